From an optimization exercise on the open Yosys and OpenROAD flow, aimed at small area, a short achievable clock period and few clock cycles per item; shortcuts taken in it are not production practice.
RTL that was checked went through simulation tests only; none was proved equivalent to the original.
Order is by start time. A run may have started before the one above it ended, and the first run may already hold edits.
Some runs may be left out. An edit can pass the tests and still lose a function that they never use.
Function not checked in run 2: the RTL went through the layout flow alone.

$ cat design/flow/config.mk
export PLATFORM = sky130hd
export DESIGN_NAME = mult_unit_top
export DESIGN_NICKNAME = mult_unit_top
export VERILOG_FILES = /design/flow/design.v
export SDC_FILE = /design/flow/constraint.sdc
export NUM_CORES = 4
export LEC_CHECK = 0
export CAP_MARGIN = 20
export CORE_MARGIN = 2
export CORE_UTILIZATION = 40
export SLEW_MARGIN = 20
$ cat design/flow/constraint.sdc
create_clock -name core_clock -period 10.0 [get_ports {clock}]
set_input_delay 2.0000 -clock core_clock [delete_from_list [all_inputs] [get_ports {clock}]]
set_output_delay 2.0000 -clock core_clock [all_outputs]
set_load 0.01 [all_outputs]
$ cat design/flow/design.v
package rv_core_pkg;
    localparam int DATA_BITS = 32;
    localparam int PHYS_TAG_BITS = 6;
    localparam int BRANCH_DEPTH = 4;
    typedef logic [DATA_BITS-1:0]     data_t;
    typedef logic [PHYS_TAG_BITS-1:0] phys_reg_t;
    typedef logic [BRANCH_DEPTH-1:0] branch_mask_t;
    typedef enum logic [1:0] {
        MUL    = 2'd0,  
        MULH   = 2'd1,  
        MULHSU = 2'd2,  
        MULHU  = 2'd3   
    } mult_func_t;
    typedef struct packed {
        data_t        source_1;
        data_t        source_2;
        mult_func_t   func;
        phys_reg_t    dest_tag;
        branch_mask_t branch_mask;
    } mult_issue_t;
    typedef struct packed {
        data_t        result;
        phys_reg_t    dest_tag;
        branch_mask_t branch_mask;
    } cdb_packet_t;
    function automatic logic branch_killed(
        input branch_mask_t mask,
        input branch_mask_t squash
    );
        branch_killed = |(mask & squash);
    endfunction
    function automatic branch_mask_t branch_cleared(
        input branch_mask_t mask,
        input branch_mask_t clear
    );
        branch_cleared = mask & ~clear;
    endfunction
endpackage
package mult_pkg;
    localparam int PRODUCT_BITS = 64;  
    localparam int MULT_STAGES = 4;
    localparam int SLICE_BITS = PRODUCT_BITS / MULT_STAGES;
    typedef logic [PRODUCT_BITS-1:0] product_t;
    typedef logic [SLICE_BITS-1:0]   slice_t;
    typedef struct packed {
        product_t                  partial_sum;   
        product_t                  multiplier;    
        product_t                  multiplicand;  
        logic [1:0]                func;          
        logic [5:0]                dest_tag;      
        logic [3:0]                branch_mask;   
    } mult_work_t;
endpackage
`timescale 1ns/1ns
module mult_stage (
    input  logic                      clock,
    input  logic                      reset,
    input  logic                      in_valid,
    output logic                      in_ready,
    input  mult_pkg::mult_work_t      in_work,
    output logic                      out_valid,
    input  logic                      out_ready,
    output mult_pkg::mult_work_t      out_work,
    input  rv_core_pkg::branch_mask_t squash_mask,
    input  rv_core_pkg::branch_mask_t clear_mask
);
    logic       valid_q;
    mult_pkg::mult_work_t work_q;
    mult_pkg::mult_work_t next_work;
    mult_pkg::slice_t     slice;
    logic       in_killed;
    logic       held_killed;
    assign in_killed   = rv_core_pkg::branch_killed(in_work.branch_mask, squash_mask);
    assign held_killed = rv_core_pkg::branch_killed(work_q.branch_mask, squash_mask);
    assign in_ready = !valid_q || out_ready;
    assign out_valid = valid_q && !held_killed;
    assign out_work  = work_q;
    always_comb begin
        slice                  = in_work.multiplier[mult_pkg::SLICE_BITS-1:0];
        next_work              = in_work;
        next_work.partial_sum  = in_work.partial_sum + mult_pkg::product_t'(slice) * in_work.multiplicand;
        next_work.multiplier   = in_work.multiplier >> mult_pkg::SLICE_BITS;
        next_work.multiplicand = in_work.multiplicand << mult_pkg::SLICE_BITS;
        next_work.branch_mask  = rv_core_pkg::branch_cleared(in_work.branch_mask, clear_mask);
    end
    always_ff @(posedge clock) begin
        if (reset) begin
            valid_q <= 1'b0;
        end else if (in_ready) begin
            valid_q <= in_valid && !in_killed;  
        end else if (held_killed) begin
            valid_q <= 1'b0;
        end
    end
    always_ff @(posedge clock) begin
        if (in_ready && in_valid) begin
            work_q <= next_work;
        end else begin
            work_q.branch_mask <= rv_core_pkg::branch_cleared(work_q.branch_mask, clear_mask);
        end
    end
endmodule
`timescale 1ns/1ns
module mult_unit (
    input  logic                      clock,
    input  logic                      reset,
    input  logic                      issue_valid,
    output logic                      issue_ready,
    input  rv_core_pkg::mult_issue_t  issue,
    output logic                      cdb_valid,
    input  logic                      cdb_ready,
    output rv_core_pkg::cdb_packet_t  cdb,
    input  rv_core_pkg::branch_mask_t squash_mask,
    input  rv_core_pkg::branch_mask_t clear_mask
);
    logic [mult_pkg::MULT_STAGES:0] chain_valid;
    logic [mult_pkg::MULT_STAGES:0] chain_ready;
    localparam int WORK_BITS = 3 * mult_pkg::PRODUCT_BITS + 12;  
    logic [(mult_pkg::MULT_STAGES+1)*WORK_BITS-1:0] chain_work;  
    mult_pkg::mult_work_t issue_work;
    mult_pkg::mult_work_t final_work;
    rv_core_pkg::data_t      result_word;
    always_comb begin
        issue_work.partial_sum = '0;
        issue_work.func        = issue.func;
        issue_work.dest_tag    = issue.dest_tag;
        issue_work.branch_mask = issue.branch_mask;
        case (issue.func)
            rv_core_pkg::MUL, rv_core_pkg::MULH, rv_core_pkg::MULHSU: begin
                issue_work.multiplicand = {{rv_core_pkg::DATA_BITS{issue.source_1[rv_core_pkg::DATA_BITS-1]}},
                                           issue.source_1};
            end
            default: begin
                issue_work.multiplicand = {{rv_core_pkg::DATA_BITS{1'b0}}, issue.source_1};
            end
        endcase
        case (issue.func)
            rv_core_pkg::MUL, rv_core_pkg::MULH: begin
                issue_work.multiplier = {{rv_core_pkg::DATA_BITS{issue.source_2[rv_core_pkg::DATA_BITS-1]}},
                                         issue.source_2};
            end
            default: begin
                issue_work.multiplier = {{rv_core_pkg::DATA_BITS{1'b0}}, issue.source_2};
            end
        endcase
    end
    assign chain_valid[0] = issue_valid;
    assign chain_work[0 +: WORK_BITS] = issue_work;
    assign issue_ready    = chain_ready[0];
    assign chain_ready[mult_pkg::MULT_STAGES] = cdb_ready;
    for (genvar i = 0; i < mult_pkg::MULT_STAGES; i++) begin : stage_g
        mult_stage stage_i (
            .clock       (clock),
            .reset       (reset),
            .in_valid    (chain_valid[i]),
            .in_ready    (chain_ready[i]),
            .in_work     (chain_work[i*WORK_BITS +: WORK_BITS]),
            .out_valid   (chain_valid[i+1]),
            .out_ready   (chain_ready[i+1]),
            .out_work    (chain_work[(i+1)*WORK_BITS +: WORK_BITS]),
            .squash_mask (squash_mask),
            .clear_mask  (clear_mask)
        );
    end
    assign final_work = chain_work[mult_pkg::MULT_STAGES*WORK_BITS +: WORK_BITS];
    always_comb begin
        if (final_work.func == rv_core_pkg::MUL) begin
            result_word = final_work.partial_sum[rv_core_pkg::DATA_BITS-1:0];
        end else begin
            result_word = final_work.partial_sum[mult_pkg::PRODUCT_BITS-1:rv_core_pkg::DATA_BITS];
        end
    end
    assign cdb_valid       = chain_valid[mult_pkg::MULT_STAGES];  
    assign cdb.result      = result_word;
    assign cdb.dest_tag    = final_work.dest_tag;
    assign cdb.branch_mask = rv_core_pkg::branch_cleared(final_work.branch_mask, clear_mask);
endmodule
`timescale 1ns/1ns
module mult_unit_top (
    input  logic        clock,
    input  logic        reset,
    input  logic        issue_valid,
    output logic        issue_ready,
    input  logic [31:0] issue_source_1,
    input  logic [31:0] issue_source_2,
    input  logic [1:0]  issue_func,
    input  logic [5:0]  issue_dest_tag,
    input  logic [3:0]  issue_branch_mask,
    output logic        cdb_valid,
    input  logic        cdb_ready,
    output logic [31:0] cdb_result,
    output logic [5:0]  cdb_dest_tag,
    output logic [3:0]  cdb_branch_mask,
    input  logic [3:0]  squash_mask,
    input  logic [3:0]  clear_mask
);
    rv_core_pkg::mult_issue_t issue;
    rv_core_pkg::cdb_packet_t cdb;
    assign issue.source_1    = issue_source_1;
    assign issue.source_2    = issue_source_2;
    assign issue.func        = rv_core_pkg::mult_func_t'(issue_func);
    assign issue.dest_tag    = issue_dest_tag;
    assign issue.branch_mask = issue_branch_mask;
    mult_unit unit_i (
        .clock       (clock),
        .reset       (reset),
        .issue_valid (issue_valid),
        .issue_ready (issue_ready),
        .issue       (issue),
        .cdb_valid   (cdb_valid),
        .cdb_ready   (cdb_ready),
        .cdb         (cdb),
        .squash_mask (squash_mask),
        .clear_mask  (clear_mask)
    );
    assign cdb_result      = cdb.result;
    assign cdb_dest_tag    = cdb.dest_tag;
    assign cdb_branch_mask = cdb.branch_mask;
endmodule
$ cat design/flow/run.sh
#!/bin/bash
# synth_recipe.tcl (not shown) runs the flow's synth.tcl, then flattens the netlist and writes it again
# the make line also repeats each setting of config.mk as NAME=value (left out here)
make -C /OpenROAD-flow-scripts/flow DESIGN_CONFIG=/design/flow/config.mk WORK_HOME=/design/flow/orfs CLKGATE_MAP_FILE= SYNTH_SCRIPT=/design/flow/synth_recipe.tcl finish
==> impl_metrics.csv, run 1 <==
group,metric,value,unit
grt,grt_overflow,0,
logic_synthesis,ys.warnings.count,2,
logic_synthesis,ys_top_cells_by_count,"1330 x inv_1, 1262 x fa_1, 866 x nand2_1, 393 x and2_1, 388 x edfxtp_1",
worst_hold_path,min-delay-start,"unit_i.stage_g[2].stage_i.work_q[11]$_DFFE_PP_",
clock_tree,cts_root_buf,"clkbuf_16",
sta,min_period,9.55,ns
die,dieArea,0.158,sq mm
sta,min_period_over_period,0.955,
clock_tree,htree_levels,2,
die,std_cell_rows,144,
logic_synthesis,synth_top_area_cell,"fa_1",
die,core_area,0.154,sq mm
clock_tree,clock_path_buffers,3,
logic_synthesis,ys_seq_elements,408,
worst_setup_path,cp_num_buf_inv,4,
routing,drt-total-wl,163,mm
sta,relSlewSlack,0.309,
worst_hold_path,hold_class,"flip-flop to flip-flop",
sta,finalSetupTns,0,ns
run_status,status,"timing/DRC/antenna clean",
worst_setup_path,r2r-start,"unit_i.stage_g[0].stage_i.work_q[77]$_DFFE_PP_",
grt,grt_pass1_wl,261,mm
logic_synthesis,synth.avg_cell_area,10.1,sq um
worst_setup_path,start_kind,"flip-flop",
final_layout,num-nets-final,7929,
logic_synthesis,synth-async-reset-ratio,0,
worst_setup_path,required,10.41,ns
place,portBuffers,131,
logic_synthesis,synth-main-ff-cell,"edfxtp_1",
worst_setup_path,worstPathArrival,9.96,ns
routing,viasPerCell,5.07,
grt,grt_start_max_net_pins,78,
worst_setup_path,crit_slowest_cell,"edfxtp_1",
worst_setup_path,crit_path_end_kind,"flip-flop",
logic_synthesis,yosysSeqAreaShare,0.195,
worst_setup_path,cp_common_cell,"fa_1",
logic_synthesis,synthesis.nets,7817,
routing,vias,42100,
routing,drt_pre_antenna_iters,7,
die,die_h,397,um
routing,ant_nets,0,
clock_tree,cts_made_buffers,51,
place,place_congestion,0.898,
job,max-cap-violations,0,
logic_synthesis,synth_top_area_frac,0.408,
grt,antenna_found_initial,3,
logic_synthesis,synth_cell_type_count,84,
die,die_x,397,um
die,io_pins,132,
logic_synthesis,synth.area.top_cells,"fa_1 41%, edfxtp_1 19%, inv_1 8.1%, ha_1 7.4%, nand2_1 5.3%",
worst_setup_path,cpPeakStageDelay,0.79,ns
grt,first_global_vias,45600,
clock_tree,clkTransAtPathRegs,0.06,ns
worst_setup_path,crit_start,"unit_i.stage_g[0].stage_i.work_q[77]$_DFFE_PP_",
sta,max_slew.worst_pin.slew,1.04,ns
grt,grt.total_usage,0.213,
final_layout,instances_no_fill,8298,
place,placedCellCount,8200,
clock_tree,cts_tree,"built",
sta,slew_violations,0,
final_layout,syn_to_final_growth,9.56,%
routing,avgRoutedWirePerCell,19.6,um
sta,fin_skew,0.0719,ns
sta,hold_viol,0,
worst_setup_path,critPathMaxFanout,15,
logic_synthesis,yosysMostFrequentCell,"inv_1",
die,start_util,0.402,
sta,setup_violations,0,
sta,rsz0062_at_grt,"no",
logic_synthesis,netlist_instances,6099,
clock_tree,insertion_delay,0.67,ns
logic_synthesis,synth_edf_count,388,
clock_tree,hold_buffers,0,
logic_synthesis,synth_area,0.0619,sq mm
final_layout,drive_gt1_frac,0.0435,
place,dp_hpwl,136,mm
worst_setup_path,path_class,"flip-flop to flip-flop",
sta,fmax,105,MHz
worst_setup_path,crit_family,"adder cells",
clock_tree,cts.sinks,408,
routing,drt-initial-drc-count,2818,
routing,drc,0,
[metrics by stage]
step	utilization	hold slack, ns	setup WS, ns	instance area, sq um
after detailed placement	0.429	0.405	0.570	66000
after global placement	0.429	0.401	0.553	66000
after global routing	0.441	0.393	0.0622	67800
after CTS	0.440	0.379	0.517	67800
after floorplan	-	0.400	1.64	61900
final	0.441	0.377	0.450	67800
[logic make-up (layout without fill, tap and decap cells)]
| family | after synthesis | in the layout | share of synthesized area |
|---|---|---|---|
| XOR/XNOR | 253 | 253 | 0.0360 |
| AO/OA/AOI/OAI | 656 | 656 | 0.0675 |
| multiplexers | 33 | 33 | 0.00598 |
| AND/OR/NAND/NOR | 1587 | 1587 | 0.120 |
| buffers and inverters | 1532 | 1683 | 0.0933 |
| adder cells (fa/ha/maj) | 1630 | 1630 | 0.483 |
| flip-flops | 408 | 408 | 0.195 |
| other | 0 | 4 | 0 |
[area by class of cell]
type | count | area (sq um)
Fill cell | 14800 | 86100
Multi-Input combinational cell | 4159 | 44100
Sequential cell | 408 | 12100
Inverter | 1331 | 5010
Tap cell | 2044 | 2560
Timing Repair Buffer | 260 | 2350
Clock buffer | 55 | 1290
Clock inverter | 37 | 460
Antenna cell | 4 | 10.0
[flip-flops by register name (all words and copies together), names as in the netlist]
register                        flops
unit_i.stage_g.stage_i.work_q     404
unit_i.stage_g.stage_i.valid_q      4
[per-layer routing]
metal	vias to the layer above	GRT usage	share of wire
met5	-	0	0
met4	0	0.0499	0.022
met3	208	0.0255	0.058
met2	1154	0.348	0.47
met1	21700	0.305	0.45
li1	19000	-	-
[cells in the final DEF (no fill, tap or decap), types with 22 or more instances in the layout]
master,count
fa_1,1262
and2_1,393
o21bai_1,34
inv_1,1326
ha_1,368
mux2_2,32
nand3_1,37
nand2_1,866
o21ai_0,113
a21oi_1,222
clkbuf_16,51
clkdlybuf4s50_1,130
xnor2_1,190
a21o_1,81
nor2b_1,22
nor2_1,115
nand4_1,26
xor2_1,62
edfxtp_1,388
buf_4,123
nor3_1,46
a211oi_1,23
o21a_1,34
[worst register-to-register path, delay by kind of cell, from the launching register on]
family                   cells  cell delay [ns]
buffers and inverters        4             0.45
AO/OA/AOI/OAI               12             2.74
XOR/XNOR                     2             0.56
AND/OR/NAND/NOR              7             0.94
adder cells (fa/ha/maj)      8             3.81
flip-flops                   1             0.79
[timing repair]
item | in CTS | in global routing
setup buffers | 0 | 2
setup endpoints to repair | 0 | 1
resized for setup | 0 | 2
[worst paths after layout]
kind | to | slack, ns | depth (start not counted)
worst max register to register | unit_i.stage_g[1].stage_i.work_q[203]$_DFFE_PP_ | 0.45 | 33
worst min register to register | unit_i.stage_g[3].stage_i.work_q[11]$_DFFE_PP_ | 0.38 | 0
worst min-delay path | unit_i.stage_g[3].stage_i.work_q[11]$_DFFE_PP_ | 0.38 | 0
worst max-delay path | unit_i.stage_g[1].stage_i.work_q[203]$_DFFE_PP_ | 0.45 | 33
Testbench counts, summed over its fixed seeds: cycles 2,080, items 2,048.
Power of run 1 is not shown: default switching activity piles up to over one toggle a cycle in this logic, so the estimate is an artifact.
## Run 2: large edit since run 1, in outline
design/flow/design.v: 219 -> 2025 lines; modules unchanged: 1
  mult_fa: new, 10 lines
  mult_ha: new, 9 lines
  mult_tree: new, 1813 lines, shown in part
  mult_unit: edited, 74 -> 107 lines
  removed: mult_stage
  code outside the modules changed too, not shown
==> module mult_fa as of run 2 <==
module mult_fa (
    input  logic a,
    input  logic b,
    input  logic ci,
    output logic s,
    output logic co
);
    assign s  = a ^ b ^ ci;
    assign co = (a & b) | (ci & (a ^ b));
endmodule
==> module mult_ha as of run 2 <==
module mult_ha (
    input  logic a,
    input  logic b,
    output logic s,
    output logic co
);
    assign s  = a ^ b;
    assign co = a & b;
endmodule
==> module mult_tree as of run 2, first 32 of 1813 lines <==
module mult_tree (
    input  logic [32:0] x,
    input  logic [16:0] one,    
    input  logic [16:0] two,    
    input  logic [16:0] neg,    
    output logic [63:0] s,
    output logic [63:0] c
);
    wire pp_0_0 = ((one[0] & x[0])) ^ neg[0];
    wire pp_0_1 = ((one[0] & x[1]) | (two[0] & x[0])) ^ neg[0];
    wire pp_0_2 = ((one[0] & x[2]) | (two[0] & x[1])) ^ neg[0];
    wire pp_0_3 = ((one[0] & x[3]) | (two[0] & x[2])) ^ neg[0];
    wire pp_0_4 = ((one[0] & x[4]) | (two[0] & x[3])) ^ neg[0];
    wire pp_0_5 = ((one[0] & x[5]) | (two[0] & x[4])) ^ neg[0];
    wire pp_0_6 = ((one[0] & x[6]) | (two[0] & x[5])) ^ neg[0];
    wire pp_0_7 = ((one[0] & x[7]) | (two[0] & x[6])) ^ neg[0];
    wire pp_0_8 = ((one[0] & x[8]) | (two[0] & x[7])) ^ neg[0];
    wire pp_0_9 = ((one[0] & x[9]) | (two[0] & x[8])) ^ neg[0];
    wire pp_0_10 = ((one[0] & x[10]) | (two[0] & x[9])) ^ neg[0];
    wire pp_0_11 = ((one[0] & x[11]) | (two[0] & x[10])) ^ neg[0];
    wire pp_0_12 = ((one[0] & x[12]) | (two[0] & x[11])) ^ neg[0];
    wire pp_0_13 = ((one[0] & x[13]) | (two[0] & x[12])) ^ neg[0];
    wire pp_0_14 = ((one[0] & x[14]) | (two[0] & x[13])) ^ neg[0];
    wire pp_0_15 = ((one[0] & x[15]) | (two[0] & x[14])) ^ neg[0];
    wire pp_0_16 = ((one[0] & x[16]) | (two[0] & x[15])) ^ neg[0];
    wire pp_0_17 = ((one[0] & x[17]) | (two[0] & x[16])) ^ neg[0];
    wire pp_0_18 = ((one[0] & x[18]) | (two[0] & x[17])) ^ neg[0];
    wire pp_0_19 = ((one[0] & x[19]) | (two[0] & x[18])) ^ neg[0];
    wire pp_0_20 = ((one[0] & x[20]) | (two[0] & x[19])) ^ neg[0];
    wire pp_0_21 = ((one[0] & x[21]) | (two[0] & x[20])) ^ neg[0];
    wire pp_0_22 = ((one[0] & x[22]) | (two[0] & x[21])) ^ neg[0];
    wire pp_0_23 = ((one[0] & x[23]) | (two[0] & x[22])) ^ neg[0];
==> module mult_unit as of run 2 <==
module mult_unit (
    input  logic                      clock,
    input  logic                      reset,
    input  logic                      issue_valid,
    output logic                      issue_ready,
    input  rv_core_pkg::mult_issue_t  issue,
    output logic                      cdb_valid,
    input  logic                      cdb_ready,
    output rv_core_pkg::cdb_packet_t  cdb,
    input  rv_core_pkg::branch_mask_t squash_mask,
    input  rv_core_pkg::branch_mask_t clear_mask
);
    logic                      a_valid;
    logic [32:0]               a_x;         
    logic [16:0]               a_one;       
    logic [16:0]               a_two;
    logic [16:0]               a_neg;
    logic                      a_low;       
    rv_core_pkg::phys_reg_t    a_tag;
    rv_core_pkg::branch_mask_t a_mask;
    logic                      b_valid;
    logic [31:0]               b_sum;
    logic [31:0]               b_carry;
    logic [3:0]                b_gen;       
    logic [3:0]                b_prop;      
    rv_core_pkg::phys_reg_t    b_tag;
    rv_core_pkg::branch_mask_t b_mask;
    logic        stall;
    logic        in_killed;
    logic        a_killed;
    logic        b_killed;
    logic        x_signed;
    logic        y_signed;
    logic [63:0] tree_s;
    logic [63:0] tree_c;
    logic [34:0] y;
    logic [3:0]  low_gen;
    logic [3:0]  low_prop;
    logic        low_carry;
    assign in_killed = rv_core_pkg::branch_killed(issue.branch_mask, squash_mask);
    assign a_killed  = rv_core_pkg::branch_killed(a_mask, squash_mask);
    assign b_killed  = rv_core_pkg::branch_killed(b_mask, squash_mask);
    assign stall       = b_valid && !cdb_ready;
    assign issue_ready = !stall;
    assign x_signed = issue.func != rv_core_pkg::MULHU;
    assign y_signed = issue.func == rv_core_pkg::MUL || issue.func == rv_core_pkg::MULH;
    always_ff @(posedge clock) begin
        if (reset) begin
            a_valid <= 1'b0;
            b_valid <= 1'b0;
        end else if (!stall) begin
            a_valid <= issue_valid && !in_killed;
            b_valid <= a_valid && !a_killed;
        end else begin
            a_valid <= a_valid && !a_killed;
            b_valid <= b_valid && !b_killed;
        end
    end
    always_ff @(posedge clock) begin
        if (!stall) begin
            a_x    <= {x_signed && issue.source_1[31], issue.source_1};
            for (int j = 0; j < 17; j++) begin
                a_one[j] <= y[2*j+1] ^ y[2*j];
                a_two[j] <= (y[2*j+2] && !y[2*j+1] && !y[2*j]) || (!y[2*j+2] && y[2*j+1] && y[2*j]);
                a_neg[j] <= y[2*j+2];
            end
            a_low  <= issue.func == rv_core_pkg::MUL;
            a_tag  <= issue.dest_tag;
            a_mask <= rv_core_pkg::branch_cleared(issue.branch_mask, clear_mask);
        end else begin
            a_mask <= rv_core_pkg::branch_cleared(a_mask, clear_mask);
        end
    end
    assign y = {{2{y_signed && issue.source_2[31]}}, issue.source_2, 1'b0};
    mult_tree tree_i (
        .x (a_x),
        .one (a_one),
        .two (a_two),
        .neg (a_neg),
        .s (tree_s),
        .c (tree_c)
    );
    always_comb begin
        for (int k = 0; k < 4; k++) begin
            low_gen[k]  = 9'(tree_s[8*k +: 8]) + 9'(tree_c[8*k +: 8]) >= 9'd256;
            low_prop[k] = &(tree_s[8*k +: 8] | tree_c[8*k +: 8]);
        end
    end
    always_ff @(posedge clock) begin
        if (!stall) begin
            b_sum   <= a_low ? tree_s[31:0] : tree_s[63:32];
            b_carry <= a_low ? tree_c[31:0] : tree_c[63:32];
            b_gen   <= a_low ? 4'b0 : low_gen;
            b_prop  <= low_prop;
            b_tag   <= a_tag;
            b_mask  <= rv_core_pkg::branch_cleared(a_mask, clear_mask);
        end else begin
            b_mask  <= rv_core_pkg::branch_cleared(b_mask, clear_mask);
        end
    end
    assign low_carry = b_gen[3] || (b_prop[3] && (b_gen[2] || (b_prop[2] &&
                       (b_gen[1] || (b_prop[1] && b_gen[0])))));
    assign cdb_valid       = b_valid && !b_killed;
    assign cdb.result      = b_sum + b_carry + {31'b0, low_carry};
    assign cdb.dest_tag    = b_tag;
    assign cdb.branch_mask = rv_core_pkg::branch_cleared(b_mask, clear_mask);
endmodule
--- a/design/flow/config.mk
+++ b/design/flow/config.mk
@@ -7,2 +7,3 @@
 export LEC_CHECK = 0
+export ABC_CLOCK_PERIOD_IN_PS = 4500
 export CAP_MARGIN = 20
@@ -10,2 +11,3 @@
 export CORE_UTILIZATION = 40
+export SETUP_SLACK_MARGIN = 5.0
 export SLEW_MARGIN = 20
==> run 2 against run 1 <==
Clock skew is 0.036 ns lower. Via count is 37% lower. First-iteration DRC count is 20% higher. Still clean. Highest routed layer is now met5. Critical endpoint is now cdb_result[30]. Sequential cell count is 231 lower. Routed wire length is 24% lower. Core utilization is 3.9 points higher. Synthesized cell count is 46% lower. Register-to-register slack better by 4.3 ns.
==> impl_metrics.csv, run 2 <==
group,metric,value,unit
clock_tree,clkTransAtPathRegs,0.10,ns
grt,antenna_found_initial,10,
routing,viasPerCell,6.00,
clock_tree,cts_tree,"built",
logic_synthesis,ys_top_cells_by_count,"518 x inv_1, 513 x a22oi_1, 480 x fa_1, 468 x xnor2_1, 311 x clkbuf_1",
grt,grt_pass1_wl,182,mm
logic_synthesis,netlist_instances,3281,
worst_setup_path,crit_chain,"nor2b_1, o21ai_1, nand2b_1, fa_2, fa_2, a211oi_4, o21ai_2, a211oi_2, o21ai_2, a211oi_2, xnor2_1, buf_2",
sta,fin_skew,0.0355,ns
worst_setup_path,worstPathArrival,3.52,ns
final_layout,top_regs,"unit_i.a_x (33), unit_i.b_carry (32), unit_i.b_sum (32)",
clock_tree,cts.sinks,177,
logic_synthesis,synth_cell_type_count,66,
final_layout,num-nets-final,4040,
worst_hold_path,hold_class,"flip-flop to flip-flop",
sta,relSlewSlack,0.316,
die,core_area,0.0793,sq mm
clock_tree,htree_levels,4,
worst_setup_path,start_kind,"flip-flop",
sta,max_slew.worst_pin.slew,1.03,ns
logic_synthesis,yosysMostFrequentCell,"inv_1",
place,dp_hpwl,73.1,mm
grt,met2_usage,0.458,
final_layout,drive_gt1_frac,0.148,
sta,rsz0062_at_grt,"yes",
logic_synthesis,synth-main-ff-cell,"edfxtp_1",
routing,avgRoutedWirePerCell,28.2,um
grt,busiest_layer,"met2",
sta,fmax,181,MHz
sta,hold_viol,0,
routing,drt-initial-drc-count,3392,
routing,vias,26400,
sta,setup_violations,0,
sta,min_period,5.52,ns
die,die_h,287,um
final_layout,largest_register_ffs,33,
place,portBuffers,131,
logic_synthesis,synth.avg_cell_area,9.79,sq um
die,dieArea,0.0826,sq mm
place,place_congestion,0.977,
sta,finalSetupTns,0,ns
sta,slew_violations,0,
logic_synthesis,ys.warnings.count,1,
final_layout,final_cell_mix,"513 x inv_1, 469 x a22oi_1, 464 x xnor2_1, 460 x fa_1, 167 x edfxtp_1",
worst_setup_path,path_class,"flip-flop to primary output",
final_layout,layout.cells.most_common,"inv_1",
sta,min_period_over_period,0.552,
final_layout,top_register,"unit_i.a_x",
logic_synthesis,synthesis.nets,3986,
logic_synthesis,yosysSeqAreaShare,0.162,
die,die_x,287,um
logic_synthesis,synth_area,0.0321,sq mm
grt,met1_usage,0.372,
worst_setup_path,cpPeakStageDelay,0.47,ns
clock_tree,clock_path_buffers,2,
routing,drc,0,
logic_synthesis,synth.area.top_cells,"fa_1 30%, edfxtp_1 16%, xnor2_1 13%, a22oi_1 12%, inv_1 6.1%",
clock_tree,insertion_delay,0.53,ns
run_status,status,"timing/DRC/antenna clean",
grt,grt.total_usage,0.303,
logic_synthesis,synth-async-reset-ratio,0,
die,start_util,0.405,
die,std_cell_rows,103,
clock_tree,cts_made_buffers,17,
grt,met3_usage,0.113,
routing,drt-total-wl,124,mm
logic_synthesis,ys_seq_elements,177,
final_layout,syn_to_final_growth,18.4,%
worst_setup_path,required,8.00,ns
worst_setup_path,critPathMaxFanout,2,
logic_synthesis,synth_top_area_cell,"fa_1",
logic_synthesis,synth_edf_count,167,
logic_synthesis,synth_top_area_frac,0.299,
worst_setup_path,crit_slowest_cell,"edfxtp_1",
grt,grt_start_max_net_pins,74,
routing,drt_pre_antenna_iters,6,
grt,first_global_vias,27100,
die,io_pins,132,
clock_tree,cts_root_buf,"clkbuf_16",
worst_setup_path,crit_path_end_kind,"primary output",
grt,grt_overflow,0,
job,max-cap-violations,0,
routing,ant_nets,0,
run 2: logic make-up after synthesis:
logic type               Yosys count  share of synthesized area
AND/OR/NAND/NOR                  228                     0.0339
XOR/XNOR                         622                      0.170
adder cells (fa/ha/maj)          617                      0.353
AO/OA/AOI/OAI                    698                      0.157
buffers and inverters            878                      0.104
multiplexers                      61                     0.0208
flip-flops                       177                      0.162
run 2: timing repair:
item | CTS | global route
cloned | 36 | 1
resized for setup | 374 | 63
pin swaps | 55 | 42
setup endpoints to repair | 84 | 43
hold buffers | 0 | 0
setup buffers | 121 | 19
run 2: routing by layer:
layer | wire (um) | vias to the layer above | part of all wire
met5 | 89 | - | 0.00072
met4 | 8020 | 14 | 0.065
met3 | 16800 | 498 | 0.13
met2 | 53800 | 1980 | 0.43
met1 | 45500 | 13100 | 0.37
li1 | - | 10800 | -
run 2: per-stage QoR:
stage	std cells	area, sq um	setup slack (ns)	utilization	hold slack (ns)
6_report	4398	38000	4.48	0.480	0.428
4_1_cts	4377	37600	4.40	0.475	0.426
3_3_place_gp	4189	34000	3.90	0.429	0.401
5_1_grt	4397	38000	4.24	0.480	0.440
3_5_place_dp	4189	34000	3.85	0.429	0.407
2_1_floorplan	3281	32200	5.00	-	0.400
run 2: area by class of cell:
cell class | count | area (sq um)
fill | 7256 | 41200
inverter | 519 | 1970
clock buffer | 17 | 425
timing repair buffer | 392 | 4830
timing repair inverter | 2 | 17.5
clock inverter | 14 | 143
tap | 1050 | 1310
sequential | 177 | 5220
multi-input combinational | 2226 | 24100
antenna | 1 | 2.50
run 2: final timing paths:
kind                              startpoint                             to  slack, ns  cells after the start
setup / recovery  unit_i.b_prop[2]$_DFFE_PN_                 cdb_result[30]       4.48                     12
hold / removal     unit_i.a_tag[4]$_DFFE_PN_      unit_i.b_tag[4]$_DFFE_PN_       0.43                      0
setup reg to reg   unit_i.a_one[1]$_DFFE_PN_  unit_i.b_gen[3]$_SDFFCE_PP0N_       4.76                     16
hold reg to reg    unit_i.a_tag[4]$_DFFE_PN_      unit_i.b_tag[4]$_DFFE_PN_       0.43                      0
run 2: critical path, delay by kind of cell (launching register included):
kind,cells,cell delay (ns)
fa+ha+maj,2,0.78
simple gates,2,0.27
xor+xnor,1,0.17
flops,1,0.47
buf+inv,1,0.17
compound gates,6,1.14
Power of run 2 is left out for the same reason.
--- run 3: outline of the changes from run 2 ---
design/flow/design.v: 2025 -> 2660 lines; modules unchanged: 1
  mult_fa: edited, 10 -> 9 lines
  mult_pp: new, 10 lines
  mult_ppn: new, 10 lines
  mult_pp0: new, 8 lines
  mult_ha: edited, 9 -> 8 lines
  mult_tree: edited, 1813 -> 2389 lines, shown in part
  mult_unit: edited, 107 -> 140 lines
==> module mult_fa as of run 3 <==
module mult_fa (
    input  logic a,
    input  logic b,
    input  logic ci,
    output logic s,
    output logic co
);
    assign {co, s} = a + b + ci;
endmodule
==> module mult_pp as of run 3 <==
module mult_pp (
    input  logic one,
    input  logic two,
    input  logic neg,
    input  logic a,
    input  logic a1,
    output logic p
);
    assign p = ((one & a) | (two & a1)) ^ neg;
endmodule
==> module mult_ppn as of run 3 <==
module mult_ppn (
    input  logic one,
    input  logic two,
    input  logic neg,
    input  logic a,
    input  logic a1,
    output logic p
);
    assign p = ~(((one & a) | (two & a1)) ^ neg);
endmodule
==> module mult_pp0 as of run 3 <==
module mult_pp0 (
    input  logic one,
    input  logic neg,
    input  logic a,
    output logic p
);
    assign p = (one & a) ^ neg;
endmodule
==> module mult_ha as of run 3 <==
module mult_ha (
    input  logic a,
    input  logic b,
    output logic s,
    output logic co
);
    assign {co, s} = a + b;
endmodule
==> module mult_tree as of run 3, first 37 of 2389 lines <==
module mult_tree (
    input  logic [32:0] x,
    input  logic [16:0] one,    
    input  logic [16:0] two,    
    input  logic [16:0] neg,    
    output logic [63:0] s,
    output logic [63:0] c
);
    wire pp_0_0;
    mult_pp0 p_0_0 (.one(one[0]), .neg(neg[0]), .a(x[0]), .p(pp_0_0));
    wire pp_0_1;
    mult_pp p_0_1 (.one(one[0]), .two(two[0]), .neg(neg[0]), .a(x[1]), .a1(x[0]), .p(pp_0_1));
    wire pp_0_2;
    mult_pp p_0_2 (.one(one[0]), .two(two[0]), .neg(neg[0]), .a(x[2]), .a1(x[1]), .p(pp_0_2));
    wire pp_0_3;
    mult_pp p_0_3 (.one(one[0]), .two(two[0]), .neg(neg[0]), .a(x[3]), .a1(x[2]), .p(pp_0_3));
    wire pp_0_4;
    mult_pp p_0_4 (.one(one[0]), .two(two[0]), .neg(neg[0]), .a(x[4]), .a1(x[3]), .p(pp_0_4));
    wire pp_0_5;
    mult_pp p_0_5 (.one(one[0]), .two(two[0]), .neg(neg[0]), .a(x[5]), .a1(x[4]), .p(pp_0_5));
    wire pp_0_6;
    mult_pp p_0_6 (.one(one[0]), .two(two[0]), .neg(neg[0]), .a(x[6]), .a1(x[5]), .p(pp_0_6));
    wire pp_0_7;
    mult_pp p_0_7 (.one(one[0]), .two(two[0]), .neg(neg[0]), .a(x[7]), .a1(x[6]), .p(pp_0_7));
    wire pp_0_8;
    mult_pp p_0_8 (.one(one[0]), .two(two[0]), .neg(neg[0]), .a(x[8]), .a1(x[7]), .p(pp_0_8));
    wire pp_0_9;
    mult_pp p_0_9 (.one(one[0]), .two(two[0]), .neg(neg[0]), .a(x[9]), .a1(x[8]), .p(pp_0_9));
    wire pp_0_10;
    mult_pp p_0_10 (.one(one[0]), .two(two[0]), .neg(neg[0]), .a(x[10]), .a1(x[9]), .p(pp_0_10));
    wire pp_0_11;
    mult_pp p_0_11 (.one(one[0]), .two(two[0]), .neg(neg[0]), .a(x[11]), .a1(x[10]), .p(pp_0_11));
    wire pp_0_12;
    mult_pp p_0_12 (.one(one[0]), .two(two[0]), .neg(neg[0]), .a(x[12]), .a1(x[11]), .p(pp_0_12));
    wire pp_0_13;
    mult_pp p_0_13 (.one(one[0]), .two(two[0]), .neg(neg[0]), .a(x[13]), .a1(x[12]), .p(pp_0_13));
    wire pp_0_14;
==> module mult_unit, changes in run 3 <==
@@ -23,4 +23,4 @@
     logic [31:0]               b_carry;
-    logic [3:0]                b_gen;       
-    logic [3:0]                b_prop;      
+    logic [7:0]                b_gen;       
+    logic [7:0]                b_prop;      
     rv_core_pkg::phys_reg_t    b_tag;
@@ -36,5 +36,10 @@
     logic [34:0] y;
-    logic [3:0]  low_gen;
-    logic [3:0]  low_prop;
+    logic [7:0]  low_gen;
+    logic [7:0]  low_prop;
     logic        low_carry;
+    logic [31:0] bit_gen;
+    logic [31:0] bit_prop;
+    logic [6*32-1:0] tree_gen;    
+    logic [6*32-1:0] tree_prop;
+    logic [31:0] carry_in;
     assign in_killed = rv_core_pkg::branch_killed(issue.branch_mask, squash_mask);
@@ -83,5 +88,9 @@
     always_comb begin
-        for (int k = 0; k < 4; k++) begin
-            low_gen[k]  = 9'(tree_s[8*k +: 8]) + 9'(tree_c[8*k +: 8]) >= 9'd256;
-            low_prop[k] = &(tree_s[8*k +: 8] | tree_c[8*k +: 8]);
+        for (int k = 0; k < 8; k++) begin
+            logic [3:0] g;
+            logic [3:0] p;
+            g = tree_s[4*k +: 4] & tree_c[4*k +: 4];
+            p = tree_s[4*k +: 4] | tree_c[4*k +: 4];
+            low_gen[k]  = g[3] | (p[3] & (g[2] | (p[2] & (g[1] | (p[1] & g[0])))));
+            low_prop[k] = &p;
         end
@@ -92,3 +101,3 @@
             b_carry <= a_low ? tree_c[31:0] : tree_c[63:32];
-            b_gen   <= a_low ? 4'b0 : low_gen;
+            b_gen   <= a_low ? 8'b0 : low_gen;
             b_prop  <= low_prop;
@@ -100,6 +109,30 @@
     end
-    assign low_carry = b_gen[3] || (b_prop[3] && (b_gen[2] || (b_prop[2] &&
-                       (b_gen[1] || (b_prop[1] && b_gen[0])))));
+    always_comb begin
+        low_carry = b_gen[0];
+        for (int k = 1; k < 8; k++) begin
+            low_carry = b_gen[k] | (b_prop[k] & low_carry);
+        end
+    end
+    assign bit_gen  = b_sum & b_carry;
+    assign bit_prop = b_sum ^ b_carry;
+    assign tree_gen[31:0]  = bit_gen;
+    assign tree_prop[31:0] = bit_prop;
+    for (genvar l = 1; l < 6; l++) begin : ks_level_g
+        for (genvar i = 0; i < 32; i++) begin : ks_bit_g
+            if (i >= (1 << (l - 1))) begin : join_g
+                assign tree_gen[32*l + i]  = tree_gen[32*(l-1) + i] |
+                                             (tree_prop[32*(l-1) + i] & tree_gen[32*(l-1) + i - (1 << (l - 1))]);
+                assign tree_prop[32*l + i] = tree_prop[32*(l-1) + i] & tree_prop[32*(l-1) + i - (1 << (l - 1))];
+            end else begin : pass_g
+                assign tree_gen[32*l + i]  = tree_gen[32*(l-1) + i];
+                assign tree_prop[32*l + i] = tree_prop[32*(l-1) + i];
+            end
+        end
+    end
+    assign carry_in[0] = low_carry;
+    for (genvar i = 1; i < 32; i++) begin : carry_g
+        assign carry_in[i] = tree_gen[32*5 + i - 1] | (tree_prop[32*5 + i - 1] & low_carry);
+    end
     assign cdb_valid       = b_valid && !b_killed;
-    assign cdb.result      = b_sum + b_carry + {31'b0, low_carry};
+    assign cdb.result      = bit_prop ^ carry_in;
     assign cdb.dest_tag    = b_tag;
removed: design/flow/run.sh
==> design/flow/flow/run.sh (new file) <==
#!/bin/bash
set -o pipefail
bash standard.sh SETUP_SLACK_MARGIN=5.4 finish > flow.log 2>&1
==> design/flow/standard.sh (new file) <==
#!/bin/bash
# synth_recipe.tcl (not shown) runs the flow's synth.tcl, then flattens the netlist and writes it again
# the make line also repeats each setting of config.mk as NAME=value (left out here)
make -C /OpenROAD-flow-scripts/flow DESIGN_CONFIG=/design/flow/config.mk WORK_HOME=/design/flow/orfs CLKGATE_MAP_FILE= SYNTH_SCRIPT=/design/flow/synth_recipe.tcl "${@:-finish}"
==> run 3 against run 2 <==
Still clean. Design area down 4.7%. Largest cell class unchanged. Via count down 6.4%. First-iteration DRC count down 5.2%. Critical path type unchanged. Cell count down 10%. Core utilization up 0.55 points. Synthesized cell count down 11%. Die area down 5.6%. Sequential cell count up 8. Critical path depth up 1.
==> impl_metrics.csv, run 3 <==
group,metric,value,unit
final_layout,largest_register_ffs,33,
logic_synthesis,synth_area,0.0303,sq mm
final_layout,syn_to_final_growth,19.7,%
logic_synthesis,synth-main-ff-cell,"edfxtp_1",
final_layout,top_regs,"unit_i.a_x (33), unit_i.b_carry (32), unit_i.b_sum (32)",
die,core_area,0.0747,sq mm
sta,finalSetupTns,0,ns
die,io_pins,132,
final_layout,num-nets-final,3633,
logic_synthesis,ys.warnings.count,1,
final_layout,top_register,"unit_i.a_x",
logic_synthesis,synth-async-reset-ratio,0,
place,place_congestion,0.889,
clock_tree,cts.sinks,185,
logic_synthesis,ys_seq_elements,185,
sta,max_slew.worst_pin.slew,0.998,ns
routing,drc,0,
final_layout,layout.cells.most_common,"a22oi_1",
sta,hold_viol,0,
routing,drt-initial-drc-count,3216,
sta,relSlewSlack,0.335,
worst_setup_path,r2r_cells,16,
sta,min_period,5.25,ns
logic_synthesis,synth_top_area_frac,0.317,
grt,first_global_vias,26400,
final_layout,design_area,0.0362,sq mm
clock_tree,cts_tree,"built",
grt,grt.total_usage,0.298,
clock_tree,insertion_delay,0.52,ns
sta,fin_skew,0.0223,ns
worst_setup_path,required,8.00,ns
die,dieArea,0.0779,sq mm
clock_tree,htree_levels,4,
routing,avgRoutedWirePerCell,29.0,um
clock_tree,clock_path_buffers,2,
sta,fmax,190,MHz
worst_setup_path,critPathMaxFanout,3,
sta,setup_violations,0,
worst_setup_path,start_kind,"flip-flop",
grt,grt_start_max_net_pins,69,
sta,slew_violations,0,
die,die_h,279,um
routing,viasPerCell,6.25,
routing,vias,24700,
die,std_cell_rows,100,
job,max-cap-violations,0,
logic_synthesis,synth_cell_type_count,52,
run_status,status,"timing/DRC/antenna clean",
routing,drt_pre_antenna_iters,7,
clock_tree,cts_root_buf,"clkbuf_16",
logic_synthesis,synth_top_area_cell,"fa_1",
sta,min_period_over_period,0.525,
logic_synthesis,netlist_instances,2908,
place,placed_area,0.0323,sq mm
grt,grt_pass1_wl,171,mm
logic_synthesis,synth_edf_count,175,
logic_synthesis,synth.area.top_cells,"fa_1 32%, edfxtp_1 17%, a22oi_1 13%, xnor2_1 9.3%, xor2_1 8.6%",
clock_tree,cts_made_buffers,17,
grt,antenna_found_initial,0,
logic_synthesis,synth.avg_cell_area,10.4,sq um
routing,drt-total-wl,115,mm
worst_setup_path,path_class,"flip-flop to primary output",
final_layout,fillCellCount,6633,
worst_hold_path,holdPathStages,0,
routing,ant_nets,0,
logic_synthesis,synthesis.nets,3569,
grt,grt_overflow,0,
logic_synthesis,yosysMostFrequentCell,"a22oi_1",
worst_setup_path,worstPathArrival,3.25,ns
die,die_x,279,um
final_layout,final_cell_mix,"450 x a22oi_1, 405 x fa_1, 309 x xnor2_1, 288 x xor2_1, 251 x inv_1",
place,dp_hpwl,69.5,mm
die,start_util,0.405,
worst_hold_path,hold_class,"flip-flop to flip-flop",
final_layout,drive_gt1_frac,0.204,
logic_synthesis,yosysSeqAreaShare,0.180,
clock_tree,clkTransAtPathRegs,0.09,ns
logic_synthesis,ys_top_cells_by_count,"516 x a22oi_1, 480 x fa_1, 322 x xnor2_1, 297 x xor2_1, 295 x clkbuf_1",
worst_setup_path,crit_path_end_kind,"primary output",
place,portBuffers,131,
sta,rsz0062_at_grt,"yes",
==> run 3: area by class of cell <==
| type | instances | area (sq um) | area share |
|---|---|---|---|
| flip-flops and latches | 185 | 5460 | 0.150 |
| repair buffers | 381 | 4090 | 0.113 |
| inverters | 268 | 1060 | 0.0292 |
| clock buffers | 18 | 439 | 0.0121 |
| well taps | 969 | 1210 | 0.0334 |
| multi-input cells | 2117 | 23800 | 0.656 |
| clock inverters | 14 | 191 | 0.00528 |
| diodes | 1 | 2.50 | 0.0000690 |
| repair inverters | 2 | 17.5 | 0.000483 |
==> run 3: repair_timing <==
item                       in CTS  in global routing
hold buffers                    0                  0
setup buffers                  92                 57
pin swaps                     133                153
resized for setup             465                176
cloned                         15                  0
setup endpoints to repair     102                 71
==> run 3: per-layer routing <==
layer,share of wire,vias to the layer above,global-route usage
li1,-,9903,-
met1,0.36,12300,0.370
met2,0.44,1980,0.448
met3,0.13,504,0.101
met4,0.065,0,0.181
met5,0,-,0
==> run 3: metrics by stage <==
step                      setup WS, ns  hold WS, ns   util  instances
after floorplan                   5.20        0.400      -       2908
after global placement            3.91        0.400  0.433       3758
after detailed placement          3.87        0.405  0.433       3758
after CTS                         4.74        0.415  0.471       3897
after global routing              4.62        0.437  0.485       3954
final                             4.75        0.421  0.485       3955
==> run 3: path summary, 6_finish.rpt <==
path                                   start                            end  slack, ns
hold / removal     unit_i.a_tag[1]$_DFFE_PN_      unit_i.b_tag[1]$_DFFE_PN_       0.42
setup reg to reg   unit_i.a_one[2]$_DFFE_PN_  unit_i.b_gen[5]$_SDFFCE_PP0N_       5.12
hold reg to reg    unit_i.a_tag[1]$_DFFE_PN_      unit_i.b_tag[1]$_DFFE_PN_       0.42
setup / recovery  unit_i.b_sum[17]$_DFFE_PN_                 cdb_result[31]       4.75
==> run 3: cells by family (layout without fill, tap and decap cells) <==
| group | after synthesis | count (layout) | synth area share |
|---|---|---|---|
| other | 0 | 1 | 0 |
| buffers and inverters | 606 | 683 | 0.0751 |
| DFF | 185 | 185 | 0.180 |
| and+or+nand+nor | 191 | 191 | 0.0287 |
| muxes | 45 | 45 | 0.0154 |
| AOI/OAI and AO/OA | 679 | 679 | 0.162 |
| xor gates and xnor gates | 619 | 619 | 0.179 |
| adders and majority gates | 583 | 583 | 0.359 |
==> run 3: critical path, stage by stage, from the launching register on <==
cell and delay, ns:
edfxtp_1 0.42, ha_4 0.27, and3_4 0.18, a221o_1 0.34
a21oi_2 0.25, o311ai_4 0.15, a31oi_4 0.18, buf_12 0.14
buf_6 0.10, o21bai_4 0.05, a21o_1 0.22, a21oi_2 0.14
xnor2_1 0.13, buf_2 0.15
Testbench counts for the RTL of run 3, summed over its fixed seeds: cycles 2,064, items 2,048.
Power of run 3 is left out for the same reason.
==> run 4, diff against run 3 <==
==> design/flow/flow/run.sh (replaced) <==
#!/bin/bash
set -o pipefail
bash standard.sh SETUP_SLACK_MARGIN=5.8 finish > flow.log 2>&1
==> run 4 against run 3 <==
Worst hold slack better by 0.0083 ns. Fmax shrank 0.60%. Global-route usage up 0.96 points.
==> impl_metrics.csv, run 4 <==
group,metric,value,unit
logic_synthesis,synth-xor-area-share,0.179,
worst_setup_path,path_class,"flip-flop to primary output",
routing,drc,0,
logic_synthesis,yosysSeqAreaShare,0.180,
final_layout,top_register,"unit_i.a_x",
worst_setup_path,crit_family,"compound AO/OA/AOI/OAI gates",
logic_synthesis,muxShareOfSynthArea,0.0154,
grt,antenna_found_initial,1,
sta,hold_viol,0,
logic_synthesis,synth_top_area_frac,0.317,
logic_synthesis,netlist_instances,2908,
worst_setup_path,crit_slowest_cell,"edfxtp_1",
routing,ant_nets,0,
clock_tree,cts_tree,"built",
routing,drt_pre_antenna_iters,7,
logic_synthesis,synthSimpleGateAreaFrac,0.0287,
die,core_area,0.0747,sq mm
worst_setup_path,cp_common_cell,"a21oi_2",
clock_tree,insertion_delay,0.52,ns
logic_synthesis,synthesis.nets,3569,
place,portBuffers,131,
clock_tree,cts_made_buffers,17,
run_status,status,"timing/DRC/antenna clean",
worst_setup_path,cpPeakStageDelay,0.42,ns
worst_setup_path,start_kind,"flip-flop",
logic_synthesis,ys.warnings.count,1,
worst_setup_path,cp_num_buf_inv,3,
worst_setup_path,worst-path-stages,13,
grt,grt_overflow,0,
routing,viasPerCell,6.29,
sta,min_period_over_period,0.529,
grt,grt_pass1_wl,176,mm
die,die_x,279,um
final_layout,design_area,0.0376,sq mm
sta,relSlewSlack,0.258,
grt,first_global_vias,27100,
final_layout,largest_register_ffs,33,
routing,drt-initial-drc-count,2881,
final_layout,final_cell_mix,"392 x a22oi_1, 329 x fa_1, 300 x xnor2_1, 283 x xor2_1, 240 x inv_1",
clock_tree,htree_levels,4,
logic_synthesis,ys_top_cells_by_count,"516 x a22oi_1, 480 x fa_1, 322 x xnor2_1, 297 x xor2_1, 295 x clkbuf_1",
logic_synthesis,synth_area,0.0303,sq mm
worst_setup_path,crit_path_end_kind,"primary output",
sta,finalSetupTns,0,ns
logic_synthesis,synth_edf_count,175,
worst_setup_path,r2r_cells,14,
place,dp_hpwl,69.5,mm
logic_synthesis,synth.avg_cell_area,10.4,sq um
worst_setup_path,r2r_end,"unit_i.b_gen[6]$_SDFFCE_PP0N_",
place,place_congestion,0.920,
logic_synthesis,synth_fa_ha_area_frac,0.359,
logic_synthesis,ys_seq_elements,185,
die,start_util,0.405,
logic_synthesis,synth.area.top_cells,"fa_1 32%, edfxtp_1 17%, a22oi_1 13%, xnor2_1 9.3%, xor2_1 8.6%",
sta,fmax,189,MHz
grt,grt_start_max_net_pins,78,
sta,slew_violations,0,
logic_synthesis,synth_comb_area_leader,"adder cells",
sta,setup_violations,0,
logic_synthesis,synth_top_area_cell,"fa_1",
clock_tree,cts_root_buf,"clkbuf_16",
sta,min_period,5.29,ns
final_layout,syn_to_final_growth,24.3,%
logic_synthesis,synth-main-ff-cell,"edfxtp_1",
logic_synthesis,yosysMostFrequentCell,"a22oi_1",
final_layout,num-nets-final,3667,
routing,avgRoutedWirePerCell,30.2,um
sta,hold_ws,0.430,ns
worst_setup_path,crit_chain,"ha_4, a21o_1, a221o_1, a21oi_2, o311ai_4, a31oi_4, a21oi_4, a21oi_2, buf_4, buf_6, o21ai_2, xor2_1, buf_2",
sta,max_slew.worst_pin.slew,1.11,ns
clock_tree,clock_path_buffers,2,
grt,grt.total_usage,0.307,
job,max-cap-violations,0,
die,std_cell_rows,100,
clock_tree,hold_buffers,0,
logic_synthesis,synth_cell_type_count,52,
die,io_pins,132,
worst_setup_path,crit_start,"unit_i.b_sum[17]$_DFFE_PN_",
worst_hold_path,hold_class,"flip-flop to flip-flop",
sta,rsz0062_at_grt,"yes",
sta,fin_skew,0.0181,ns
worst_setup_path,crit_end,"cdb_result[28]",
worst_setup_path,reg2reg_slack,5.11,ns
worst_setup_path,required,8.00,ns
clock_tree,clkTransAtPathRegs,0.08,ns
logic_synthesis,synth-async-reset-ratio,0,
final_layout,top_regs,"unit_i.a_x (33), unit_i.b_carry (32), unit_i.b_sum (32)",
worst_setup_path,worstPathArrival,3.29,ns
die,die_h,279,um
routing,drt-total-wl,120,mm
sta,final.setup.worst_slack,4.71,ns
worst_setup_path,r2r-start,"unit_i.a_two[8]$_DFFE_PN_",
final_layout,drive_gt1_frac,0.278,
place,place_ws,3.90,ns
final_layout,layout.cells.most_common,"a22oi_1",
clock_tree,cts.sinks,185,
routing,vias,25100,
logic_synthesis,synth_compound_area_frac,0.162,
place,placed_area,0.0326,sq mm
die,dieArea,0.0779,sq mm
worst_setup_path,critPathMaxFanout,4,
## run 4: worst register-to-register path: cells and delay by family (launching register included)
family	cells	cell delay [ns]
and+or+nand+nor	2	0.15
AOI/OAI and AO/OA	1	0.17
xor gates and xnor gates	1	0.20
adders and majority gates	8	3.47
buffers and inverters	2	0.42
DFF	1	0.34
## run 4: per-stage QoR
step,utilization,std cells
global placement,0.436,3758
floorplan,-,2908
detailed placement,0.436,3758
global route,0.504,3988
CTS,0.484,3919
finish,0.504,3989
## run 4: kinds of logic (layout without fill, tap and decap cells)
kind of cell	after synthesis	in the layout
AO/OA/AOI/OAI	679	679
XOR/XNOR	619	619
buffers and inverters	606	717
adder cells (fa/ha/maj)	583	583
AND/OR/NAND/NOR	191	191
flip-flops	185	185
multiplexers	45	45
other	0	1
## run 4: layout make-up
| type | instances | area (sq um) |
|---|---|---|
| sequential | 185 | 5460 |
| multi-input combinational | 2117 | 24600 |
| fill | 6407 | 37100 |
| tap | 969 | 1210 |
| timing repair buffer | 415 | 4700 |
| antenna | 1 | 2.50 |
| timing repair inverter | 2 | 17.5 |
| clock buffer | 18 | 439 |
| clock inverter | 14 | 149 |
| inverter | 268 | 1060 |
## run 4: what timing repair did
action / CTS / global route
endpoints found under the setup margin: 189 / 106
gates resized for setup: 659 / 243
setup buffers: 110 / 67
hold endpoints to repair: 0 / 0
pin swaps: 213 / 171
gates cloned: 19 / 2
## run 4: layer usage
metal / track usage / routed length, um / part of all wire
met5: 0.00438 / 9 / 0.000075
met4: 0.197 / 8690 / 0.072
met3: 0.114 / 16300 / 0.14
met2: 0.465 / 52500 / 0.44
met1: 0.368 / 42800 / 0.36
## run 4: how the worst min path moves through the flow
stage / startpoint / to / slack (ns) / cells after the start
2_1_floorplan: unit_i.a_tag[0]$_DFFE_PN_ / unit_i.b_tag[0]$_DFFE_PN_ / 0.40 / 0
3_3_place_gp: unit_i.a_tag[0]$_DFFE_PN_ / unit_i.b_tag[0]$_DFFE_PN_ / 0.40 / 0
3_5_place_dp: unit_i.a_tag[3]$_DFFE_PN_ / unit_i.b_tag[3]$_DFFE_PN_ / 0.41 / 0
4_1_cts: unit_i.a_tag[3]$_DFFE_PN_ / unit_i.b_tag[3]$_DFFE_PN_ / 0.43 / 0
5_1_grt: unit_i.a_tag[4]$_DFFE_PN_ / unit_i.b_tag[4]$_DFFE_PN_ / 0.44 / 0
6_report: unit_i.a_tag[4]$_DFFE_PN_ / unit_i.b_tag[4]$_DFFE_PN_ / 0.43 / 0
Power of run 4 is left out for the same reason.
==> run 5, diff against run 4 <==
==> design/flow/run.sh (new file) <==
#!/bin/bash
# synth_recipe.tcl (not shown) runs the flow's synth.tcl, then flattens the netlist and writes it again
# the make line also repeats each setting of config.mk as NAME=value (left out here)
make -C /OpenROAD-flow-scripts/flow DESIGN_CONFIG=/design/flow/config.mk WORK_HOME=/design/flow/orfs CLKGATE_MAP_FILE= SYNTH_SCRIPT=/design/flow/synth_recipe.tcl finish
removed: design/flow/flow/run.sh
removed: design/flow/standard.sh
==> run 5 against run 4 <==
Still clean on timing, DRC and antenna. Clock-buffer cell count rose by 1. Critical endpoint is now cdb_result[31]. Non-clock buffer count fell by 70. Register-to-register slack got worse by 0.12 ns. Die area did not move. Core utilization fell by 3.0 points.
==> impl_metrics.csv, run 5 <==
group,metric,value,unit
final_layout,instances_no_fill,3920,
place,dp_hpwl,69.7,mm
clock_tree,hold_buffers,0,
grt,grt.total_usage,0.285,
routing,avgRoutedWirePerCell,29.1,um
die,die_h,279,um
final_layout,fillCellCount,6737,
sta,fmax,192,MHz
worst_setup_path,crit_path_end_kind,"primary output",
logic_synthesis,synth_cell_type_count,52,
logic_synthesis,synth_area,0.0303,sq mm
sta,setup_violations,0,
worst_setup_path,critPathMaxFanout,3,
routing,vias,24600,
grt,antenna_found_initial,6,
sta,hold_viol,0,
worst_setup_path,required,8.00,ns
clock_tree,clkTransAtPathRegs,0.08,ns
place,placedCellCount,3754,
clock_tree,htree_levels,4,
clock_tree,cts.sinks,185,
logic_synthesis,synth.area.top_cells,"fa_1 32%, edfxtp_1 17%, a22oi_1 13%, xnor2_1 9.3%, xor2_1 8.6%",
logic_synthesis,yosysSeqAreaShare,0.180,
die,start_util,0.405,
sta,fin_skew,0.0180,ns
worst_setup_path,start_kind,"flip-flop",
grt,met1_usage,0.351,
logic_synthesis,synth-async-reset-ratio,0,
final_layout,drive_gt1_frac,0.138,
place,portBuffers,131,
sta,rsz0062_at_grt,"yes",
routing,ant_nets,0,
grt,met3_usage,0.0925,
routing,drt-total-wl,114,mm
run_status,status,"timing/DRC/antenna clean",
worst_setup_path,path_class,"flip-flop to primary output",
worst_setup_path,worstPathArrival,3.21,ns
logic_synthesis,synth-main-ff-cell,"edfxtp_1",
final_layout,syn_to_final_growth,16.8,%
clock_tree,cts_made_buffers,17,
clock_tree,insertion_delay,0.52,ns
grt,grt_start_max_net_pins,81,
sta,min_period_over_period,0.521,
die,core_area,0.0747,sq mm
logic_synthesis,ys_top_cells_by_count,"516 x a22oi_1, 480 x fa_1, 322 x xnor2_1, 297 x xor2_1, 295 x clkbuf_1",
clock_tree,cts_tree,"built",
sta,finalSetupTns,0,ns
sta,slew_violations,0,
sta,min_period,5.21,ns
routing,drc,0,
logic_synthesis,synth_top_area_cell,"fa_1",
die,std_cell_rows,100,
worst_hold_path,hold_class,"flip-flop to flip-flop",
sta,relSlewSlack,0.352,
die,die_x,279,um
grt,grt_overflow,0,
routing,drt-initial-drc-count,3458,
logic_synthesis,synthesis.nets,3569,
final_layout,top_register,"unit_i.a_x",
routing,viasPerCell,6.27,
die,io_pins,132,
job,max-cap-violations,0,
grt,first_global_vias,26100,
logic_synthesis,synth_top_area_frac,0.317,
logic_synthesis,netlist_instances,2908,
final_layout,top_regs,"unit_i.a_x (33), unit_i.b_carry (32), unit_i.b_sum (32)",
final_layout,final_cell_mix,"485 x a22oi_1, 466 x fa_1, 318 x xnor2_1, 288 x xor2_1, 259 x inv_1",
logic_synthesis,yosysMostFrequentCell,"a22oi_1",
sta,max_slew.worst_pin.slew,0.972,ns
grt,grt_pass1_wl,165,mm
logic_synthesis,ys.warnings.count,1,
routing,drt_pre_antenna_iters,7,
grt,met2_usage,0.438,
clock_tree,cts_root_buf,"clkbuf_16",
final_layout,num-nets-final,3598,
logic_synthesis,synth_edf_count,175,
final_layout,largest_register_ffs,33,
logic_synthesis,synth.avg_cell_area,10.4,sq um
grt,busiest_layer,"met2",
die,dieArea,0.0779,sq mm
logic_synthesis,ys_seq_elements,185,
final_layout,layout.cells.most_common,"a22oi_1",
place,place_congestion,0.923,
clock_tree,clock_path_buffers,2,
## run 5: cell counts after synthesis
No cell type changed its count.
## run 5: final timing paths
check / startpoint / to / slack (ns) / depth (start not counted)
worst max-delay path: unit_i.b_carry[17]$_DFFE_PN_ / cdb_result[31] / 4.79 / 12
worst min-delay path: unit_i.a_tag[0]$_DFFE_PN_ / unit_i.b_tag[0]$_DFFE_PN_ / 0.43 / 0
worst max register to register: unit_i.a_one[0]$_DFFE_PN_ / unit_i.b_gen[7]$_SDFFCE_PP0N_ / 4.99 / 16
worst min register to register: unit_i.a_tag[0]$_DFFE_PN_ / unit_i.b_tag[0]$_DFFE_PN_ / 0.43 / 0
## run 5: layout make-up
class                   instances  area [sq um]  share of cell area
multi-input cells            2117         23200               0.656
well taps                     969          1210              0.0343
flip-flops and latches        185          5460               0.154
repair inverters                3          26.3            0.000743
clock buffers                  19           453              0.0128
clock inverters                13           128             0.00361
inverters                     268          1050              0.0297
diodes                          1          2.50           0.0000707
repair buffers                345          3860               0.109
## run 5: worst max-delay path: stages, from the launching register on
cell      delay [ns]
edfxtp_1        0.43
ha_4            0.27
a21o_1          0.19
a221o_1         0.36
a21oi_2         0.23
o311ai_4        0.14
a31oi_4         0.26
buf_6           0.15
o21bai_4        0.06
a21o_1          0.19
a21oi_2         0.15
xnor2_1         0.13
buf_2           0.15
## run 5: stage by stage
stage	worst slack [ns]	hold slack, ns	instance area (sq um)	utilization
after floorplan	5.01	0.400	30300	-
after global placement	3.80	0.402	32200	0.431
after detailed placement	3.75	0.411	32200	0.431
after CTS	4.72	0.426	34100	0.456
after global routing	4.62	0.434	35400	0.474
final	4.79	0.425	35400	0.474
## run 5: logic make-up after synthesis
kind of cell             Yosys count  synth area share
flip-flops                       185             0.180
XOR/XNOR                         619             0.179
buffers and inverters            606            0.0751
adder cells (fa/ha/maj)          583             0.359
AND/OR/NAND/NOR                  191            0.0287
AO/OA/AOI/OAI                    679             0.162
multiplexers                      45            0.0154
## run 5: metal layers
layer | share of wire | routed length [um] | vias up
li1 | - | - | 9836
met1 | 0.36 | 41400 | 12300
met2 | 0.43 | 49600 | 1907
met3 | 0.13 | 15200 | 510
met4 | 0.070 | 7940 | 6
met5 | 0.00035 | 40 | -
## run 5: what timing repair did
action / CTS / global route
gates resized for setup: 263 / 146
gates cloned: 10 / 14
setup buffers: 53 / 55
pin swaps: 44 / 67
setup endpoints to repair: 90 / 35
Power of run 5 is not shown: the default activity estimate is doubtful for this run.
==> run 6, diff against run 5 <==
--- a/design/flow/config.mk
+++ b/design/flow/config.mk
@@ -10,3 +10,4 @@
 export CORE_MARGIN = 2
-export CORE_UTILIZATION = 40
+export CORE_UTILIZATION = 65
+export PLACE_DENSITY = 0.78
 export SETUP_SLACK_MARGIN = 5.0
==> run 6 against run 5 <==
Still clean. Core utilization increased by 27 points. Non-clock buffer count decreased by 55. Worst hold slack got worse by 0.014 ns. Critical path type unchanged.
==> impl_metrics.csv, run 6 <==
group,metric,value,unit
sta,slew_violations,0,
die,std_cell_rows,79,
worst_setup_path,path_class,"flip-flop to primary output",
worst_setup_path,cp_common_cell,"a21o_1",
grt,grt_start_max_net_pins,69,
die,core_area,0.0463,sq mm
final_layout,largest_register_ffs,33,
logic_synthesis,yosysSeqAreaShare,0.180,
final_layout,seqCellArea,0.00546,sq mm
logic_synthesis,synth_top_area_frac,0.317,
logic_synthesis,synth_edf_count,175,
final_layout,final_cell_mix,"489 x a22oi_1, 462 x fa_1, 316 x xnor2_1, 291 x xor2_1, 259 x inv_1",
routing,drt-initial-drc-count,3801,
clock_tree,cts.sinks,185,
sta,max_slew.worst_pin.slew,0.921,ns
die,dieArea,0.0483,sq mm
clock_tree,clock_path_buffers,2,
final_layout,num-nets-final,3542,
place,place_congestion,0.966,
place,place_ws,3.89,ns
sta,rsz0062_at_grt,"yes",
final_layout,drive_gt1_frac,0.122,
run_status,status,"timing/DRC/antenna clean",
final_layout,top_regs,"unit_i.a_x (33), unit_i.b_carry (32), unit_i.b_sum (32)",
sta,fmax,193,MHz
die,die_h,220,um
sta,hold_ws,0.411,ns
sta,finalSetupTns,0,ns
logic_synthesis,synthesis.nets,3569,
logic_synthesis,ys_top_cells_by_count,"516 x a22oi_1, 480 x fa_1, 322 x xnor2_1, 297 x xor2_1, 295 x clkbuf_1",
routing,avgRoutedWirePerCell,31.0,um
final_layout,layout.cells.most_common,"a22oi_1",
logic_synthesis,netlist_instances,2908,
worst_setup_path,worstPathArrival,3.19,ns
sta,hold_viol,0,
logic_synthesis,yosysMostFrequentCell,"a22oi_1",
clock_tree,cts_tree,"built",
logic_synthesis,ys_seq_elements,185,
sta,relSlewSlack,0.386,
worst_setup_path,critPathMaxFanout,3,
worst_setup_path,crit_path_end_kind,"primary output",
worst_setup_path,cpPeakStageDelay,0.42,ns
clock_tree,insertion_delay,0.52,ns
die,die_x,220,um
logic_synthesis,synth_cell_type_count,52,
place,portBuffers,131,
worst_setup_path,start_kind,"flip-flop",
routing,drc,0,
final_layout,final_core_util,0.739,
grt,grt_pass1_wl,159,mm
final_layout,diodes,0,
sta,fin_skew,0.0241,ns
logic_synthesis,synth-async-reset-ratio,0,
routing,ant_nets,0,
routing,drt-total-wl,108,mm
logic_synthesis,synth_area,0.0303,sq mm
sta,min_period,5.19,ns
worst_setup_path,crit_slowest_cell,"edfxtp_1",
grt,grt.total_usage,0.455,
clock_tree,cts_made_buffers,17,
grt,grt_overflow,0,
clock_tree,htree_levels,4,
logic_synthesis,synth_top_area_cell,"fa_1",
clock_tree,cts_root_buf,"clkbuf_16",
logic_synthesis,synth.area.top_cells,"fa_1 32%, edfxtp_1 17%, a22oi_1 13%, xnor2_1 9.3%, xor2_1 8.6%",
worst_hold_path,hold_class,"flip-flop to flip-flop",
worst_setup_path,crit_chain,"ha_4, a21o_1, a221o_1, a21oi_4, o311ai_4, a31oi_4, buf_6, o21bai_4, a21o_1, a21oi_2, xnor2_1, buf_2",
grt,antenna_found_initial,4,
job,max-cap-violations,0,
worst_setup_path,required,8.00,ns
die,start_util,0.655,
final_layout,top_register,"unit_i.a_x",
sta,setup_violations,0,
die,io_pins,132,
routing,drt_pre_antenna_iters,7,
grt,first_global_vias,26300,
worst_setup_path,cp_num_buf_inv,2,
logic_synthesis,synth-main-ff-cell,"edfxtp_1",
clock_tree,clkTransAtPathRegs,0.09,ns
sta,final.setup.worst_slack,4.81,ns
worst_setup_path,crit_family,"compound AO/OA/AOI/OAI gates",
logic_synthesis,ys.warnings.count,1,
routing,viasPerCell,7.19,
sta,min_period_over_period,0.519,
routing,vias,25200,
final_layout,syn_to_final_growth,13.0,%
place,dp_hpwl,66.0,mm
final_layout,multi_input_area,0.0232,sq mm
logic_synthesis,synth.avg_cell_area,10.4,sq um
final_layout,fillCellCount,3250,
## run 6: cell counts after synthesis
No cell type changed its count.
## run 6: metal layers
metal,track usage,routed length (um)
met2,0.649,45900
met5,0,47
met4,0.260,7490
met3,0.231,19200
met1,0.555,35700
## run 6: final timing paths
kind,start,endpoint,slack [ns],depth (start not counted)
worst max-delay path,unit_i.b_sum[17]$_DFFE_PN_,cdb_result[31],4.81,12
worst min-delay path,unit_i.a_tag[3]$_DFFE_PN_,unit_i.b_tag[3]$_DFFE_PN_,0.41,0
worst max register to register,unit_i.a_two[0]$_DFFE_PN_,unit_i.b_sum[1]$_DFFE_PN_,4.85,13
worst min register to register,unit_i.a_tag[3]$_DFFE_PN_,unit_i.b_tag[3]$_DFFE_PN_,0.41,0
## run 6: final cells by class
type	instances	share of cell area
well taps	607	0.0222
repair buffers	290	0.0918
flip-flops and latches	185	0.160
repair inverters	2	0.000512
clock buffers	19	0.0130
multi-input cells	2117	0.679
clock inverters	13	0.00362
inverters	268	0.0306
## run 6: cells by family after synthesis
kind of cell / after synthesis / share of synthesized area
mux: 45 / 0.0154
flops: 185 / 0.180
simple gates: 191 / 0.0287
xor+xnor: 619 / 0.179
buf+inv: 606 / 0.0751
compound gates: 679 / 0.162
fa+ha+maj: 583 / 0.359
## run 6: repair_timing
action | 4_1_cts | 5_1_grt
endpoints found under the setup margin | 64 | 33
cloned | 3 | 8
resized for setup | 225 | 194
hold buffers | 0 | 0
pin swaps | 41 | 55
setup buffers | 32 | 32
## run 6: metrics by stage
step | area (sq um) | std cells
floorplan | 30300 | 2908
CTS | 33100 | 3461
detailed placement | 31700 | 3394
global route | 34200 | 3501
global placement | 31700 | 3394
finish | 34200 | 3501
## run 6: worst reg2reg max path: stages, from the launching register on
cell	delay (ns)
edfxtp_1	0.52
buf_6	0.18
buf_8	0.13
buf_4	0.13
buf_4	0.19
a22oi_1	0.19
xnor2_1	0.17
fa_1	0.47
fa_1	0.47
fa_1	0.51
fa_1	0.43
fa_1	0.50
fa_1	0.48
o21ai_0	0.49
Power of run 6 is not shown: the default activity estimate is doubtful for this run.
## Run 7: large edit since run 6, in outline
design/flow/design.v: 2660 -> 1546 lines; modules unchanged: 3
  mult_tree: edited, 2389 -> 1243 lines, shown in part
  mult_unit: edited, 140 -> 200 lines
  removed: mult_pp, mult_ppn, mult_pp0
==> module mult_tree, changes in run 7, first 39 of 3329 lines <==
@@ -2,5 +2,8 @@
     input  logic [32:0] x,
-    input  logic [16:0] one,    
-    input  logic [16:0] two,    
-    input  logic [16:0] neg,    
+    input  logic [34:0] t,      
+    input  logic [10:0] m1,     
+    input  logic [10:0] m2,     
+    input  logic [10:0] m3,     
+    input  logic [10:0] m4,     
+    input  logic [10:0] neg,    
     output logic [63:0] s,
@@ -8,2254 +11,1105 @@
 );
-    wire pp_0_0;
-    mult_pp0 p_0_0 (.one(one[0]), .neg(neg[0]), .a(x[0]), .p(pp_0_0));
-    wire pp_0_1;
-    mult_pp p_0_1 (.one(one[0]), .two(two[0]), .neg(neg[0]), .a(x[1]), .a1(x[0]), .p(pp_0_1));
-    wire pp_0_2;
-    mult_pp p_0_2 (.one(one[0]), .two(two[0]), .neg(neg[0]), .a(x[2]), .a1(x[1]), .p(pp_0_2));
-    wire pp_0_3;
-    mult_pp p_0_3 (.one(one[0]), .two(two[0]), .neg(neg[0]), .a(x[3]), .a1(x[2]), .p(pp_0_3));
-    wire pp_0_4;
-    mult_pp p_0_4 (.one(one[0]), .two(two[0]), .neg(neg[0]), .a(x[4]), .a1(x[3]), .p(pp_0_4));
-    wire pp_0_5;
-    mult_pp p_0_5 (.one(one[0]), .two(two[0]), .neg(neg[0]), .a(x[5]), .a1(x[4]), .p(pp_0_5));
-    wire pp_0_6;
-    mult_pp p_0_6 (.one(one[0]), .two(two[0]), .neg(neg[0]), .a(x[6]), .a1(x[5]), .p(pp_0_6));
-    wire pp_0_7;
-    mult_pp p_0_7 (.one(one[0]), .two(two[0]), .neg(neg[0]), .a(x[7]), .a1(x[6]), .p(pp_0_7));
-    wire pp_0_8;
-    mult_pp p_0_8 (.one(one[0]), .two(two[0]), .neg(neg[0]), .a(x[8]), .a1(x[7]), .p(pp_0_8));
-    wire pp_0_9;
-    mult_pp p_0_9 (.one(one[0]), .two(two[0]), .neg(neg[0]), .a(x[9]), .a1(x[8]), .p(pp_0_9));
-    wire pp_0_10;
-    mult_pp p_0_10 (.one(one[0]), .two(two[0]), .neg(neg[0]), .a(x[10]), .a1(x[9]), .p(pp_0_10));
-    wire pp_0_11;
-    mult_pp p_0_11 (.one(one[0]), .two(two[0]), .neg(neg[0]), .a(x[11]), .a1(x[10]), .p(pp_0_11));
-    wire pp_0_12;
==> module mult_unit as of run 7 <==
module mult_unit (
    input  logic                      clock,
    input  logic                      reset,
    input  logic                      issue_valid,
    output logic                      issue_ready,
    input  rv_core_pkg::mult_issue_t  issue,
    output logic                      cdb_valid,
    input  logic                      cdb_ready,
    output rv_core_pkg::cdb_packet_t  cdb,
    input  rv_core_pkg::branch_mask_t squash_mask,
    input  rv_core_pkg::branch_mask_t clear_mask
);
    logic                      a_valid;
    logic [32:0]               a_x;         
    logic [34:1]               a_x3;        
    logic [10:0]               a_m1;        
    logic [10:0]               a_m2;        
    logic [10:0]               a_m3;
    logic [10:0]               a_m4;
    logic [10:0]               a_neg;       
    logic                      a_low;       
    rv_core_pkg::phys_reg_t    a_tag;
    rv_core_pkg::branch_mask_t a_mask;
    logic                      b_valid;
    logic [31:0]               b_sum;
    logic [31:0]               b_carry;
    logic [11:0]               b_gen;       
    logic [11:1]               b_prop;      
    rv_core_pkg::phys_reg_t    b_tag;
    rv_core_pkg::branch_mask_t b_mask;
    logic                      c_valid;
    logic [31:0]               c_result;
    rv_core_pkg::phys_reg_t    c_tag;
    rv_core_pkg::branch_mask_t c_mask;
    logic        stall;
    logic        c_killed;
    logic [31:0] result;
    logic        in_killed;
    logic        a_killed;
    logic        b_killed;
    logic        x_signed;
    logic        y_signed;
    logic [63:0] tree_s;
    logic [63:0] tree_c;
    logic [33:0] y;
    logic [32:0] x;
    logic [34:0] x3;
    logic [10:0] dig_m1;
    logic [10:0] dig_m2;
    logic [10:0] dig_m3;
    logic [10:0] dig_m4;
    logic [10:0] dig_neg;
    logic [11:0] low_gen;
    logic [11:1] low_prop;
    logic        low_carry;
    logic [31:0] bit_gen;
    logic [31:0] bit_prop;
    logic [6*32-1:0] tree_gen;    
    logic [6*32-1:0] tree_prop;
    logic [31:0] carry_in;
    assign in_killed = rv_core_pkg::branch_killed(issue.branch_mask, squash_mask);
    assign a_killed  = rv_core_pkg::branch_killed(a_mask, squash_mask);
    assign b_killed  = rv_core_pkg::branch_killed(b_mask, squash_mask);
    assign c_killed  = rv_core_pkg::branch_killed(c_mask, squash_mask);
    assign stall       = c_valid && !cdb_ready;
    assign issue_ready = !stall;
    assign x_signed = issue.func != rv_core_pkg::MULHU;
    assign y_signed = issue.func == rv_core_pkg::MUL || issue.func == rv_core_pkg::MULH;
    always_ff @(posedge clock) begin
        if (reset) begin
            a_valid <= 1'b0;
            b_valid <= 1'b0;
            c_valid <= 1'b0;
        end else if (!stall) begin
            a_valid <= issue_valid && !in_killed;
            b_valid <= a_valid && !a_killed;
            c_valid <= b_valid && !b_killed;
        end else begin
            a_valid <= a_valid && !a_killed;
            b_valid <= b_valid && !b_killed;
            c_valid <= c_valid && !c_killed;
        end
    end
    always_ff @(posedge clock) begin
        if (!stall) begin
            a_x    <= x;
            a_x3   <= x3[34:1];
            a_m1   <= dig_m1;
            a_m2   <= dig_m2;
            a_m3   <= dig_m3;
            a_m4   <= dig_m4;
            a_neg  <= dig_neg;
            a_low  <= issue.func == rv_core_pkg::MUL;
            a_tag  <= issue.dest_tag;
            a_mask <= rv_core_pkg::branch_cleared(issue.branch_mask, clear_mask);
        end else begin
            a_mask <= rv_core_pkg::branch_cleared(a_mask, clear_mask);
        end
    end
    assign y  = {y_signed && issue.source_2[31], issue.source_2, 1'b0};
    assign x  = {x_signed && issue.source_1[31], issue.source_1};
    assign x3 = {{2{x[32]}}, x} + {x[32], x, 1'b0};
    always_comb begin
        for (int j = 0; j < 11; j++) begin
            logic [2:0] v;
            logic       n;
            v = 3'(y[3*j+2]) * 3'd2 + 3'(y[3*j+1]) + 3'(y[3*j]);
            n = y[3*j+3];
            dig_m1[j]  = n ? v == 3'd3 : v == 3'd1;
            dig_m2[j]  = v == 3'd2;
            dig_m3[j]  = n ? v == 3'd1 : v == 3'd3;
            dig_m4[j]  = n ? v == 3'd0 : v == 3'd4;
            dig_neg[j] = n;
        end
    end
    mult_tree tree_i (
        .x (a_x),
        .t   ({a_x3, a_x[0]}),
        .m1  (a_m1),
        .m2  (a_m2),
        .m3  (a_m3),
        .m4  (a_m4),
        .neg (a_neg),
        .s (tree_s),
        .c (tree_c)
    );
    always_comb begin
        for (int k = 0; k < 4; k++) begin
            logic [3:0] g;
            logic [3:0] p;
            g = tree_s[4*k +: 4] & tree_c[4*k +: 4];
            p = tree_s[4*k +: 4] | tree_c[4*k +: 4];
            low_gen[k] = (g[3] | (p[3] & g[2])) | ((p[3] & p[2]) & (g[1] | (p[1] & g[0])));
            if (k > 0) begin
                low_prop[k] = &p;
            end
        end
        for (int k = 4; k < 12; k++) begin
            logic [1:0] g;
            logic [1:0] p;
            g = tree_s[2*k+8 +: 2] & tree_c[2*k+8 +: 2];
            p = tree_s[2*k+8 +: 2] | tree_c[2*k+8 +: 2];
            low_gen[k]  = g[1] | (p[1] & g[0]);
            low_prop[k] = &p;
        end
    end
    always_ff @(posedge clock) begin
        if (!stall) begin
            b_sum   <= a_low ? tree_s[31:0] : tree_s[63:32];
            b_carry <= a_low ? tree_c[31:0] : tree_c[63:32];
            b_gen   <= a_low ? 12'b0 : low_gen;
            b_prop  <= low_prop;
            b_tag   <= a_tag;
            b_mask  <= rv_core_pkg::branch_cleared(a_mask, clear_mask);
        end else begin
            b_mask  <= rv_core_pkg::branch_cleared(b_mask, clear_mask);
        end
    end
    always_comb begin
        low_carry = b_gen[0];
        for (int k = 1; k < 12; k++) begin
            low_carry = b_gen[k] | (b_prop[k] & low_carry);
        end
    end
    assign bit_gen  = b_sum & b_carry;
    assign bit_prop = b_sum ^ b_carry;
    assign tree_gen[31:0]  = bit_gen;
    assign tree_prop[31:0] = bit_prop;
    for (genvar l = 1; l < 6; l++) begin : ks_level_g
        for (genvar i = 0; i < 32; i++) begin : ks_bit_g
            if ((i >> (l - 1)) % 2 == 1) begin : join_g
                localparam int J = ((i >> (l - 1)) << (l - 1)) - 1;    
                assign tree_gen[32*l + i]  = tree_gen[32*(l-1) + i] |
                                             (tree_prop[32*(l-1) + i] & tree_gen[32*(l-1) + J]);
                assign tree_prop[32*l + i] = tree_prop[32*(l-1) + i] & tree_prop[32*(l-1) + J];
            end else begin : pass_g
                assign tree_gen[32*l + i]  = tree_gen[32*(l-1) + i];
                assign tree_prop[32*l + i] = tree_prop[32*(l-1) + i];
            end
        end
    end
    assign carry_in[0] = low_carry;
    for (genvar i = 1; i < 32; i++) begin : carry_g
        assign carry_in[i] = tree_gen[32*5 + i - 1] | (tree_prop[32*5 + i - 1] & low_carry);
    end
    assign result = bit_prop ^ carry_in;
    always_ff @(posedge clock) begin
        if (!stall) begin
            c_result <= result;
            c_tag    <= b_tag;
            c_mask   <= rv_core_pkg::branch_cleared(b_mask, clear_mask);
        end else begin
            c_mask   <= rv_core_pkg::branch_cleared(c_mask, clear_mask);
        end
    end
    assign cdb_valid       = c_valid && !c_killed;
    assign cdb.result      = c_result;
    assign cdb.dest_tag    = c_tag;
    assign cdb.branch_mask = rv_core_pkg::branch_cleared(c_mask, clear_mask);
endmodule
removed: design/flow/run.sh
==> design/flow/flow/run.sh (new file) <==
#!/bin/bash
set -o pipefail
bash standard.sh SETUP_SLACK_MARGIN=5.4 "BUFFER_PORTS_ARGS=-buffer_cell sky130_fd_sc_hd__buf_2" finish > flow.log 2>&1
==> design/flow/standard.sh (new file) <==
#!/bin/bash
# synth_recipe.tcl (not shown) runs the flow's synth.tcl, then flattens the netlist and writes it again
# the make line also repeats each setting of config.mk as NAME=value (left out here)
make -C /OpenROAD-flow-scripts/flow DESIGN_CONFIG=/design/flow/config.mk WORK_HOME=/design/flow/orfs CLKGATE_MAP_FILE= SYNTH_SCRIPT=/design/flow/synth_recipe.tcl "${@:-finish}"
==> run 7 against run 6 <==
Clock skew shrank 0.0083 ns. Area after synthesis grew 5.4%. Fmax grew 6.7%. Non-clock buffer count shrank 22. Cell count grew 4.3%. Worst hold slack gained 0.0079 ns. Highest routed layer unchanged.
==> impl_metrics.csv, run 7 <==
group,metric,value,unit
worst_setup_path,r2r-start,"unit_i.a_x3[27]$_DFFE_PN_",
final_layout,layout.cells.most_common,"a22o_1",
final_layout,multi_input_area,0.0216,sq mm
final_layout,top_register,"unit_i.a_x3",
job,max-cap-violations,0,
grt,grt.total_usage,0.431,
clock_tree,cts_made_buffers,29,
worst_setup_path,worstPathArrival,2.86,ns
logic_synthesis,ys.warnings.count,1,
sta,hold_viol,0,
place,dp_hpwl,70.9,mm
logic_synthesis,synth.avg_cell_area,10.3,sq um
routing,drt-initial-drc-count,4732,
die,std_cell_rows,81,
clock_tree,clock_path_buffers,3,
grt,antenna_found_initial,4,
place,portBuffers,131,
logic_synthesis,yosysMostFrequentCell,"clkbuf_1",
logic_synthesis,ys_top_cells_by_count,"362 x clkbuf_1, 339 x a221oi_1, 338 x a22o_1, 290 x fa_1, 275 x xor2_1",
sta,min_period,4.86,ns
worst_hold_path,min-delay-start,"unit_i.b_tag[3]$_DFFE_PN_",
sta,fin_skew,0.0158,ns
final_layout,largest_register_ffs,34,
clock_tree,insertion_delay,0.58,ns
final_layout,num-nets-final,3531,
logic_synthesis,synth_cell_type_count,73,
worst_setup_path,reg2reg_slack,5.40,ns
logic_synthesis,netlist_instances,3105,
grt,grt_overflow,0,
clock_tree,clkTransAtPathRegs,0.06,ns
logic_synthesis,ys_seq_elements,274,
die,die_x,226,um
final_layout,seqCellArea,0.00808,sq mm
worst_setup_path,r2r_cells,13,
clock_tree,cts.sinks,274,
die,start_util,0.656,
worst_hold_path,hold_class,"flip-flop to flip-flop",
run_status,status,"timing/DRC/antenna clean",
sta,relSlewSlack,0.327,
logic_synthesis,synth_top_area_cell,"edfxtp_1",
worst_setup_path,crit_path_end_kind,"primary output",
logic_synthesis,synth_top_area_frac,0.244,
logic_synthesis,synth-main-ff-cell,"edfxtp_1",
logic_synthesis,synthesis.nets,3626,
final_layout,syn_to_final_growth,7.35,%
clock_tree,cts_root_buf,"clkbuf_16",
worst_hold_path,holdPathStages,0,
sta,max_slew.worst_pin.slew,1.01,ns
logic_synthesis,yosysSeqAreaShare,0.253,
logic_synthesis,synth_edf_count,259,
clock_tree,cts_tree,"built",
final_layout,fillCellCount,3576,
die,dieArea,0.0509,sq mm
logic_synthesis,synth.area.top_cells,"edfxtp_1 24%, fa_1 18%, a221oi_1 9.3%, a22o_1 9.3%, xor2_1 7.5%",
clock_tree,htree_levels,1,
routing,drt_pre_antenna_iters,8,
final_layout,final_cell_mix,"338 x a22o_1, 323 x a221oi_1, 285 x fa_1, 275 x xor2_1, 259 x edfxtp_1",
worst_setup_path,critPathMaxFanout,2,
die,io_pins,132,
grt,grt_start_max_net_pins,78,
routing,vias,27400,
sta,rsz0062_at_grt,"yes",
logic_synthesis,synth_area,0.0319,sq mm
worst_setup_path,path_class,"primary input to primary output",
die,die_h,226,um
grt,grt_pass1_wl,164,mm
place,place_congestion,0.969,
sta,setup_violations,0,
sta,finalSetupTns,0,ns
routing,viasPerCell,7.51,
worst_setup_path,required,8.00,ns
final_layout,drive_gt1_frac,0.122,
die,core_area,0.0486,sq mm
sta,fmax,206,MHz
routing,drt-total-wl,112,mm
logic_synthesis,synth-async-reset-ratio,0,
routing,avgRoutedWirePerCell,30.6,um
sta,min_period_over_period,0.486,
routing,ant_nets,0,
grt,first_global_vias,26900,
worst_setup_path,start_kind,"primary input",
routing,drc,0,
worst_hold_path,worst_hold_path.endpoint,"unit_i.c_tag[3]$_DFFE_PN_",
worst_setup_path,r2r_end,"unit_i.b_gen[11]$_SDFFCE_PP0N_",
sta,slew_violations,0,
==> run 7: cell count changes in the layout (fill, tap and decap cells not counted), sizes merged, moves of 39 or more <==
cell,change
a22o,+337
inv,-39
clkdlybuf4s50,-92
ha,+50
xnor2,-144
edfxtp,+84
a22oi,-492
a221oi,+333
fa,-190
buf,+94
==> run 7: worst max-delay path by stage <==
stage	startpoint	to	cells after the start
2_1_floorplan	cdb_ready	issue_ready	4
3_3_place_gp	cdb_ready	issue_ready	5
3_5_place_dp	cdb_ready	issue_ready	5
4_1_cts	squash_mask[0]	cdb_valid	5
5_1_grt	squash_mask[0]	cdb_valid	5
6_report	squash_mask[0]	cdb_valid	5
==> run 7: cell type report <==
class,count,area share
Sequential cell,274,0.236
Tap cell,622,0.0227
Clock inverter,16,0.00362
Inverter,240,0.0271
Clock buffer,35,0.0218
Timing Repair Buffer,268,0.0575
Multi-Input combinational cell,2194,0.630
Timing Repair inverter,3,0.00113
Antenna cell,1,0.0000731
==> run 7: metrics by stage <==
| step | area (sq um) | cells | setup slack, ns | utilization | hold WS [ns] |
|---|---|---|---|---|---|
| 6_report | 34200 | 3653 | 5.14 | 0.704 | 0.419 |
| 5_1_grt | 34200 | 3652 | 5.11 | 0.704 | 0.423 |
| 4_1_cts | 33700 | 3626 | 5.24 | 0.693 | 0.420 |
| 3_5_place_dp | 32600 | 3561 | 4.94 | 0.670 | 0.406 |
| 3_3_place_gp | 32600 | 3561 | 4.96 | 0.670 | 0.400 |
| 2_1_floorplan | 31900 | 3105 | 4.99 | - | 0.400 |
==> run 7: logic make-up (layout without fill, tap and decap cells) <==
| group | count (synthesis) | after routing | synth area share |
|---|---|---|---|
| and+or+nand+nor | 291 | 291 | 0.0447 |
| adders and majority gates | 436 | 436 | 0.239 |
| muxes | 37 | 37 | 0.0122 |
| AOI/OAI and AO/OA | 977 | 977 | 0.252 |
| other | 0 | 1 | 0 |
| buffers and inverters | 637 | 562 | 0.0749 |
| xor gates and xnor gates | 453 | 453 | 0.124 |
| DFF | 274 | 274 | 0.253 |
==> run 7: critical path, stage by stage <==
cell,delay [ns]
buf_8,0.10
a22o_1,0.20
a221oi_2,0.21
and2_1,0.20
buf_2,0.15
==> run 7: what timing repair did <==
action                                  in CTS  in global routing
endpoints found under the setup margin       8                 28
gates resized for setup                     23                 62
gates cloned                                 1                  7
hold buffers                                 0                  0
setup buffers                               13                 19
pin swaps                                    4                  7
==> run 7: routing by layer <==
| metal | share of wire | up-vias | GRT usage |
|---|---|---|---|
| met4 | 0.076 | 8 | 0.251 |
| li1 | - | 11300 | - |
| met1 | 0.34 | 13200 | 0.540 |
| met5 | 0.0010 | - | 0.00880 |
| met3 | 0.15 | 684 | 0.145 |
| met2 | 0.43 | 2318 | 0.650 |
Testbench counts for the RTL of run 7, summed over its fixed seeds: cycles 2,072, items 2,048.
Power of run 7 is not shown: the default activity estimate is doubtful for this run.
==> run 8, diff against run 7 <==
--- a/design/flow/design.v
+++ b/design/flow/design.v
@@ -1330,4 +1330,4 @@
     logic [31:0]               b_carry;
-    logic [11:0]               b_gen;       
-    logic [11:1]               b_prop;      
+    logic [15:0]               b_gen;       
+    logic [15:0]               b_prop;      
     rv_core_pkg::phys_reg_t    b_tag;
@@ -1356,4 +1356,4 @@
     logic [10:0] dig_neg;
-    logic [11:0] low_gen;
-    logic [11:1] low_prop;
+    logic [15:0] low_gen;
+    logic [15:0] low_prop;
     logic        low_carry;
@@ -1431,17 +1431,7 @@
     always_comb begin
-        for (int k = 0; k < 4; k++) begin
-            logic [3:0] g;
-            logic [3:0] p;
-            g = tree_s[4*k +: 4] & tree_c[4*k +: 4];
-            p = tree_s[4*k +: 4] | tree_c[4*k +: 4];
-            low_gen[k] = (g[3] | (p[3] & g[2])) | ((p[3] & p[2]) & (g[1] | (p[1] & g[0])));
-            if (k > 0) begin
-                low_prop[k] = &p;
-            end
-        end
-        for (int k = 4; k < 12; k++) begin
+        for (int k = 0; k < 16; k++) begin
             logic [1:0] g;
             logic [1:0] p;
-            g = tree_s[2*k+8 +: 2] & tree_c[2*k+8 +: 2];
-            p = tree_s[2*k+8 +: 2] | tree_c[2*k+8 +: 2];
+            g = tree_s[2*k +: 2] & tree_c[2*k +: 2];
+            p = tree_s[2*k +: 2] | tree_c[2*k +: 2];
             low_gen[k]  = g[1] | (p[1] & g[0]);
@@ -1454,3 +1444,3 @@
             b_carry <= a_low ? tree_c[31:0] : tree_c[63:32];
-            b_gen   <= a_low ? 12'b0 : low_gen;
+            b_gen   <= a_low ? 16'b0 : low_gen;
             b_prop  <= low_prop;
@@ -1464,3 +1454,3 @@
         low_carry = b_gen[0];
-        for (int k = 1; k < 12; k++) begin
+        for (int k = 1; k < 16; k++) begin
             low_carry = b_gen[k] | (b_prop[k] & low_carry);
==> run 8 against run 7 <==
Still clean. Die area rose by 0.93%. Core utilization rose by 0.75 points. Fmax rose by 2.7%. Area after synthesis rose by 0.95%. Sequential share of layout area rose by 0.30 points. Routed wire length rose by 7.6%. Critical path type unchanged.
==> impl_metrics.csv, run 8 <==
group,metric,value,unit
run_status,status,"timing/DRC/antenna clean",
final_layout,multi_input_area,0.0217,sq mm
final_layout,largest_register_ffs,34,
worst_setup_path,cpPeakStageDelay,0.28,ns
worst_setup_path,r2r_cells,8,
worst_setup_path,path_class,"primary input to primary output",
routing,drc,0,
worst_setup_path,crit_slowest_cell,"a222oi_1",
logic_synthesis,ys.warnings.count,1,
final_layout,top_register,"unit_i.a_x3",
final_layout,final_cell_mix,"334 x a22o_1, 311 x a221oi_1, 276 x fa_1, 272 x xor2_1, 267 x edfxtp_1",
sta,rsz0062_at_grt,"yes",
clock_tree,htree_levels,1,
job,max-cap-violations,0,
worst_setup_path,worstPathArrival,2.74,ns
logic_synthesis,yosysMostFrequentCell,"clkbuf_1",
logic_synthesis,synth-main-ff-cell,"edfxtp_1",
worst_setup_path,crit_family,"compound AO/OA/AOI/OAI gates",
worst_setup_path,crit_path_end_kind,"primary output",
logic_synthesis,synth_area,0.0322,sq mm
die,dieArea,0.0513,sq mm
grt,grt_start_max_net_pins,82,
logic_synthesis,synth.area.top_cells,"edfxtp_1 25%, fa_1 18%, a221oi_1 9.1%, a22o_1 9.1%, xor2_1 7.4%",
place,place_ws,4.87,ns
routing,vias,28400,
routing,drt_pre_antenna_iters,9,
logic_synthesis,synth_edf_count,267,
logic_synthesis,synth_cell_type_count,68,
final_layout,syn_to_final_growth,8.14,%
grt,first_global_vias,27800,
final_layout,drive_gt1_frac,0.127,
worst_setup_path,required,8.00,ns
sta,finalSetupTns,0,ns
logic_synthesis,ys_top_cells_by_count,"365 x clkbuf_1, 335 x a221oi_1, 334 x a22o_1, 290 x fa_1, 273 x xor2_1",
sta,max_slew.worst_pin.slew,1.26,ns
sta,final.setup.worst_slack,5.26,ns
routing,drt-initial-drc-count,5425,
die,std_cell_rows,81,
routing,ant_nets,0,
sta,fmax,211,MHz
clock_tree,cts_tree,"built",
die,io_pins,132,
worst_setup_path,r2r-start,"unit_i.a_x3[17]$_DFFE_PN_",
die,start_util,0.658,
clock_tree,insertion_delay,0.60,ns
routing,avgRoutedWirePerCell,32.1,um
worst_setup_path,cp_num_buf_inv,2,
worst_hold_path,min-delay-start,"unit_i.b_tag[5]$_DFFE_PN_",
grt,grt.total_usage,0.463,
sta,min_period,4.74,ns
sta,fin_skew,0.0242,ns
logic_synthesis,synth.avg_cell_area,10.2,sq um
worst_setup_path,crit_chain,"buf_6, a222oi_1, and3_1, buf_2",
worst_setup_path,reg2reg_slack,5.40,ns
sta,hold_ws,0.413,ns
final_layout,num-nets-final,3578,
clock_tree,clock_path_buffers,3,
grt,grt_pass1_wl,176,mm
logic_synthesis,ys_seq_elements,282,
final_layout,seqCellArea,0.00832,sq mm
clock_tree,cts_made_buffers,29,
clock_tree,cts_root_buf,"clkbuf_16",
place,place_congestion,1.02,
die,die_x,227,um
routing,viasPerCell,7.59,
place,portBuffers,131,
worst_hold_path,hold_class,"flip-flop to flip-flop",
worst_hold_path,holdPathStages,0,
final_layout,fillCellCount,3623,
logic_synthesis,synth_top_area_frac,0.249,
die,die_h,227,um
worst_setup_path,critPathMaxFanout,4,
place,dp_hpwl,74.9,mm
logic_synthesis,yosysSeqAreaShare,0.258,
die,core_area,0.0490,sq mm
logic_synthesis,synth_top_area_cell,"edfxtp_1",
worst_hold_path,worst_hold_path.endpoint,"unit_i.c_tag[5]$_DFFE_PN_",
logic_synthesis,synth-async-reset-ratio,0,
sta,relSlewSlack,0.162,
logic_synthesis,synthesis.nets,3671,
worst_setup_path,r2r_end,"unit_i.b_carry[4]$_DFFE_PN_",
grt,grt_overflow,0,
sta,setup_violations,0,
logic_synthesis,netlist_instances,3150,
clock_tree,cts.sinks,282,
sta,hold_viol,0,
sta,slew_violations,0,
clock_tree,clkTransAtPathRegs,0.06,ns
final_layout,layout.cells.most_common,"a22o_1",
sta,min_period_over_period,0.474,
routing,drt-total-wl,120,mm
grt,antenna_found_initial,7,
worst_setup_path,start_kind,"primary input",
run 8: stage by stage:
stage	utilization	area [sq um]	instances
finish	0.712	34800	3745
global route	0.711	34800	3742
global placement	0.673	33000	3647
floorplan	-	32200	3150
detailed placement	0.673	33000	3647
CTS	0.696	34100	3703
run 8: worst max path at each step:
stage / cells past startpoint / start / endpoint
floorplan: 3 / cdb_ready / issue_ready
global placement: 4 / cdb_ready / issue_ready
detailed placement: 4 / cdb_ready / issue_ready
CTS: 4 / squash_mask[0] / cdb_valid
global route: 4 / squash_mask[1] / cdb_valid
finish: 4 / squash_mask[1] / cdb_valid
run 8: repair_timing:
action                     in CTS  in global routing
hold buffers                    0                  0
gates cloned                    1                  7
pin swaps                       3                 17
setup buffers                   3                 32
setup endpoints to repair      10                 19
resized for setup              37                 71
run 8: final cells by class:
cell class,count,share of cell area
repair buffers,272,0.0594
multi-input cells,2224,0.623
inverters,245,0.0272
flip-flops and latches,282,0.239
clock inverters,11,0.00316
diodes,3,0.000216
clock buffers,41,0.0236
well taps,664,0.0239
repair inverters,3,0.000898
run 8: logic make-up after synthesis:
family	synth area share
AO/OA/AOI/OAI	0.244
XOR/XNOR	0.123
adder cells (fa/ha/maj)	0.238
buffers and inverters	0.0751
flip-flops	0.258
multiplexers	0.0130
AND/OR/NAND/NOR	0.0486
run 8: metal layers:
metal / vias to the layer above / share of wire / wire length [um] / global-route usage
li1: 11400 / - / - / -
met1: 13600 / 0.35 / 41900 / 0.577
met2: 2552 / 0.41 / 49700 / 0.668
met3: 823 / 0.16 / 19400 / 0.211
met4: 10 / 0.077 / 9210 / 0.260
met5: - / 0.00047 / 57 / 0
Testbench counts for the RTL of run 8, summed over its fixed seeds: cycles 2,072, items 2,048.
Power of run 8 is not shown: the default activity estimate is doubtful for this run.
==> run 9, diff against run 8 <==
--- a/design/flow/design.v
+++ b/design/flow/design.v
@@ -1330,4 +1330,4 @@
     logic [31:0]               b_carry;
-    logic [15:0]               b_gen;       
-    logic [15:0]               b_prop;      
+    logic [11:0]               b_gen;       
+    logic [11:1]               b_prop;      
     rv_core_pkg::phys_reg_t    b_tag;
@@ -1356,4 +1356,4 @@
     logic [10:0] dig_neg;
-    logic [15:0] low_gen;
-    logic [15:0] low_prop;
+    logic [11:0] low_gen;
+    logic [11:1] low_prop;
     logic        low_carry;
@@ -1431,7 +1431,17 @@
     always_comb begin
-        for (int k = 0; k < 16; k++) begin
+        for (int k = 0; k < 4; k++) begin
+            logic [3:0] g;
+            logic [3:0] p;
+            g = tree_s[4*k +: 4] & tree_c[4*k +: 4];
+            p = tree_s[4*k +: 4] | tree_c[4*k +: 4];
+            low_gen[k] = (g[3] | (p[3] & g[2])) | ((p[3] & p[2]) & (g[1] | (p[1] & g[0])));
+            if (k > 0) begin
+                low_prop[k] = &p;
+            end
+        end
+        for (int k = 4; k < 12; k++) begin
             logic [1:0] g;
             logic [1:0] p;
-            g = tree_s[2*k +: 2] & tree_c[2*k +: 2];
-            p = tree_s[2*k +: 2] | tree_c[2*k +: 2];
+            g = tree_s[2*k+8 +: 2] & tree_c[2*k+8 +: 2];
+            p = tree_s[2*k+8 +: 2] | tree_c[2*k+8 +: 2];
             low_gen[k]  = g[1] | (p[1] & g[0]);
@@ -1444,3 +1454,3 @@
             b_carry <= a_low ? tree_c[31:0] : tree_c[63:32];
-            b_gen   <= a_low ? 16'b0 : low_gen;
+            b_gen   <= a_low ? 12'b0 : low_gen;
             b_prop  <= low_prop;
@@ -1454,3 +1464,3 @@
         low_carry = b_gen[0];
-        for (int k = 1; k < 16; k++) begin
+        for (int k = 1; k < 12; k++) begin
             low_carry = b_gen[k] | (b_prop[k] & low_carry);
==> design/flow/flow/run.sh (replaced) <==
#!/bin/bash
set -o pipefail
bash standard.sh SETUP_SLACK_MARGIN=5.25 "BUFFER_PORTS_ARGS=-buffer_cell sky130_fd_sc_hd__buf_2" finish > flow.log 2>&1
==> run 9 against run 8 <==
Still clean. Setup slack got worse by 0.038 ns. Register-to-register slack got worse by 0.10 ns. Worst hold slack better by 0.0057 ns. Critical path depth rose by 1. Synthesized cell count fell by 1.4%. Area after synthesis fell by 0.94%.
==> impl_metrics.csv, run 9 <==
group,metric,value,unit
worst_setup_path,reg2reg_slack,5.30,ns
grt,grt_overflow,0,
final_layout,num-nets-final,3498,
logic_synthesis,ys_top_cells_by_count,"362 x clkbuf_1, 339 x a221oi_1, 338 x a22o_1, 290 x fa_1, 275 x xor2_1",
sta,min_period_over_period,0.477,
place,placedCellCount,3560,
sta,finalSetupTns,0,ns
die,dieArea,0.0509,sq mm
sta,setup_violations,0,
sta,hold_viol,0,
sta,final.setup.worst_slack,5.23,ns
place,portBuffers,131,
sta,fmax,209,MHz
routing,drt-total-wl,110,mm
logic_synthesis,synth_top_area_cell,"edfxtp_1",
logic_synthesis,synth_edf_count,259,
logic_synthesis,synth-async-reset-ratio,0,
routing,vias,27500,
grt,antenna_found_initial,7,
clock_tree,htree_levels,1,
worst_setup_path,critPathMaxFanout,2,
worst_setup_path,crit_path_end_kind,"primary output",
sta,slew_violations,0,
clock_tree,insertion_delay,0.58,ns
final_layout,layout.cells.most_common,"a22o_1",
logic_synthesis,synth_area,0.0319,sq mm
routing,viasPerCell,7.61,
clock_tree,cts.sinks,274,
worst_setup_path,start_kind,"primary input",
logic_synthesis,synth-main-ff-cell,"edfxtp_1",
logic_synthesis,synth_top_area_frac,0.244,
sta,relSlewSlack,0.283,
place,place_ws,4.37,ns
worst_hold_path,holdPathStages,0,
clock_tree,clkTransAtPathRegs,0.06,ns
routing,drc,0,
final_layout,top_register,"unit_i.a_x3",
grt,grt_start_max_net_pins,72,
run_status,status,"timing/DRC/antenna clean",
logic_synthesis,synthesis.nets,3626,
grt,grt.total_usage,0.434,
final_layout,final_cell_mix,"338 x a22o_1, 330 x a221oi_1, 287 x fa_1, 275 x xor2_1, 259 x edfxtp_1",
routing,ant_nets,0,
clock_tree,hold_buffers,0,
final_layout,syn_to_final_growth,6.05,%
die,die_x,226,um
place,dp_hpwl,69.9,mm
logic_synthesis,yosysMostFrequentCell,"clkbuf_1",
die,die_h,226,um
routing,avgRoutedWirePerCell,30.4,um
routing,drt-initial-drc-count,4175,
clock_tree,cts_made_buffers,28,
logic_synthesis,netlist_instances,3105,
worst_hold_path,worst_hold_path.endpoint,"unit_i.b_tag[2]$_DFFE_PN_",
worst_setup_path,path_class,"primary input to primary output",
worst_hold_path,hold_class,"flip-flop to flip-flop",
final_layout,instances_no_fill,3621,
die,start_util,0.656,
grt,first_global_vias,27400,
worst_setup_path,r2r-start,"unit_i.a_m2[7]$_DFFE_PN_",
die,io_pins,132,
worst_setup_path,worstPathArrival,2.77,ns
clock_tree,cts_root_buf,"clkbuf_16",
logic_synthesis,ys_seq_elements,274,
worst_hold_path,min-delay-start,"unit_i.a_tag[2]$_DFFE_PN_",
job,max-cap-violations,0,
grt,grt_pass1_wl,166,mm
sta,fin_skew,0.0185,ns
final_layout,largest_register_ffs,34,
worst_setup_path,r2r_end,"unit_i.b_carry[5]$_DFFE_PN_",
worst_setup_path,r2r_cells,10,
worst_setup_path,required,8.00,ns
routing,drt_pre_antenna_iters,8,
clock_tree,cts_tree,"built",
clock_tree,clock_path_buffers,3,
final_layout,drive_gt1_frac,0.111,
logic_synthesis,synth_cell_type_count,73,
die,std_cell_rows,81,
place,place_congestion,1.01,
sta,hold_ws,0.419,ns
logic_synthesis,ys.warnings.count,1,
sta,min_period,4.77,ns
sta,max_slew.worst_pin.slew,1.07,ns
logic_synthesis,yosysSeqAreaShare,0.253,
sta,rsz0062_at_grt,"yes",
logic_synthesis,synth.area.top_cells,"edfxtp_1 24%, fa_1 18%, a221oi_1 9.3%, a22o_1 9.3%, xor2_1 7.5%",
logic_synthesis,synth.avg_cell_area,10.3,sq um
die,core_area,0.0486,sq mm
run 9: cell types whose count changed in the layout (fill, tap and decap cells not counted), sizes merged, moves of 7 or more:
cell	delta
clkbuf	-13
inv	-7
buf	-30
nor2	-16
edfxtp	-8
a21o	+14
run 9: worst max-delay path by stage:
| stage | from | to |
|---|---|---|
| 3_5_place_dp | cdb_ready | issue_ready |
| 4_1_cts | squash_mask[0] | cdb_valid |
| 2_1_floorplan | cdb_ready | issue_ready |
| 6_report | squash_mask[0] | cdb_valid |
| 3_3_place_gp | cdb_ready | issue_ready |
| 5_1_grt | unit_i.a_m2[3]$_DFFE_PN_ | unit_i.b_gen[11]$_SDFFCE_PP0N_ |
run 9: area by class of cell:
cell class                 count  area, sq um
antenna                        1         2.50
clock buffer                  33          741
clock inverter                18          213
fill                        3667        14800
inverter                     240          927
multi-input combinational   2194        21500
sequential                   274         8080
tap                          622          778
timing repair buffer         237         1560
timing repair inverter         2         27.5
run 9: metrics by stage:
| step | cell area [sq um] | utilization |
|---|---|---|
| after floorplan | 31900 | - |
| after global placement | 32600 | 0.670 |
| after detailed placement | 32600 | 0.670 |
| after CTS | 33700 | 0.692 |
| after global routing | 33800 | 0.695 |
| final | 33800 | 0.695 |
run 9: timing repair:
item                                    4_1_cts  5_1_grt
endpoints found under the setup margin        3       12
gates cloned                                  1        1
resized for setup                            11       31
setup buffers                                 4        3
pin swaps                                     2        2
run 9: per-layer routing:
layer,vias to the layer above,GRT usage,part of all wire
met4,10,0.274,0.080
met2,2385,0.647,0.43
met1,13300,0.530,0.34
met3,697,0.165,0.15
li1,11200,-,-
met5,-,0.00684,0.00053
run 9: worst max-delay path: stages:
cell      delay [ns]
buf_6           0.09
a22o_1          0.21
a221oi_2        0.20
and2_1          0.15
buf_2           0.12
run 9: logic make-up after synthesis:
family                     Yosys count  synth area share
AOI/OAI and AO/OA                  977             0.252
buffers and inverters              637            0.0749
muxes                               37            0.0122
and+or+nand+nor                    291            0.0447
xor gates and xnor gates           453             0.124
adders and majority gates          436             0.239
DFF                                274             0.253
Testbench counts for the RTL of run 9, summed over its fixed seeds: cycles 2,072, items 2,048.
Power of run 9 is not shown: the default activity estimate is doubtful for this run.
==> run 10, diff against run 9 <==
--- a/design/flow/config.mk
+++ b/design/flow/config.mk
@@ -10,4 +10,4 @@
 export CORE_MARGIN = 2
-export CORE_UTILIZATION = 65
-export PLACE_DENSITY = 0.78
+export CORE_UTILIZATION = 70
+export PLACE_DENSITY = 0.8
 export SETUP_SLACK_MARGIN = 5.0
==> run 10 against run 9 <==
Still clean on timing, DRC and antenna. Sequential cell count stayed put. Clock skew is 0.0021 ns lower. Register-to-register slack better by 0.04 ns. Setup slack worse by 0.095 ns. Critical path type unchanged. Largest cell class unchanged. Highest routed layer unchanged.
==> impl_metrics.csv, run 10 <==
group,metric,value,unit
routing,viasPerCell,7.72,
logic_synthesis,synthesis.nets,3626,
grt,grt_pass1_wl,167,mm
final_layout,multi_input_area,0.0215,sq mm
final_layout,fillCellCount,3088,
worst_hold_path,hold_class,"flip-flop to flip-flop",
sta,fmax,205,MHz
routing,drt-total-wl,112,mm
routing,drt_pre_antenna_iters,11,
sta,max_slew.worst_pin.slew,1.04,ns
sta,relSlewSlack,0.309,
logic_synthesis,yosysSeqAreaShare,0.253,
sta,fin_skew,0.0164,ns
routing,vias,27800,
clock_tree,cts_tree,"built",
routing,avgRoutedWirePerCell,31.1,um
logic_synthesis,ys.warnings.count,1,
sta,hold_ws,0.419,ns
logic_synthesis,synth_top_area_cell,"edfxtp_1",
sta,finalSetupTns,0,ns
logic_synthesis,synth.area.top_cells,"edfxtp_1 24%, fa_1 18%, a221oi_1 9.3%, a22o_1 9.3%, xor2_1 7.5%",
logic_synthesis,ys_seq_elements,274,
clock_tree,clkTransAtPathRegs,0.06,ns
clock_tree,cts.sinks,274,
die,die_x,217,um
logic_synthesis,synth.avg_cell_area,10.3,sq um
clock_tree,insertion_delay,0.58,ns
worst_setup_path,path_class,"primary input to primary output",
logic_synthesis,synth_cell_type_count,73,
clock_tree,cts_root_buf,"clkbuf_16",
routing,drt-initial-drc-count,4511,
logic_synthesis,yosysMostFrequentCell,"clkbuf_1",
place,place_ws,4.77,ns
sta,setup_violations,0,
die,dieArea,0.0473,sq mm
logic_synthesis,synth-async-reset-ratio,0,
sta,slew_violations,0,
final_layout,largest_register_ffs,34,
worst_setup_path,start_kind,"primary input",
clock_tree,clock_path_buffers,3,
clock_tree,cts_made_buffers,27,
sta,min_period,4.87,ns
logic_synthesis,synth-main-ff-cell,"edfxtp_1",
logic_synthesis,synth_edf_count,259,
final_layout,seqCellArea,0.00808,sq mm
sta,hold_viol,0,
final_layout,instances_no_fill,3601,
die,start_util,0.706,
worst_setup_path,critPathMaxFanout,2,
die,die_h,217,um
place,dp_hpwl,71.2,mm
logic_synthesis,synth_area,0.0319,sq mm
die,std_cell_rows,78,
logic_synthesis,ys_top_cells_by_count,"362 x clkbuf_1, 339 x a221oi_1, 338 x a22o_1, 290 x fa_1, 275 x xor2_1",
sta,final.setup.worst_slack,5.13,ns
worst_setup_path,crit_path_end_kind,"primary output",
place,portBuffers,131,
place,placedCellCount,3536,
final_layout,num-nets-final,3504,
worst_setup_path,worstPathArrival,2.87,ns
final_layout,drive_gt1_frac,0.111,
clock_tree,hold_buffers,0,
grt,antenna_found_initial,5,
final_layout,syn_to_final_growth,5.78,%
final_layout,final_cell_mix,"338 x a22o_1, 328 x a221oi_1, 288 x fa_1, 275 x xor2_1, 259 x edfxtp_1",
routing,drc,0,
die,io_pins,132,
clock_tree,htree_levels,1,
logic_synthesis,netlist_instances,3105,
job,max-cap-violations,0,
routing,ant_nets,0,
grt,first_global_vias,27700,
final_layout,top_register,"unit_i.a_x3",
sta,rsz0062_at_grt,"yes",
grt,grt_overflow,0,
grt,grt.total_usage,0.468,
grt,grt_start_max_net_pins,85,
worst_setup_path,required,8.00,ns
sta,min_period_over_period,0.487,
run_status,status,"timing/DRC/antenna clean",
logic_synthesis,synth_top_area_frac,0.244,
place,place_congestion,1.04,
die,core_area,0.0452,sq mm
final_layout,layout.cells.most_common,"a22o_1",
[run 10: cell counts after synthesis]
No cell type changed its count.
[run 10: final timing paths]
check | start | endpoint | slack, ns | cells past startpoint
setup / recovery | squash_mask[0] | cdb_valid | 5.13 | 5
hold / removal | unit_i.a_tag[0]$_DFFE_PN_ | unit_i.b_tag[0]$_DFFE_PN_ | 0.42 | 0
setup reg to reg | unit_i.a_x3[28]$_DFFE_PN_ | unit_i.b_carry[9]$_DFFE_PN_ | 5.34 | 10
hold reg to reg | unit_i.a_tag[0]$_DFFE_PN_ | unit_i.b_tag[0]$_DFFE_PN_ | 0.42 | 0
[run 10: area by class of cell]
| class | count | area share |
|---|---|---|
| multi-input combinational | 2194 | 0.638 |
| sequential | 274 | 0.239 |
| timing repair buffer | 244 | 0.0483 |
| inverter | 240 | 0.0275 |
| tap | 600 | 0.0222 |
| clock buffer | 32 | 0.0206 |
| clock inverter | 13 | 0.00334 |
| timing repair inverter | 2 | 0.000964 |
| antenna | 2 | 0.000148 |
[run 10: per-layer routing]
layer	share of wire	global-route usage	vias up	routed length (um)
met5	0.00086	0.00729	-	97
met4	0.076	0.277	8	8560
met3	0.15	0.172	744	17300
met2	0.43	0.708	2560	48800
met1	0.33	0.573	13300	37400
li1	-	-	11200	-
[run 10: stage by stage]
stage / utilization / area (sq um)
after floorplan: - / 31900
after global placement: 0.721 / 32600
after detailed placement: 0.721 / 32600
after CTS: 0.742 / 33500
after global routing: 0.747 / 33700
final: 0.747 / 33700
[run 10: kinds of logic after synthesis]
kind of cell	after synthesis	synth area share
buf+inv	637	0.0749
flops	274	0.253
fa+ha+maj	436	0.239
xor+xnor	453	0.124
compound gates	977	0.252
mux	37	0.0122
simple gates	291	0.0447
[run 10: worst max-delay path: stages]
cell and delay, ns:
buf_8 0.09, a22o_1 0.21, a221oi_2 0.26, and2_1 0.18, buf_2 0.12
[run 10: repair_timing]
action | in CTS | in global routing
gates resized for setup | 9 | 35
gates cloned | 2 | 1
endpoints found under the setup margin | 3 | 14
pin swaps | 2 | 6
setup buffers | 13 | 2
Power of run 10 is not shown: the default activity estimate is doubtful for this run.
==> run 11, diff against run 10 <==
==> design/flow/flow/run.sh (replaced) <==
#!/bin/bash
set -o pipefail
bash standard.sh SETUP_SLACK_MARGIN=5.15 "BUFFER_PORTS_ARGS=-buffer_cell sky130_fd_sc_hd__buf_2" finish > flow.log 2>&1
--- a/design/flow/config.mk
+++ b/design/flow/config.mk
@@ -10,4 +10,4 @@
 export CORE_MARGIN = 2
-export CORE_UTILIZATION = 70
-export PLACE_DENSITY = 0.8
+export CORE_UTILIZATION = 65
+export PLACE_DENSITY = 0.78
 export SETUP_SLACK_MARGIN = 5.0
==> run 11 against run 10 <==
Register-to-register slack worse by 0.07 ns. Routed wire length is 2.3% lower. Non-clock buffer count is 11 lower. Die area is 7.5% higher. Area after synthesis stayed put. Global-route usage is 3.5 points lower. Largest cell class unchanged.
==> impl_metrics.csv, run 11 <==
group,metric,value,unit
die,core_area,0.0486,sq mm
worst_setup_path,path_class,"primary input to primary output",
worst_setup_path,cp_common_cell,"buf_2",
worst_setup_path,crit_chain,"buf_2, a22o_1, a221oi_2, and2_1, buf_2",
logic_synthesis,synth-async-reset-ratio,0,
final_layout,syn_to_final_growth,5.62,%
sta,hold_ws,0.419,ns
worst_hold_path,hold_class,"flip-flop to flip-flop",
worst_setup_path,reg2reg_slack,5.27,ns
place,placed_area,0.0326,sq mm
run_status,status,"timing/DRC/antenna clean",
sta,finalSetupTns,0,ns
routing,vias,27400,
logic_synthesis,ys_seq_elements,274,
worst_setup_path,r2r-start,"unit_i.a_m2[2]$_DFFE_PN_",
grt,antenna_found_initial,6,
final_layout,num-nets-final,3493,
grt,grt_start_max_net_pins,72,
sta,relSlewSlack,0.254,
grt,grt_pass1_wl,166,mm
worst_setup_path,crit_start,"squash_mask[1]",
sta,min_period,4.78,ns
clock_tree,cts_tree,"built",
routing,ant_nets,0,
place,portBuffers,131,
place,place_ws,4.37,ns
routing,viasPerCell,7.57,
worst_setup_path,worstPathArrival,2.78,ns
routing,avgRoutedWirePerCell,30.3,um
place,dp_hpwl,69.9,mm
worst_setup_path,crit_path_end_kind,"primary output",
logic_synthesis,synth-main-ff-cell,"edfxtp_1",
logic_synthesis,ys.warnings.count,1,
worst_setup_path,critPathMaxFanout,4,
final_layout,drive_gt1_frac,0.108,
logic_synthesis,synth_edf_count,259,
clock_tree,clock_path_buffers,3,
place,place_congestion,1.01,
worst_setup_path,crit_slowest_cell,"a221oi_2",
clock_tree,hold_buffers,0,
clock_tree,htree_levels,1,
logic_synthesis,ys_top_cells_by_count,"362 x clkbuf_1, 339 x a221oi_1, 338 x a22o_1, 290 x fa_1, 275 x xor2_1",
die,io_pins,132,
sta,fmax,209,MHz
sta,max_slew.worst_pin.slew,1.12,ns
sta,rsz0062_at_grt,"yes",
logic_synthesis,yosysMostFrequentCell,"clkbuf_1",
sta,setup_violations,0,
worst_setup_path,cpPeakStageDelay,0.20,ns
routing,drt-total-wl,110,mm
logic_synthesis,yosysSeqAreaShare,0.253,
clock_tree,cts_root_buf,"clkbuf_16",
clock_tree,cts.sinks,274,
worst_hold_path,min-delay-start,"unit_i.a_tag[2]$_DFFE_PN_",
grt,grt_overflow,0,
die,die_h,226,um
logic_synthesis,synth_area,0.0319,sq mm
routing,drc,0,
sta,final.setup.worst_slack,5.22,ns
final_layout,largest_register_ffs,34,
logic_synthesis,synthesis.nets,3626,
clock_tree,insertion_delay,0.58,ns
final_layout,top_register,"unit_i.a_x3",
clock_tree,cts_made_buffers,28,
logic_synthesis,synth_cell_type_count,73,
worst_setup_path,required,8.00,ns
job,max-cap-violations,0,
die,dieArea,0.0509,sq mm
logic_synthesis,synth_top_area_cell,"edfxtp_1",
grt,grt.total_usage,0.433,
sta,fin_skew,0.0172,ns
die,start_util,0.656,
sta,hold_viol,0,
final_layout,final_cell_mix,"338 x a22o_1, 334 x a221oi_1, 289 x fa_1, 275 x xor2_1, 259 x edfxtp_1",
die,std_cell_rows,81,
logic_synthesis,synth.area.top_cells,"edfxtp_1 24%, fa_1 18%, a221oi_1 9.3%, a22o_1 9.3%, xor2_1 7.5%",
logic_synthesis,netlist_instances,3105,
logic_synthesis,synth.avg_cell_area,10.3,sq um
final_layout,design_area,0.0337,sq mm
sta,min_period_over_period,0.478,
logic_synthesis,synth_top_area_frac,0.244,
clock_tree,clkTransAtPathRegs,0.06,ns
final_layout,layout.cells.most_common,"a22o_1",
routing,drt-initial-drc-count,4180,
routing,drt_pre_antenna_iters,27,
grt,first_global_vias,27400,
sta,slew_violations,0,
worst_setup_path,start_kind,"primary input",
die,die_x,226,um
[run 11: cell counts after synthesis]
No cell type changed its count.
[run 11: cell families after synthesis]
kind of cell,count (synthesis),synth area share
XOR/XNOR,453,0.124
multiplexers,37,0.0122
AO/OA/AOI/OAI,977,0.252
flip-flops,274,0.253
buffers and inverters,637,0.0749
adder cells (fa/ha/maj),436,0.239
AND/OR/NAND/NOR,291,0.0447
[run 11: layer usage]
| layer | GRT usage | wire (um) | vias up |
|---|---|---|---|
| met5 | 0.00196 | 46 | - |
| met4 | 0.270 | 8630 | 8 |
| met3 | 0.160 | 16100 | 723 |
| met2 | 0.649 | 47300 | 2342 |
| met1 | 0.529 | 37500 | 13100 |
| li1 | - | - | 11200 |
[run 11: cell type report]
type,count,area [sq um]
diodes,2,5.00
clock buffers,33,741
clock inverters,18,213
fillers,3686,15000
inverters,240,927
multi-input cells,2194,21500
flip-flops and latches,274,8080
well taps,622,778
repair buffers,233,1460
repair inverters,1,16.3
[run 11: worst max-delay path, delay by kind of cell]
kind | cells | cell delay [ns]
AOI/OAI and AO/OA | 2 | 0.38
buffers and inverters | 2 | 0.24
and+or+nand+nor | 1 | 0.15
[run 11: metrics by stage]
step,cells,utilization
final,3617,0.693
after global routing,3615,0.693
after CTS,3615,0.691
after detailed placement,3560,0.670
after global placement,3560,0.670
after floorplan,3105,-
[run 11: worst paths after layout]
path	to	depth (start not counted)
setup reg to reg	unit_i.b_gen[11]$_SDFFCE_PP0N_	14
hold reg to reg	unit_i.b_tag[2]$_DFFE_PN_	0
setup / recovery	cdb_valid	5
hold / removal	unit_i.b_tag[2]$_DFFE_PN_	0
[run 11: repair_timing]
item                                    in CTS  in global routing
setup buffers                                3                  0
gates resized for setup                      3                 14
endpoints found under the setup margin       2                  4
gates cloned                                 1                  0
pin swaps                                    0                  2
Power of run 11 is not shown: the default activity estimate is doubtful for this run.

-- re-timing with driven ports --
Ports are ideal in the flow. The routed layouts listed here were re-timed in OpenROAD.
Step 1 sets driving cells, clkbuf_16 on the clock port and buf_2 on the other inputs (assumed; they add their load-dependent delay and slew).
Step 2 adds t to the input delays and takes it off the output delays; t is the mean of the earliest and latest rising clock arrival at the registers after step 1. Input paths then give back, and output paths get back, about the clock's delay inside the block.
Three values: ideal, step 1, step 2; two values: the first two.
run	t (ns)	setup slack, ns	hold slack, ns	latest minus earliest clock arrival (ns)	worst register clock-pin slew, ns
run 1	0.703	0.450 / 0.450 / 0.450	0.377 / 0.377 / 0.377	0.071 / 0.072	0.07 / 0.07
run 2	0.577	4.480 / 4.414 / 4.756	0.428 / 0.428 / 0.428	0.038 / 0.038	0.10 / 0.10
run 3	0.574	4.747 / 4.683 / 5.116	0.421 / 0.421 / 0.421	0.023 / 0.022	0.09 / 0.09
run 4	0.574	4.715 / 4.648 / 5.111	0.430 / 0.430 / 0.430	0.018 / 0.018	0.09 / 0.09
run 5	0.578	4.793 / 4.727 / 4.990	0.425 / 0.425 / 0.425	0.018 / 0.018	0.08 / 0.08
run 6	0.565	4.811 / 4.754 / 4.853	0.411 / 0.411 / 0.411	0.024 / 0.024	0.09 / 0.09
run 7	0.643	5.138 / 5.085 / 4.938	0.419 / 0.419 / 0.419	0.017 / 0.017	0.06 / 0.06
run 8	0.650	5.265 / 5.226 / 5.126	0.413 / 0.413 / 0.413	0.024 / 0.024	0.06 / 0.06
run 9	0.626	5.227 / 5.192 / 4.854	0.419 / 0.419 / 0.419	0.022 / 0.022	0.07 / 0.07
run 10	0.632	5.132 / 5.093 / 4.982	0.419 / 0.419 / 0.419	0.017 / 0.018	0.07 / 0.07
run 11	0.626	5.217 / 5.187 / 4.834	0.419 / 0.419 / 0.419	0.021 / 0.020	0.07 / 0.07
After both steps every run listed still meets setup and hold. The setup slack of run 11, which loses most, moves by -0.030 ns with the drivers and by -0.383 ns with both steps.
